Context: an optimization exercise on an open-source flow, tuned for small area, a short achievable clock period and few clock cycles. The choices shown serve that exercise and are no tape-out recipe.
At most, simulation tests tie the RTL to the original design; equivalence was not proved.
Order is by start time. A run may have started before the one above it ended, and the first run may already hold edits.
The series may have gaps, and a smaller design here may also do less where the tests do not look.
Function not checked in runs 4 to 7: the RTL went through the layout flow alone.

File: design/flow/run.sh
#!/bin/bash
# synth_recipe.tcl (not shown) runs the flow's synth.tcl, then flattens the netlist and writes it again
# the make line also repeats each setting of config.mk as NAME=value (left out here)
make -C /OpenROAD-flow-scripts/flow DESIGN_CONFIG=/design/flow/config.mk WORK_HOME=/design/flow/orfs CLKGATE_MAP_FILE= SYNTH_SCRIPT=/design/flow/synth_recipe.tcl finish
File: design/flow/constraint.sdc
create_clock -name core_clock -period 6.5 [get_ports {i_clk}]
set_input_delay 1.3000 -clock core_clock [delete_from_list [all_inputs] [get_ports {i_clk}]]
set_output_delay 1.3000 -clock core_clock [all_outputs]
set_load 0.01 [all_outputs]
File: design/flow/config.mk
export PLATFORM = sky130hd
export DESIGN_NAME = sprite_frame_animator
export DESIGN_NICKNAME = sprite_frame_animator
export VERILOG_FILES = /design/flow/design.v
export SDC_FILE = /design/flow/constraint.sdc
export NUM_CORES = 4
export LEC_CHECK = 0
export CAP_MARGIN = 20
export CORE_MARGIN = 2
export CORE_UTILIZATION = 40
export SLEW_MARGIN = 20
File: design/flow/design.v
    localparam logic [1:0] ACT_BEGIN  = 2'd0;
    localparam logic [1:0] ACT_UPDATE = 2'd1;
    localparam logic [1:0] ACT_PIXEL  = 2'd2;
    localparam logic [1:0] KIND_CLEAR = 2'd0;
    localparam logic [1:0] KIND_FETCH = 2'd1;
    localparam logic [1:0] KIND_FILL  = 2'd2;
    localparam logic [2:0] REG_POS_X       = 3'd0;
    localparam logic [2:0] REG_POS_Y       = 3'd1;
    localparam logic [2:0] REG_PIXEL_SCALE = 3'd2;
    localparam logic [2:0] REG_SPRITE_W    = 3'd3;
    localparam logic [2:0] REG_SPRITE_H    = 3'd4;
    localparam logic [2:0] REG_FRAME_TOTAL = 3'd5;
    localparam logic [2:0] REG_INTERVAL    = 3'd6;
    localparam logic [2:0] REG_COLOR_KEY   = 3'd7;
`default_nettype none
module sprite_frame_animator (
    input  wire logic        i_clk,
    input  wire logic        i_rst_n,
    input  wire logic        i_in_valid,
    output logic             o_in_stall,
    input  wire logic [49:0] i_in_data,
    output logic             o_out_valid,
    input  wire logic        i_out_stall,
    output logic [90:0]      o_out_data,
    input  wire logic        i_cfg_valid,
    output logic             o_cfg_ready,
    input  wire logic [2:0]  i_cfg_index,
    input  wire logic [15:0] i_cfg_data
);
    localparam logic [1:0] ACT_BEGIN  = 2'd0;
    localparam logic [1:0] ACT_UPDATE = 2'd1;
    localparam logic [1:0] ACT_PIXEL  = 2'd2;
    localparam logic [1:0] KIND_CLEAR = 2'd0;
    localparam logic [1:0] KIND_FETCH = 2'd1;
    localparam logic [1:0] KIND_FILL  = 2'd2;
    localparam logic [2:0] REG_POS_X       = 3'd0;
    localparam logic [2:0] REG_POS_Y       = 3'd1;
    localparam logic [2:0] REG_PIXEL_SCALE = 3'd2;
    localparam logic [2:0] REG_SPRITE_W    = 3'd3;
    localparam logic [2:0] REG_SPRITE_H    = 3'd4;
    localparam logic [2:0] REG_FRAME_TOTAL = 3'd5;
    localparam logic [2:0] REG_INTERVAL    = 3'd6;
    localparam logic [2:0] REG_COLOR_KEY   = 3'd7;
    localparam logic [2:0] S_IDLE  = 3'd0;
    localparam logic [2:0] S_FETCH = 3'd1;
    localparam logic [2:0] S_CLR   = 3'd2;
    localparam logic [2:0] S_MOD   = 3'd3;
    localparam logic [2:0] S_RC1   = 3'd4;
    localparam logic [2:0] S_RC2   = 3'd5;
    localparam logic [2:0] S_RC3   = 3'd6;
    logic [10:0] r_pos_x, r_pos_y;
    logic [3:0]  r_scale;
    logic [5:0]  r_wm1, r_hm1;      
    logic [7:0]  r_fm1;             
    logic [15:0] r_interval;
    logic [15:0] r_key;
    logic [9:0]  r_cw, r_ch;        
    logic [12:0] r_wh;              
    logic [19:0] r_base;            
    logic [31:0] r_last;
    logic [7:0]  r_cur;
    logic [5:0]  r_col, r_row;
    logic        r_drawing;
    logic [2:0]  r_st;
    logic        r_busy;
    logic        r_upd;
    logic [5:0]  r_k;
    logic        r_valid;
    logic [1:0]  r_kind;
    logic [11:0] r_x, r_y;
    logic [15:0] r_color;
    logic [1:0]  in_act;
    logic [31:0] in_now;
    logic [15:0] in_color;
    assign in_act   = i_in_data[49:48];
    assign in_now   = i_in_data[47:16];
    assign in_color = i_in_data[15:0];
    logic out_free, take;
    assign out_free    = !r_valid || !i_out_stall;
    assign o_in_stall  = r_busy || !out_free;
    assign o_cfg_ready = !r_busy;
    assign take        = i_in_valid && !o_in_stall;
    logic cfg_we;
    assign cfg_we = i_cfg_valid && !r_busy;
    logic [31:0] elapsed;
    logic        due;
    assign elapsed = in_now - r_last;
    assign due     = elapsed >= {16'd0, r_interval};
    logic keyed;
    assign keyed = in_color == r_key;
    logic [6:0] eff_w, eff_h;
    assign eff_w = {1'b0, r_wm1} + 7'd1;
    assign eff_h = {1'b0, r_hm1} + 7'd1;
    logic col_end, row_end, first_col;
    assign col_end   = r_col >= r_wm1;
    assign row_end   = r_row >= r_hm1;
    assign first_col = r_col == 6'd0;
    logic [11:0] x_add, y_add;
    assign x_add = r_x + {8'd0, r_scale};
    assign y_add = r_y + {8'd0, r_scale};
    logic [5:0] xc, yc;
    assign xc = first_col ? 6'd0 : r_col - 6'd1;
    assign yc = !first_col ? r_row : (r_row == 6'd0) ? 6'd0 : r_row - 6'd1;
    logic x_step, y_step;
    assign x_step = r_k < xc;
    assign y_step = r_k < yc;
    logic [7:0] cur_inc;
    logic       cur_lt, cur_eq;
    assign cur_inc = r_cur + 8'd1;
    assign cur_lt  = r_cur < r_fm1;
    assign cur_eq  = r_cur == r_fm1;
    logic [19:0] base_sum;
    logic        rc2;
    logic        base_add;
    logic [19:0] cur_ext;
    assign rc2      = r_st == S_RC2;
    assign cur_ext  = {12'd0, r_cur};
    assign base_add = rc2 ? cur_ext[r_k[4:0]] : 1'b1;
    assign base_sum = (rc2 ? {r_base[18:0], 1'b0} : r_base) + (base_add ? {7'd0, r_wh} : 20'd0);
    logic [12:0] s_ext, h_ext;
    assign s_ext = {9'd0, r_scale};
    assign h_ext = {6'd0, eff_h};
    logic cfg_rc;
    assign cfg_rc = cfg_we && (i_cfg_index <= REG_SPRITE_H);
    always_ff @(posedge i_clk) begin
        if (!i_rst_n) begin
            r_pos_x    <= 11'd0;
            r_pos_y    <= 11'd0;
            r_scale    <= 4'd1;
            r_wm1      <= 6'd19;
            r_hm1      <= 6'd19;
            r_fm1      <= 8'd0;
            r_interval <= 16'd100;
            r_key      <= 16'd0;
        end else if (cfg_we) begin
            case (i_cfg_index)
                REG_POS_X:       r_pos_x <= i_cfg_data[10:0];
                REG_POS_Y:       r_pos_y <= i_cfg_data[10:0];
                REG_PIXEL_SCALE: r_scale <= i_cfg_data[3:0];
                REG_SPRITE_W:
                    r_wm1 <= (i_cfg_data[6:0] == 7'd0) ? 6'd0 :
                             (i_cfg_data[6:0] > 7'd64) ? 6'd63 : 6'(i_cfg_data[6:0] - 7'd1);
                REG_SPRITE_H:
                    r_hm1 <= (i_cfg_data[6:0] == 7'd0) ? 6'd0 :
                             (i_cfg_data[6:0] > 7'd64) ? 6'd63 : 6'(i_cfg_data[6:0] - 7'd1);
                REG_FRAME_TOTAL:
                    r_fm1 <= (i_cfg_data[7:0] == 8'd0) ? 8'd0 : i_cfg_data[7:0] - 8'd1;
                REG_INTERVAL:    r_interval <= i_cfg_data;
                default:         r_key <= i_cfg_data;
            endcase
        end
    end
    always_ff @(posedge i_clk) begin
        if (r_st == S_RC1) begin
            r_cw <= {r_cw[8:0], 1'b0} + (s_ext[r_k[3:0]] ? {3'd0, eff_w} : 10'd0);
            r_ch <= {r_ch[8:0], 1'b0} + (s_ext[r_k[3:0]] ? {3'd0, eff_h} : 10'd0);
            r_wh <= {r_wh[11:0], 1'b0} + (h_ext[r_k[3:0]] ? {6'd0, eff_w} : 13'd0);
        end
    end
    always_ff @(posedge i_clk) begin
        if (!i_rst_n) begin
            r_st      <= S_RC1;
            r_busy    <= 1'b1;
            r_upd     <= 1'b0;
            r_k       <= 6'd12;
            r_last    <= 32'd0;
            r_cur     <= 8'd0;
            r_col     <= 6'd0;
            r_row     <= 6'd0;
            r_drawing <= 1'b0;
            r_valid   <= 1'b0;
        end else begin
            if (r_valid && !i_out_stall) begin
                r_valid <= 1'b0;
            end
            case (r_st)
                S_IDLE: begin
                    if (cfg_rc) begin
                        r_st   <= S_RC1;
                        r_busy <= 1'b1;
                        r_k    <= 6'd12;
                    end
                    if (take) begin
                        case (in_act)
                            ACT_BEGIN: begin
                                r_last    <= in_now;
                                r_cur     <= 8'd0;
                                r_col     <= 6'd0;
                                r_row     <= 6'd0;
                                r_drawing <= 1'b1;
                                r_valid   <= 1'b1;
                            end
                            ACT_UPDATE: begin
                                if (due) begin
                                    r_last    <= in_now;
                                    r_col     <= 6'd0;
                                    r_row     <= 6'd0;
                                    r_drawing <= 1'b1;
                                    r_busy    <= 1'b1;
                                    if (cur_lt) begin
                                        r_cur   <= cur_inc;
                                        r_valid <= 1'b1;
                                        r_st    <= S_FETCH;
                                    end else if (cur_eq) begin
                                        r_cur   <= 8'd0;
                                        r_valid <= 1'b1;
                                        r_st    <= S_FETCH;
                                    end else begin
                                        r_cur   <= cur_inc;
                                        r_upd   <= 1'b1;
                                        r_st    <= S_MOD;
                                    end
                                end
                            end
                            ACT_PIXEL: begin
                                if (r_drawing) begin
                                    r_valid <= !keyed;
                                    if (col_end) begin
                                        r_col <= 6'd0;
                                        if (row_end) begin
                                            r_row     <= 6'd0;
                                            r_drawing <= 1'b0;
                                        end else begin
                                            r_row <= r_row + 6'd1;
                                        end
                                    end else begin
                                        r_col <= r_col + 6'd1;
                                    end
                                end
                            end
                            default: ;
                        endcase
                    end
                end
                S_FETCH: begin
                    if (out_free) begin
                        r_valid <= 1'b1;
                        r_st    <= S_IDLE;
                        r_busy  <= 1'b0;
                    end
                end
                S_CLR: begin
                    if (out_free) begin
                        r_valid <= 1'b1;
                        r_upd   <= 1'b0;
                        r_st    <= S_FETCH;
                    end
                end
                S_MOD: begin
                    if (cur_lt || cur_eq) begin
                        r_st <= S_RC2;
                        r_k  <= 6'd19;
                    end else begin
                        r_cur <= r_cur + ~r_fm1;
                    end
                end
                S_RC1: begin
                    r_k <= r_k - 6'd1;
                    if (r_k == 6'd0) begin
                        r_st <= S_RC2;
                        r_k  <= 6'd19;
                    end
                end
                S_RC2: begin
                    r_k <= r_k - 6'd1;
                    if (r_k == 6'd0) begin
                        r_st <= r_upd ? S_CLR : S_RC3;
                        r_k  <= 6'd0;
                    end
                end
                S_RC3: begin
                    r_k <= r_k + 6'd1;
                    if (!x_step && !y_step) begin
                        r_st   <= S_IDLE;
                        r_busy <= 1'b0;
                    end
                end
                default: begin
                    r_st   <= S_IDLE;
                    r_busy <= 1'b0;
                end
            endcase
        end
    end
    always_ff @(posedge i_clk) begin
        if (rc2) begin
            r_base <= base_sum;
        end else if (r_st == S_IDLE && take) begin
            if (in_act == ACT_BEGIN) begin
                r_base <= 20'd0;
            end else if (in_act == ACT_UPDATE && due && cur_lt) begin
                r_base <= base_sum;
            end else if (in_act == ACT_UPDATE && due && cur_eq) begin
                r_base <= 20'd0;
            end
        end
    end
    always_ff @(posedge i_clk) begin
        case (r_st)
            S_IDLE: begin
                if (take) begin
                    case (in_act)
                        ACT_BEGIN: begin
                            r_kind  <= KIND_FETCH;
                            r_x     <= 12'd0;
                            r_y     <= 12'd0;
                            r_color <= 16'd0;
                        end
                        ACT_UPDATE: begin
                            if (due) begin
                                r_kind  <= KIND_CLEAR;
                                r_x     <= {1'b0, r_pos_x};
                                r_y     <= {1'b0, r_pos_y};
                                r_color <= 16'd0;
                            end
                        end
                        ACT_PIXEL: begin
                            if (r_drawing) begin
                                r_kind  <= KIND_FILL;
                                r_color <= in_color;
                                r_x     <= first_col ? {1'b0, r_pos_x} : x_add;
                                if (first_col) begin
                                    r_y <= (r_row == 6'd0) ? {1'b0, r_pos_y} : y_add;
                                end
                            end
                        end
                        default: ;
                    endcase
                end
            end
            S_FETCH: begin
                if (out_free) begin
                    r_kind  <= KIND_FETCH;
                    r_x     <= 12'd0;
                    r_y     <= 12'd0;
                    r_color <= 16'd0;
                end
            end
            S_CLR: begin
                r_kind  <= KIND_CLEAR;
                r_x     <= {1'b0, r_pos_x};
                r_y     <= {1'b0, r_pos_y};
                r_color <= 16'd0;
            end
            S_RC2: begin
                r_x <= {1'b0, r_pos_x};
                r_y <= {1'b0, r_pos_y};
            end
            S_RC3: begin
                if (x_step) r_x <= x_add;
                if (y_step) r_y <= y_add;
            end
            default: ;
        endcase
    end
    logic [9:0] out_w, out_h;
    always_comb begin
        case (r_kind)
            KIND_CLEAR: begin
                out_w = r_cw;
                out_h = r_ch;
            end
            KIND_FILL: begin
                out_w = {6'd0, r_scale};
                out_h = {6'd0, r_scale};
            end
            default: begin
                out_w = 10'd0;
                out_h = 10'd0;
            end
        endcase
    end
    assign o_out_valid = r_valid;
    assign o_out_data  = {r_kind, r_x, r_y, out_w, out_h, r_color, r_cur, r_base,
                          r_kind != KIND_CLEAR};
endmodule
`default_nettype wire
==> results.ini, run 1 <==
[routing]
vias = 14820
final_antenna_net_count = 0
drc = 0
vias_per_cell = 5.431
pre_repair_dr_iteration_count = 5
wire_per_inst_um = 17.02
drt_iter0_drc = 1067
totalWireLength_mm = 46.45

[setup_path]
crit_end_category = flip-flop
critPathLaunchType = input pin
crit_end = r_y[10]$_DFFE_PP_
worstSetupStartpoint = i_in_data[18]
worst_r2r_startpoint = r_k[0]$_SDFFE_PN0P_
regToRegSetupSlack_ns = 1.04
type_of_the_worst_setup_path = in2reg
worst-endpoint-required_ns = 6.81
critical_path_peak_fanout = 12
r2r_end = r_base[18]$_DFFE_PP_
timing.reg2reg.worst_path_depth = 18
worstPathArrival_ns = 6.40

[synth]
syn_area_um2 = 16750
synthFlopType = sky130_fd_sc_hd__dfxtp_1
synth.distinct_cells = 83
synth.avg_cell_area_um2 = 8.244
synth_sequential_area_ratio = 0.3412
mappedNetlistNets = 2249
synth_edf_count = 95
synthesis.instances = 2032
postSynthRegisterBits = 238
async_reset_ff_frac = 0
yosys_warnings = 1

[global_routing]
antenna_found_initial = 2
global_route.overflow_total = 0
maximum_number_of_pins_on_one_net_before_global_route_repair = 72
grt_first_pass_wirelength_mm = 75.15
first_global_vias = 14360
track_usage = 0.2096

[finish]
final_cell_mix = sky130_fd_sc_hd__nand2_1, sky130_fd_sc_hd__clkdlybuf4s50_1, sky130_fd_sc_hd__a21oi_1, sky130_fd_sc_hd__nor2_1, sky130_fd_sc_hd__dfxtp_1
areaGrowthSynthToFinish_pct = 19.92
area.sequential_um2 = 5715
final_std_cell_area_no_fill_um2 = 20090
filler_cell_count = 3993
final_common_cell = sky130_fd_sc_hd__nand2_1
post_route_cells_drive_above_1_share = 0.05462
multiInputGateArea_um2 = 10220
antennaDiodeCount = 0
utilization = 0.4886
finish.net_count = 2392

[run_status]
run_status = timing/DRC/antenna clean

[sta]
unrepaired_setup_endpoints_after_global_routing = no
setup_viol_count_final = 0
slew_headroom = 0.2742
worst-slew-pin-transition_ns = 1.085
slew_violations = 0
postLayoutSetupSlackWorst_ns = 0.4083
hold-worst-slack_ns = 0.4549
finalClockSkew_ns = 0.01520
fin_crit_ns = 6.092
finalHoldViolations = 0
period_share = 0.9372
max_clock_freq_mhz = 164.2

[cts]
cts_tree = done
ctsLongestPathBuffers = 3
cts.reportedPaths.clkPinSlew_ns = 0.06
cts_setup_buffers = 0
clock_root_buffer_master = sky130_fd_sc_hd__clkbuf_16
worst_skew_pair.late_latency_ns = 0.56
cts_inserted_buffers = 28
cts-htree-levels = 1
clkSinkCount = 238

[place]
place_ws_ns = -0.1411
gp_congestion = 0.9128
io_buffers = 167
post_dp_hpwl_mm = 34.95
placedInstanceArea_um2 = 19130

[floorplan]
die-area_um2 = 43530
chipHeight_um = 208.6
design.portCount = 168
die_x_um = 208.6
initial_utilization = 0.4075
core_area_um2 = 41110
fp-row-count = 74

[job]
timing.max_cap.violations = 0

[min_path]
hp-class = reg2reg

## how the worst min path moves through the flow
stage	start	cells past startpoint	slack, ns	to
2_1_floorplan	r_last[10]$_SDFFE_PN0P_	2	0.43	r_last[10]$_SDFFE_PN0P_
3_3_place_gp	r_last[16]$_SDFFE_PN0P_	2	0.44	r_last[16]$_SDFFE_PN0P_
3_5_place_dp	r_last[16]$_SDFFE_PN0P_	2	0.45	r_last[16]$_SDFFE_PN0P_
4_1_cts	r_interval[7]$_SDFFE_PN0P_	2	0.46	r_interval[7]$_SDFFE_PN0P_
5_1_grt	r_last[16]$_SDFFE_PN0P_	2	0.47	r_last[16]$_SDFFE_PN0P_
6_report	r_last[16]$_SDFFE_PN0P_	2	0.45	r_last[16]$_SDFFE_PN0P_
## state kept, by name (all words and copies together), names as in the netlist, 8 cells and up
name        count
r_cur           8
r_cw           10
r_ch           10
r_pos_x        11
r_fm1           8
r_last         32
r_key          16
r_wh           13
r_base         20
r_x            12
r_y            12
r_color        16
r_pos_y        11
r_interval     16
## worst max-delay path, stage by stage
cell                              delay, ns
sky130_fd_sc_hd__clkdlybuf4s50_1       0.43
sky130_fd_sc_hd__ha_1                  0.32
sky130_fd_sc_hd__o211ai_1              0.20
sky130_fd_sc_hd__a21o_1                0.13
sky130_fd_sc_hd__nand2_1               0.07
sky130_fd_sc_hd__a311o_1               0.40
sky130_fd_sc_hd__nand3_1               0.10
sky130_fd_sc_hd__nand2_1               0.07
sky130_fd_sc_hd__a21o_1                0.18
sky130_fd_sc_hd__a21oi_1               0.16
sky130_fd_sc_hd__xnor2_1               0.13
sky130_fd_sc_hd__ha_1                  0.26
sky130_fd_sc_hd__a21o_1                0.18
sky130_fd_sc_hd__a21oi_1               0.13
sky130_fd_sc_hd__nor2b_1               0.06
sky130_fd_sc_hd__or3_1                 0.34
sky130_fd_sc_hd__a211oi_1              0.20
sky130_fd_sc_hd__o2111ai_1             0.13
sky130_fd_sc_hd__or4_1                 0.43
sky130_fd_sc_hd__nor4_2                0.25
sky130_fd_sc_hd__buf_4                 0.17
sky130_fd_sc_hd__nand4_1               0.11
sky130_fd_sc_hd__o2111ai_1             0.15
sky130_fd_sc_hd__buf_4                 0.20
sky130_fd_sc_hd__a21oi_1               0.11
sky130_fd_sc_hd__buf_12                0.18
## final cells by class
type                       instances  share of cell area
multi-input combinational       1576              0.5088
sequential                       238              0.2845
timing repair buffer             209              0.1038
clock buffer                      35             0.03775
tap                              532             0.03314
inverter                         122             0.02280
clock inverter                    17            0.009281
## synthesized netlist by cell type, types with 12 or more instances
master                       n  area share
sky130_fd_sc_hd__nand2_1   335       0.075
sky130_fd_sc_hd__o211ai_1   18      0.0081
sky130_fd_sc_hd__nor2b_1    39       0.015
sky130_fd_sc_hd__xor2_1     62       0.032
sky130_fd_sc_hd__nand2b_1   25      0.0093
sky130_fd_sc_hd__ha_1      135        0.10
sky130_fd_sc_hd__xnor2_1    62       0.032
sky130_fd_sc_hd__nor3_1     40       0.012
sky130_fd_sc_hd__and3_1     21      0.0078
sky130_fd_sc_hd__clkbuf_1   85       0.019
sky130_fd_sc_hd__a31oi_1    17      0.0063
sky130_fd_sc_hd__nor2_1    155       0.035
sky130_fd_sc_hd__and2_1     43       0.016
sky130_fd_sc_hd__nand3_1    59       0.018
sky130_fd_sc_hd__o21ai_0    84       0.025
sky130_fd_sc_hd__o21bai_1   12      0.0054
sky130_fd_sc_hd__o21a_1     17      0.0076
sky130_fd_sc_hd__mux2i_1    61       0.036
sky130_fd_sc_hd__a21o_1     43       0.019
sky130_fd_sc_hd__edfxtp_1   95        0.17
sky130_fd_sc_hd__inv_1     122       0.027
sky130_fd_sc_hd__nand4_1    16      0.0060
sky130_fd_sc_hd__dfxtp_1   143        0.17
sky130_fd_sc_hd__a21oi_1   160       0.048
## per-layer routing
metal  vias to the layer above  wire, µm  track usage  part of all wire
met5                         -        25            0           0.00054
met4                         4      1364      0.06034             0.029
met3                        87      2341      0.03622             0.050
met2                       356     21610       0.3546              0.47
met1                      6974     21110       0.2750              0.45
li1                       7399         -            -                 -
## per-stage QoR
step	setup TNS [ns]	instances
floorplan	0	2032
global placement	0	2677
detailed placement	-8.753	2677
CTS	0	2729
global route	0	2729
finish	0	2729
## what timing repair did
action / 4_1_cts / 5_1_grt
hold buffers: 0 / 0
setup endpoints to repair: 0 / 44
gates resized for setup: 0 / 1
hold endpoints to repair: 0 / 0
## logic make-up (layout without fill, tap and decap cells)
family                     after synthesis  count (layout)  share of synthesized area
AOI/OAI and AO/OA                      456             456                     0.1734
xor gates and xnor gates               124             124                    0.06483
adders and majority gates              144             144                     0.1110
buffers and inverters                  218             383                    0.05042
DFF                                    238             238                     0.3412
muxes                                   66              66                    0.04205
and+or+nand+nor                        786             786                     0.2171
Testbench counts, summed over its fixed seeds: cycles 44,237.
Power of run 1 is not shown: the default activity estimate is doubtful for this run.
==> run 2, diff against run 1 <==
--- a/design/flow/config.mk
+++ b/design/flow/config.mk
@@ -7,2 +7,3 @@
 export LEC_CHECK = 0
+export ABC_CLOCK_PERIOD_IN_PS = 3000
 export CAP_MARGIN = 20
@@ -10,2 +11,3 @@
 export CORE_UTILIZATION = 40
+export SETUP_SLACK_MARGIN = 3.0
 export SLEW_MARGIN = 20
==> run 2 against run 1 <==
Still clean on timing, DRC and antenna. Maximum frequency grew 12%. Final cell count grew 1.8%. Die area is the same. Sequential share of layout area shrank 1.7 points. Hold slack gained 0.0011 ns. Via count grew 3.2%. Synthesized cell count is the same. Global-route usage grew 0.79 points.
==> results.ini, run 2 <==
[finish]
antennaDiodeCount = 0
areaGrowthSynthToFinish_pct = 27.43
utilization = 0.5193
max_reg_flops = 32
post_route_cells_drive_above_1_share = 0.1219
final_common_cell = sky130_fd_sc_hd__nand2_1
regMostFlops = r_last
top_regs = r_last (32), r_base (20)
finish.cell_count_without_fillers = 2779
final_cell_mix = sky130_fd_sc_hd__nand2_1, sky130_fd_sc_hd__clkdlybuf4s50_1, sky130_fd_sc_hd__a21oi_1, sky130_fd_sc_hd__nor2_1, sky130_fd_sc_hd__dfxtp_1
finish.net_count = 2441

[synth]
yosys_warnings = 1
synth_edf_count = 95
synthDominantCellAreaShare = 0.1709
synthFlopType = sky130_fd_sc_hd__dfxtp_1
synthMostInstantiatedCell = sky130_fd_sc_hd__nand2_1
syn_area_um2 = 16750
synth.distinct_cells = 83
synth_sequential_area_ratio = 0.3412
postSynthRegisterBits = 238
async_reset_ff_frac = 0
yosysTopAreaCell = sky130_fd_sc_hd__dfxtp_1
synthesis.instances = 2032
synth.avg_cell_area_um2 = 8.244
synth.top_cells.by_count = sky130_fd_sc_hd__nand2_1, sky130_fd_sc_hd__a21oi_1, sky130_fd_sc_hd__nor2_1, sky130_fd_sc_hd__dfxtp_1, sky130_fd_sc_hd__ha_1
mappedNetlistNets = 2249
synth_top_cells_by_area = sky130_fd_sc_hd__dfxtp_1, sky130_fd_sc_hd__edfxtp_1, sky130_fd_sc_hd__ha_1

[cts]
clock_root_buffer_master = sky130_fd_sc_hd__clkbuf_16
clkSinkCount = 238
cts_inserted_buffers = 29
cts_tree = done
cts.hold.buffers_added = 0
cts-htree-levels = 1
worst_skew_pair.late_latency_ns = 0.59
cts.reportedPaths.clkPinSlew_ns = 0.06
ctsLongestPathBuffers = 3

[routing]
totalWireLength_mm = 49.03
drt_iter0_drc = 945
final_antenna_net_count = 0
vias_per_cell = 5.506
vias = 15300
pre_repair_dr_iteration_count = 5
wire_per_inst_um = 17.64
drc = 0

[floorplan]
core_area_um2 = 41110
die_x_um = 208.6
design.portCount = 168
initial_utilization = 0.4075
die-area_um2 = 43530
chipHeight_um = 208.6
fp-row-count = 74

[run_status]
run_status = timing/DRC/antenna clean

[sta]
fin_crit_ns = 5.445
setup_viol_count_final = 0
max_clock_freq_mhz = 183.6
hold-worst-slack_ns = 0.4560
finalClockSkew_ns = 0.02336
slew_headroom = 0.2575
finalHoldViolations = 0
unrepaired_setup_endpoints_after_global_routing = yes
period_share = 0.8377
slew_violations = 0
worst-slew-pin-transition_ns = 1.102

[place]
number_of_instances_in_the_placed_design = 2662
io_buffers = 167
gp_congestion = 0.9122
post_dp_hpwl_mm = 34.43

[setup_path]
type_of_the_worst_setup_path = in2reg
crit_end_category = flip-flop
cpPeakStageDelay_ns = 0.50
path_delay_family = simple AND/OR/NAND/NOR gates
critical_path_peak_fanout = 6
path_cells = dlygate4sd2_1 > ha_4 > and3_1 > a311o_1 > buf_4 > buf_4 > xor2_1 > ha_1 > a21o_1 > a21o_1 > a21oi_2 > o21ai_2 > a21boi_1 > o2111ai_1 > or4_1 > or4_4 > nor4b_4 > buf_4 > buf_6 > a21oi_4 > buf_12 > mux2i_2
critPathLaunchType = input pin
worst-path-buf-inv = 6
worst-endpoint-required_ns = 6.96
slowest_stage = sky130_fd_sc_hd__or4_4
critical-path-top-cell-by-count = sky130_fd_sc_hd__buf_4
worstPathArrival_ns = 5.91

[global_routing]
first_global_vias = 14740
grt_first_pass_wirelength_mm = 77.39
global_route.overflow_total = 0
track_usage = 0.2175
maximum_number_of_pins_on_one_net_before_global_route_repair = 101
antenna_found_initial = 2

[job]
timing.max_cap.violations = 0

[min_path]
hp-class = reg2reg

-- run 2: cell counts after synthesis --
Identical to the previous run, type by type.
-- run 2: worst paths after layout --
check        slack (ns)  cells past startpoint                        from                          to
min                0.46                      2  r_interval[3]$_SDFFE_PN0P_  r_interval[3]$_SDFFE_PN0P_
min reg2reg        0.46                      2  r_interval[3]$_SDFFE_PN0P_  r_interval[3]$_SDFFE_PN0P_
max                1.05                     22               i_in_data[24]     r_last[15]$_SDFFE_PN0P_
max reg2reg        1.35                     19         r_k[0]$_SDFFE_PN0P_        r_base[18]$_DFFE_PP_
-- run 2: what timing repair did --
item / 4_1_cts / 5_1_grt
setup buffers: 27 / 18
pin swaps: 51 / 34
gates cloned: 12 / 5
endpoints found under the setup margin: 164 / 167
resized for setup: 107 / 64
-- run 2: logic make-up after synthesis --
family,share of synthesized area
AOI/OAI and AO/OA,0.1734
xor gates and xnor gates,0.06483
adders and majority gates,0.1110
buffers and inverters,0.05042
DFF,0.3412
muxes,0.04205
and+or+nand+nor,0.2171
-- run 2: final cells by class --
class	count	area [µm²]
fillers	3858	19760
flip-flops and latches	238	5720
clock buffers	40	828.3
repair buffers	249	2525
clock inverters	14	140.1
multi-input cells	1584	11010
well taps	532	665.6
inverters	122	457.9
-- run 2: through the flow --
stage	setup slack (ns)	instance area [µm²]	setup TNS, ns
floorplan	0.6915	16960	0
global placement	0.01907	19120	0
detailed placement	-0.02520	19120	-0.4306
CTS	0.9680	20810	0
global route	0.8305	21350	0
finish	1.055	21350	0
-- run 2: routing by layer --
metal / global-route usage / vias up / routed length, µm
met5: 0 / - / 27
met4: 0.08202 / 4 / 1774
met3: 0.03697 / 93 / 2510
met2: 0.3650 / 374 / 23150
met1: 0.2806 / 7303 / 21570
li1: - / 7526 / -
-- run 2: worst min-delay path: cells and delay by family (launching register included) --
family           cells  cell delay (ns)
AO/OA/AOI/OAI        1             0.05
flip-flops           1             0.31
AND/OR/NAND/NOR      1             0.05
Power of run 2 is not shown: the default activity estimate is doubtful for this run.
==> run 3, diff against run 2 <==
--- a/design/flow/config.mk
+++ b/design/flow/config.mk
@@ -11,3 +11,2 @@
 export CORE_UTILIZATION = 40
-export SETUP_SLACK_MARGIN = 3.0
 export SLEW_MARGIN = 20
==> run 3 against run 2 <==
Still clean. Worst setup slack got worse by 0.65 ns. Maximum frequency is 11% lower. Sequential share of layout area rose by 1.7 points. Utilization down 3.1 points. Hold slack worse by 0.0011 ns. Sequential cell count did not move. Critical path depth is 4 higher. Clock skew is 0.0082 ns lower. Routed wire length fell by 5.3%. Die area stayed put. Clock-buffer cell count decreased by 5. Largest cell class unchanged. Highest routed layer unchanged.
==> results.ini, run 3 <==
[finish]
area.sequential_um2 = 5715
utilization = 0.4886
post_route_cells_drive_above_1_share = 0.05462
antennaDiodeCount = 0
final_common_cell = sky130_fd_sc_hd__nand2_1
max_reg_flops = 32
top_regs = r_last (32), r_base (20)
finish.net_count = 2392
multiInputGateArea_um2 = 10220
filler_cell_count = 3993
final_cell_mix = sky130_fd_sc_hd__nand2_1, sky130_fd_sc_hd__clkdlybuf4s50_1, sky130_fd_sc_hd__a21oi_1, sky130_fd_sc_hd__nor2_1, sky130_fd_sc_hd__dfxtp_1
final_std_cell_area_no_fill_um2 = 20090
areaGrowthSynthToFinish_pct = 19.92
regMostFlops = r_last

[run_status]
run_status = timing/DRC/antenna clean

[place]
io_buffers = 167
placedInstanceArea_um2 = 19130
post_dp_hpwl_mm = 34.95
gp_congestion = 0.9128

[cts]
clkSinkCount = 238
cts_setup_buffers = 0
cts.reportedPaths.clkPinSlew_ns = 0.06
clock_root_buffer_master = sky130_fd_sc_hd__clkbuf_16
cts.hold.buffers_added = 0
cts_tree = done
worst_skew_pair.late_latency_ns = 0.56
cts-htree-levels = 1
cts_inserted_buffers = 28
ctsLongestPathBuffers = 3

[synth]
yosysTopAreaCell = sky130_fd_sc_hd__dfxtp_1
synth.distinct_cells = 83
synthesis.instances = 2032
synthesized_area_fraction_occupied_by_and_or_nand_nor_cells = 0.2171
synthFlopType = sky130_fd_sc_hd__dfxtp_1
syn_area_um2 = 16750
synth_edf_count = 95
adder_cell_share_of_the_synthesized_area = 0.1110
synth_sequential_area_ratio = 0.3412
synth.top_cells.by_count = sky130_fd_sc_hd__nand2_1, sky130_fd_sc_hd__a21oi_1, sky130_fd_sc_hd__nor2_1, sky130_fd_sc_hd__dfxtp_1, sky130_fd_sc_hd__ha_1
yosys_warnings = 1
main_combinational_cell_family_by_area_after_synthesis = simple AND/OR/NAND/NOR gates
synthDominantCellAreaShare = 0.1709
synth_top_cells_by_area = sky130_fd_sc_hd__dfxtp_1, sky130_fd_sc_hd__edfxtp_1, sky130_fd_sc_hd__ha_1
synth.avg_cell_area_um2 = 8.244
synthMuxAreaShare = 0.04205
synth_compound_area_frac = 0.1734
mappedNetlistNets = 2249
async_reset_ff_frac = 0
postSynthRegisterBits = 238
yosys.area_share.xor_xnor = 0.06483
synthMostInstantiatedCell = sky130_fd_sc_hd__nand2_1

[global_routing]
global_route.overflow_total = 0
antenna_found_initial = 2
track_usage = 0.2096
maximum_number_of_pins_on_one_net_before_global_route_repair = 72
first_global_vias = 14360
grt_first_pass_wirelength_mm = 75.15

[sta]
setup_tns_ns = 0
finalClockSkew_ns = 0.01520
finalHoldViolations = 0
worst-slew-pin-transition_ns = 1.085
slew_headroom = 0.2742
max_clock_freq_mhz = 164.2
period_share = 0.9372
setup_viol_count_final = 0
slew_violations = 0
unrepaired_setup_endpoints_after_global_routing = no
hold-worst-slack_ns = 0.4549
fin_crit_ns = 6.092

[setup_path]
worst-endpoint-required_ns = 6.81
crit_end_category = flip-flop
type_of_the_worst_setup_path = in2reg
r2r_end = r_base[18]$_DFFE_PP_
timing.reg2reg.worst_path_depth = 18
worst_r2r_startpoint = r_k[0]$_SDFFE_PN0P_
critPathLaunchType = input pin
worstPathArrival_ns = 6.40
regToRegSetupSlack_ns = 1.04
critical_path_peak_fanout = 12

[routing]
drt_iter0_drc = 1067
totalWireLength_mm = 46.45
final_antenna_net_count = 0
vias_per_cell = 5.431
pre_repair_dr_iteration_count = 5
wire_per_inst_um = 17.02
drc = 0
vias = 14820

[floorplan]
die-area_um2 = 43530
design.portCount = 168
fp-row-count = 74
chipHeight_um = 208.6
die_x_um = 208.6
initial_utilization = 0.4075
core_area_um2 = 41110

[min_path]
hold_depth = 2
hold_path_end = r_last[16]$_SDFFE_PN0P_
hp-class = reg2reg
hp-start = r_last[16]$_SDFFE_PN0P_

[job]
timing.max_cap.violations = 0

[run 3: critical path, stage by stage]
cell and delay [ns]:
sky130_fd_sc_hd__clkdlybuf4s50_1 0.43, sky130_fd_sc_hd__ha_1 0.32, sky130_fd_sc_hd__o211ai_1 0.20, sky130_fd_sc_hd__a21o_1 0.13
sky130_fd_sc_hd__nand2_1 0.07, sky130_fd_sc_hd__a311o_1 0.40, sky130_fd_sc_hd__nand3_1 0.10, sky130_fd_sc_hd__nand2_1 0.07
sky130_fd_sc_hd__a21o_1 0.18, sky130_fd_sc_hd__a21oi_1 0.16, sky130_fd_sc_hd__xnor2_1 0.13, sky130_fd_sc_hd__ha_1 0.26
sky130_fd_sc_hd__a21o_1 0.18, sky130_fd_sc_hd__a21oi_1 0.13, sky130_fd_sc_hd__nor2b_1 0.06, sky130_fd_sc_hd__or3_1 0.34
sky130_fd_sc_hd__a211oi_1 0.20, sky130_fd_sc_hd__o2111ai_1 0.13, sky130_fd_sc_hd__or4_1 0.43, sky130_fd_sc_hd__nor4_2 0.25
sky130_fd_sc_hd__buf_4 0.17, sky130_fd_sc_hd__nand4_1 0.11, sky130_fd_sc_hd__o2111ai_1 0.15, sky130_fd_sc_hd__buf_4 0.20
sky130_fd_sc_hd__a21oi_1 0.11, sky130_fd_sc_hd__buf_12 0.18
[run 3: worst max path at each step]
stage / from / to / cells past startpoint
4_1_cts: i_in_data[18] / r_y[10]$_DFFE_PP_ / 26
2_1_floorplan: i_in_data[18] / r_color[0]$_SDFFCE_PP0P_ / 23
5_1_grt: i_in_data[18] / r_y[10]$_DFFE_PP_ / 26
6_report: i_in_data[18] / r_y[10]$_DFFE_PP_ / 26
3_5_place_dp: i_in_data[18] / r_y[9]$_DFFE_PP_ / 26
3_3_place_gp: i_in_data[18] / r_y[9]$_DFFE_PP_ / 26
[run 3: final cells by class]
cell class,count,share of cell area
clock inverter,17,0.009281
tap,532,0.03314
clock buffer,35,0.03775
timing repair buffer,209,0.1038
sequential,238,0.2845
inverter,122,0.02280
multi-input combinational,1576,0.5088
[run 3: metal layers]
layer,GRT usage,share of wire,vias to the layer above
met3,0.03622,0.050,87
met4,0.06034,0.029,4
met5,0,0.00054,-
li1,-,-,7399
met2,0.3546,0.47,356
met1,0.2750,0.45,6974
[run 3: through the flow]
stage	std cells	setup WS [ns]
after global routing	2729	0.03888
after floorplan	2032	0.09672
after CTS	2729	0.4068
after detailed placement	2677	-0.1411
after global placement	2677	0.005567
final	2729	0.4083
[run 3: cell families after synthesis]
family,after synthesis
simple gates,786
compound gates,456
flops,238
buf+inv,218
fa+ha+maj,144
xor+xnor,124
mux,66
[run 3: timing repair]
action | 4_1_cts | 5_1_grt
endpoints found under the hold margin | 0 | 0
endpoints found under the setup margin | 0 | 44
gates resized for setup | 0 | 1
Power of run 3 is not shown: the default activity estimate is doubtful for this run.
==> run 4, diff against run 3 <==
--- a/design/flow/design.v
+++ b/design/flow/design.v
@@ -46,10 +46,10 @@
     localparam logic [2:0] S_CLR   = 3'd2;
-    localparam logic [2:0] S_MOD   = 3'd3;
-    localparam logic [2:0] S_RC1   = 3'd4;
-    localparam logic [2:0] S_RC2   = 3'd5;
-    localparam logic [2:0] S_RC3   = 3'd6;
+    localparam logic [2:0] S_STEP  = 3'd3;
+    localparam logic [2:0] S_PROD  = 3'd4;
+    localparam logic [2:0] S_XY    = 3'd5;
+    localparam logic [2:0] S_WAIT  = 3'd6;
     logic [10:0] r_pos_x, r_pos_y;
     logic [3:0]  r_scale;
-    logic [5:0]  r_wm1, r_hm1;      
-    logic [7:0]  r_fm1;             
+    logic [6:0]  r_w, r_h;          
+    logic [7:0]  r_f;               
     logic [15:0] r_interval;
@@ -60,2 +60,3 @@
     logic [31:0] r_last;
+    logic [16:0] r_lim;             
     logic [7:0]  r_cur;
@@ -65,4 +66,4 @@
     logic        r_busy;
-    logic        r_upd;
-    logic [5:0]  r_k;
+    logic        r_upd;             
+    logic [7:0]  r_n;               
     logic        r_valid;
@@ -84,15 +85,25 @@
     assign cfg_we = i_cfg_valid && !r_busy;
-    logic [31:0] elapsed;
-    logic        due;
-    assign elapsed = in_now - r_last;
-    assign due     = elapsed >= {16'd0, r_interval};
+    logic [15:0] last_hi_inc;
+    logic        lo_ge, hi_eq0, hi_eq1, lim_ge0, lim_ge1, due;
+    always_comb begin
+        for (int i = 0; i < 16; i++) begin
+            last_hi_inc[i] = r_last[16 + i] ^ (&(r_last[31:16] | ~16'((17'd1 << i) - 17'd1)));
+        end
+    end
+    assign lo_ge       = in_now[15:0] >= r_last[15:0];
+    assign hi_eq0      = in_now[31:16] == r_last[31:16];
+    assign hi_eq1      = in_now[31:16] == last_hi_inc;
+    assign lim_ge0     = {1'b0, in_now[15:0]} >= r_lim;
+    assign lim_ge1     = {1'b1, in_now[15:0]} >= r_lim;
+    assign due         = lo_ge ? (!hi_eq0 || lim_ge0) : (!hi_eq1 || lim_ge1);
     logic keyed;
     assign keyed = in_color == r_key;
-    logic [6:0] eff_w, eff_h;
-    assign eff_w = {1'b0, r_wm1} + 7'd1;
-    assign eff_h = {1'b0, r_hm1} + 7'd1;
-    logic col_end, row_end, first_col;
-    assign col_end   = r_col >= r_wm1;
-    assign row_end   = r_row >= r_hm1;
+    logic [6:0] col_inc, row_inc;
+    logic       col_end, row_end, first_col, first_row;
+    assign col_inc   = {1'b0, r_col} + 7'd1;
+    assign row_inc   = {1'b0, r_row} + 7'd1;
+    assign col_end   = col_inc >= r_w;
+    assign row_end   = row_inc >= r_h;
     assign first_col = r_col == 6'd0;
+    assign first_row = r_row == 6'd0;
     logic [11:0] x_add, y_add;
@@ -100,26 +111,23 @@
     assign y_add = r_y + {8'd0, r_scale};
-    logic [5:0] xc, yc;
-    assign xc = first_col ? 6'd0 : r_col - 6'd1;
-    assign yc = !first_col ? r_row : (r_row == 6'd0) ? 6'd0 : r_row - 6'd1;
     logic x_step, y_step;
-    assign x_step = r_k < xc;
-    assign y_step = r_k < yc;
-    logic [7:0] cur_inc;
-    logic       cur_lt, cur_eq;
+    assign x_step = r_n[5:0] > ~r_col;
+    assign y_step = (r_n[5:0] > ~r_row) || (!first_col && r_n[5:0] == ~r_row);
+    logic [7:0]  cur_inc;
+    logic        cur_lt, cur_eq;
     assign cur_inc = r_cur + 8'd1;
-    assign cur_lt  = r_cur < r_fm1;
-    assign cur_eq  = r_cur == r_fm1;
+    assign cur_lt  = cur_inc < r_f;
+    assign cur_eq  = cur_inc == r_f;
     logic [19:0] base_sum;
-    logic        rc2;
-    logic        base_add;
-    logic [19:0] cur_ext;
-    assign rc2      = r_st == S_RC2;
-    assign cur_ext  = {12'd0, r_cur};
-    assign base_add = rc2 ? cur_ext[r_k[4:0]] : 1'b1;
-    assign base_sum = (rc2 ? {r_base[18:0], 1'b0} : r_base) + (base_add ? {7'd0, r_wh} : 20'd0);
+    assign base_sum = r_base + {7'd0, r_wh};
     logic [12:0] s_ext, h_ext;
     assign s_ext = {9'd0, r_scale};
-    assign h_ext = {6'd0, eff_h};
+    assign h_ext = {6'd0, r_h};
     logic cfg_rc;
     assign cfg_rc = cfg_we && (i_cfg_index <= REG_SPRITE_H);
+    logic upd_go, upd_fast, upd_wrap;
+    assign upd_go   = take && in_act == ACT_UPDATE && due;
+    assign upd_fast = upd_go && cur_lt;
+    assign upd_wrap = upd_go && cur_eq;
+    logic step_wrap;
+    assign step_wrap = r_upd && cur_eq;
     always_ff @(posedge i_clk) begin
@@ -129,5 +137,5 @@
             r_scale    <= 4'd1;
-            r_wm1      <= 6'd19;
-            r_hm1      <= 6'd19;
-            r_fm1      <= 8'd0;
+            r_w        <= 7'd20;
+            r_h        <= 7'd20;
+            r_f        <= 8'd1;
             r_interval <= 16'd100;
@@ -140,9 +148,9 @@
                 REG_SPRITE_W:
-                    r_wm1 <= (i_cfg_data[6:0] == 7'd0) ? 6'd0 :
-                             (i_cfg_data[6:0] > 7'd64) ? 6'd63 : 6'(i_cfg_data[6:0] - 7'd1);
+                    r_w <= (i_cfg_data[6:0] == 7'd0) ? 7'd1 :
+                           (i_cfg_data[6:0] > 7'd64) ? 7'd64 : i_cfg_data[6:0];
                 REG_SPRITE_H:
-                    r_hm1 <= (i_cfg_data[6:0] == 7'd0) ? 6'd0 :
-                             (i_cfg_data[6:0] > 7'd64) ? 6'd63 : 6'(i_cfg_data[6:0] - 7'd1);
+                    r_h <= (i_cfg_data[6:0] == 7'd0) ? 7'd1 :
+                           (i_cfg_data[6:0] > 7'd64) ? 7'd64 : i_cfg_data[6:0];
                 REG_FRAME_TOTAL:
-                    r_fm1 <= (i_cfg_data[7:0] == 8'd0) ? 8'd0 : i_cfg_data[7:0] - 8'd1;
+                    r_f <= (i_cfg_data[7:0] == 8'd0) ? 8'd1 : i_cfg_data[7:0];
                 REG_INTERVAL:    r_interval <= i_cfg_data;
@@ -153,6 +161,6 @@
     always_ff @(posedge i_clk) begin
-        if (r_st == S_RC1) begin
-            r_cw <= {r_cw[8:0], 1'b0} + (s_ext[r_k[3:0]] ? {3'd0, eff_w} : 10'd0);
-            r_ch <= {r_ch[8:0], 1'b0} + (s_ext[r_k[3:0]] ? {3'd0, eff_h} : 10'd0);
-            r_wh <= {r_wh[11:0], 1'b0} + (h_ext[r_k[3:0]] ? {6'd0, eff_w} : 13'd0);
+        if (r_st == S_PROD) begin
+            r_cw <= {r_cw[8:0], 1'b0} + (s_ext[r_n[3:0]] ? {3'd0, r_w} : 10'd0);
+            r_ch <= {r_ch[8:0], 1'b0} + (s_ext[r_n[3:0]] ? {3'd0, r_h} : 10'd0);
+            r_wh <= {r_wh[11:0], 1'b0} + (h_ext[r_n[3:0]] ? {6'd0, r_w} : 13'd0);
         end
@@ -161,6 +169,6 @@
         if (!i_rst_n) begin
-            r_st      <= S_RC1;
+            r_st      <= S_PROD;
             r_busy    <= 1'b1;
             r_upd     <= 1'b0;
-            r_k       <= 6'd12;
+            r_n       <= 8'd12;
             r_last    <= 32'd0;
@@ -178,5 +186,9 @@
                     if (cfg_rc) begin
-                        r_st   <= S_RC1;
+                        r_st   <= S_PROD;
+                        r_busy <= 1'b1;
+                        r_n    <= 8'd12;
+                    end
+                    if (cfg_we && i_cfg_index == REG_INTERVAL) begin
+                        r_st   <= S_WAIT;
                         r_busy <= 1'b1;
-                        r_k    <= 6'd12;
                     end
@@ -191,2 +203,4 @@
                                 r_valid   <= 1'b1;
+                                r_st      <= S_WAIT;
+                                r_busy    <= 1'b1;
                             end
@@ -208,5 +222,6 @@
                                     end else begin
-                                        r_cur   <= cur_inc;
+                                        r_cur   <= 8'd0;
+                                        r_n     <= cur_inc;
                                         r_upd   <= 1'b1;
-                                        r_st    <= S_MOD;
+                                        r_st    <= S_STEP;
                                     end
@@ -223,6 +238,6 @@
                                         end else begin
-                                            r_row <= r_row + 6'd1;
+                                            r_row <= row_inc[5:0];
                                         end
                                     end else begin
-                                        r_col <= r_col + 6'd1;
+                                        r_col <= col_inc[5:0];
                                     end
@@ -234,2 +249,6 @@
                 end
+                S_WAIT: begin
+                    r_st   <= S_IDLE;
+                    r_busy <= 1'b0;
+                end
                 S_FETCH: begin
@@ -248,27 +267,22 @@
                 end
-                S_MOD: begin
-                    if (cur_lt || cur_eq) begin
-                        r_st <= S_RC2;
-                        r_k  <= 6'd19;
-                    end else begin
-                        r_cur <= r_cur + ~r_fm1;
-                    end
-                end
-                S_RC1: begin
-                    r_k <= r_k - 6'd1;
-                    if (r_k == 6'd0) begin
-                        r_st <= S_RC2;
-                        r_k  <= 6'd19;
+                S_PROD: begin
+                    r_n <= r_n - 8'd1;
+                    if (r_n[3:0] == 4'd0) begin
+                        r_st  <= S_STEP;
+                        r_n   <= r_cur;
+                        r_cur <= 8'd0;
                     end
                 end
-                S_RC2: begin
-                    r_k <= r_k - 6'd1;
-                    if (r_k == 6'd0) begin
-                        r_st <= r_upd ? S_CLR : S_RC3;
-                        r_k  <= 6'd0;
+                S_STEP: begin
+                    if (r_n == 8'd0) begin
+                        r_st <= r_upd ? S_CLR : S_XY;
+                        r_n  <= 8'd62;
+                    end else begin
+                        r_n   <= r_n - 8'd1;
+                        r_cur <= step_wrap ? 8'd0 : cur_inc;
                     end
                 end
-                S_RC3: begin
-                    r_k <= r_k + 6'd1;
-                    if (!x_step && !y_step) begin
+                S_XY: begin
+                    r_n <= r_n - 8'd1;
+                    if ((!x_step && !y_step) || r_n == 8'd0) begin
                         r_st   <= S_IDLE;
@@ -285,11 +299,16 @@
     always_ff @(posedge i_clk) begin
-        if (rc2) begin
-            r_base <= base_sum;
+        r_lim <= {1'b0, r_last[15:0]} + {1'b0, r_interval};
+    end
+    always_ff @(posedge i_clk) begin
+        if (r_st == S_STEP) begin
+            if (r_n != 8'd0) begin
+                r_base <= step_wrap ? 20'd0 : base_sum;
+            end
+        end else if (r_st == S_PROD) begin
+            r_base <= 20'd0;
         end else if (r_st == S_IDLE && take) begin
-            if (in_act == ACT_BEGIN) begin
+            if (in_act == ACT_BEGIN || upd_wrap || (upd_go && !cur_lt)) begin
                 r_base <= 20'd0;
-            end else if (in_act == ACT_UPDATE && due && cur_lt) begin
+            end else if (upd_fast) begin
                 r_base <= base_sum;
-            end else if (in_act == ACT_UPDATE && due && cur_eq) begin
-                r_base <= 20'd0;
             end
@@ -322,3 +341,3 @@
                                 if (first_col) begin
-                                    r_y <= (r_row == 6'd0) ? {1'b0, r_pos_y} : y_add;
+                                    r_y <= first_row ? {1'b0, r_pos_y} : y_add;
                                 end
@@ -344,3 +363,3 @@
             end
-            S_RC2: begin
+            S_STEP: begin
                 r_x <= {1'b0, r_pos_x};
@@ -348,3 +367,3 @@
             end
-            S_RC3: begin
+            S_XY: begin
                 if (x_step) r_x <= x_add;
--- a/design/flow/config.mk
+++ b/design/flow/config.mk
@@ -7,3 +7,3 @@
 export LEC_CHECK = 0
-export ABC_CLOCK_PERIOD_IN_PS = 3000
+export ABC_AREA = 1
 export CAP_MARGIN = 20
@@ -11,2 +11,3 @@
 export CORE_UTILIZATION = 40
+export SETUP_SLACK_MARGIN = 3.5
 export SLEW_MARGIN = 20
==> run 4 against run 3 <==
Critical path type is now reg2out. Worst setup slack gained 2.9 ns. Cell area grew 3.2%. Maximum frequency grew 92%. First-iteration DRC count shrank 22%. Global-route usage grew 1.0 points. Die area shrank 5.9%. Via count shrank 4.1%. Register-to-register slack gained 2.6 ns. Clock skew grew 0.0078 ns. Synthesized cell count shrank 2.9%. Still clean. Critical path depth shrank 22. Routed wire length grew 0.71%.
==> results.ini, run 4 <==
[routing]
vias_per_cell = 5.144
pre_repair_dr_iteration_count = 5
totalWireLength_mm = 46.78
drc = 0
wire_per_inst_um = 16.92
drt_iter0_drc = 830
final_antenna_net_count = 0
vias = 14220

[finish]
filler_cell_count = 3658
max_reg_flops = 32
top_regs = r_last (32), r_base (20), r_lim (17)
antennaDiodeCount = 0
areaGrowthSynthToFinish_pct = 31.64
regMostFlops = r_last
final_cell_mix = sky130_fd_sc_hd__inv_1, sky130_fd_sc_hd__nand2_1, sky130_fd_sc_hd__nor2_1, sky130_fd_sc_hd__a21oi_1, sky130_fd_sc_hd__dfxtp_1
post_route_cells_drive_above_1_share = 0.1803
final_std_cell_area_no_fill_um2 = 20730
final_common_cell = sky130_fd_sc_hd__inv_1
finish.net_count = 2435

[min_path]
hold_path_end = r_last[19]$_SDFFE_PN0P_
hp-class = reg2reg
hold_depth = 2
hp-start = r_last[19]$_SDFFE_PN0P_

[setup_path]
critical_path_peak_fanout = 5
type_of_the_worst_setup_path = reg2out
path_delay_family = flip-flops
worst-path-buf-inv = 2
crit_end_category = output pin
slowest_stage = sky130_fd_sc_hd__edfxtp_1
regToRegSetupSlack_ns = 3.61
worstPathArrival_ns = 1.87
path_cells = or2_4 > buf_6 > o21ai_2 > buf_2
timing.reg2reg.worst_path_depth = 18
r2r_end = r_wh[11]$_DFFE_PP_
worst_r2r_startpoint = r_n[0]$_SDFFE_PN0P_
worst-endpoint-required_ns = 5.20
cpPeakStageDelay_ns = 0.55
critPathLaunchType = flip-flop

[sta]
slew_violations = 0
postLayoutSetupSlackWorst_ns = 3.326
setup_tns_ns = 0
max_clock_freq_mhz = 315.1
unrepaired_setup_endpoints_after_global_routing = yes
finalClockSkew_ns = 0.02299
slew_headroom = 0.4295
finalHoldViolations = 0
period_share = 0.4883
worst-slew-pin-transition_ns = 0.8537
fin_crit_ns = 3.174
setup_viol_count_final = 0

[global_routing]
grt_first_pass_wirelength_mm = 72.71
first_global_vias = 13850
track_usage = 0.2200
maximum_number_of_pins_on_one_net_before_global_route_repair = 64
antenna_found_initial = 1
global_route.overflow_total = 0

[synth]
synth.avg_cell_area_um2 = 7.981
postSynthRegisterBits = 259
synth_edf_count = 95
synthDominantCellAreaShare = 0.2085
async_reset_ff_frac = 0
mappedNetlistNets = 2187
synthMostInstantiatedCell = sky130_fd_sc_hd__inv_1
synthesis.instances = 1973
synthFlopType = sky130_fd_sc_hd__dfxtp_1
synth.distinct_cells = 64
synth.top_cells.by_count = sky130_fd_sc_hd__inv_1, sky130_fd_sc_hd__nand2_1, sky130_fd_sc_hd__nor2_1, sky130_fd_sc_hd__a21oi_1, sky130_fd_sc_hd__dfxtp_1
synth_sequential_area_ratio = 0.3897
yosys_warnings = 1
synth_top_cells_by_area = sky130_fd_sc_hd__dfxtp_1, sky130_fd_sc_hd__edfxtp_1, sky130_fd_sc_hd__ha_1
syn_area_um2 = 15750
yosysTopAreaCell = sky130_fd_sc_hd__dfxtp_1

[cts]
cts-htree-levels = 1
cts_inserted_buffers = 31
cts_tree = done
clkSinkCount = 259
worst_skew_pair.late_latency_ns = 0.58
clock_root_buffer_master = sky130_fd_sc_hd__clkbuf_16
cts.reportedPaths.clkPinSlew_ns = 0.07
ctsLongestPathBuffers = 3

[job]
timing.max_cap.violations = 0

[place]
placedInstanceArea_um2 = 18260
post_dp_hpwl_mm = 33.17
io_buffers = 167
place_ws_ns = 2.013
gp_congestion = 0.9154

[floorplan]
die-area_um2 = 40970
chipHeight_um = 202.4
fp-row-count = 72
initial_utilization = 0.4065
die_x_um = 202.4
core_area_um2 = 38740
design.portCount = 168

[run_status]
run_status = timing/DRC/antenna clean

run 4: timing repair:
action                                 4_1_cts  5_1_grt
endpoints found under the hold margin        0        0
pin swaps                                   47       83
hold buffers                                 0        0
setup buffers                               31       43
resized for setup                          275      154
setup endpoints to repair                  198      182
gates cloned                                 6        4
run 4: worst max path at each step:
stage	startpoint	depth (start not counted)	slack, ns	endpoint
floorplan	i_in_data[26]	9	3.12	r_base[0]$_DFFE_PP_
detailed placement	i_in_data[48]	8	2.01	r_x[10]$_DFFE_PP_
global placement	i_in_data[27]	11	1.84	r_base[13]$_DFFE_PP_
CTS	r_kind[1]$_DFFE_PP_	2	3.31	o_out_data[90]
global route	r_kind[1]$_DFFE_PP_	4	3.30	o_out_data[57]
finish	r_kind[1]$_DFFE_PP_	4	3.33	o_out_data[57]
run 4: final cells by class:
type                            count  area [µm²]  share of cell area
Multi-Input combinational cell   1380        9350              0.4511
Timing Repair inverter              1       16.27           0.0007847
Sequential cell                   259        6162              0.2973
Timing Repair Buffer              252        2399              0.1157
Clock inverter                      9       75.07            0.003622
Inverter                          296        1154             0.05565
Tap cell                          518       648.1             0.03127
Clock buffer                       49       924.6             0.04461
run 4: worst register-to-register path, delay by kind of cell, from the launching register on:
kind	cells	cell delay, ns
and+or+nand+nor	8	0.78
adders and majority gates	2	0.54
AOI/OAI and AO/OA	3	0.46
DFF	1	0.39
buffers and inverters	4	0.34
xor gates and xnor gates	1	0.13
run 4: per-stage QoR:
stage                     hold WS (ns)  instances  utilization
after detailed placement        0.4672       2621       0.4714
final                           0.4728       2764       0.5351
after global routing            0.4998       2764       0.5351
after floorplan                 0.4416       1973            -
after CTS                       0.4752       2716       0.5120
after global placement          0.4551       2620       0.4710
run 4: per-layer routing:
metal / vias up / part of all wire / GRT usage
met5: - / 0 / 0
li1: 7121 / - / -
met4: 0 / 0.033 / 0.07299
met1: 6662 / 0.43 / 0.2731
met3: 96 / 0.057 / 0.04434
met2: 340 / 0.48 / 0.3805
run 4: logic make-up after synthesis:
logic type | count (synthesis) | synth area share
simple gates | 684 | 0.1947
compound gates | 454 | 0.1631
buf+inv | 342 | 0.08566
flops | 259 | 0.3897
fa+ha+maj | 140 | 0.1146
xor+xnor | 94 | 0.05228
Power of run 4 is not shown: the default activity estimate is doubtful for this run.
==> run 5, diff against run 4 <==
--- a/design/flow/config.mk
+++ b/design/flow/config.mk
@@ -7,3 +7,2 @@
 export LEC_CHECK = 0
-export ABC_AREA = 1
 export CAP_MARGIN = 20
==> run 5 against run 4 <==
Cell area is 0.87% lower. Via count shrank 5.4%. Non-clock buffer count increased by 11. Global-route usage shrank 0.33 points. Worst setup slack worse by 0.46 ns. Clock-buffer cell count is 5 lower. Register-to-register slack worse by 0.52 ns. Synthesized cell count shrank 13%. First-iteration DRC count rose by 4.9%. Sequential share of layout area up 0.20 points. Sequential cell count unchanged.
==> results.ini, run 5 <==
[floorplan]
design.portCount = 168
die-area_um2 = 40430
fp-row-count = 72
chipHeight_um = 201.1
die_x_um = 201.1
core_area_um2 = 38470
initial_utilization = 0.4039

[cts]
cts.hold.buffers_added = 0
cts.reportedPaths.clkPinSlew_ns = 0.06
clkSinkCount = 259
clock_root_buffer_master = sky130_fd_sc_hd__clkbuf_16
worst_skew_pair.late_latency_ns = 0.53
cts_inserted_buffers = 34
cts-htree-levels = 2
cts_tree = done
ctsLongestPathBuffers = 3

[synth]
synthesis.instances = 1707
synth.avg_cell_area_um2 = 9.101
yosys_warnings = 1
synthDominantCellAreaShare = 0.2113
yosysTopAreaCell = sky130_fd_sc_hd__dfxtp_1
synth.top_cells.by_count = sky130_fd_sc_hd__nand2_1, sky130_fd_sc_hd__dfxtp_1, sky130_fd_sc_hd__nor2_1, sky130_fd_sc_hd__ha_1, sky130_fd_sc_hd__a21oi_1
synth_edf_count = 95
synthFlopType = sky130_fd_sc_hd__dfxtp_1
postSynthRegisterBits = 259
mappedNetlistNets = 1921
synthMostInstantiatedCell = sky130_fd_sc_hd__nand2_1
synth.distinct_cells = 77
syn_area_um2 = 15540
async_reset_ff_frac = 0
synth_top_cells_by_area = sky130_fd_sc_hd__dfxtp_1, sky130_fd_sc_hd__edfxtp_1, sky130_fd_sc_hd__ha_1
synth_sequential_area_ratio = 0.3949

[sta]
slew_violations = 0
unrepaired_setup_endpoints_after_global_routing = yes
setup_tns_ns = 0
period_share = 0.5596
finalClockSkew_ns = 0.02464
postLayoutSetupSlackWorst_ns = 2.863
fin_crit_ns = 3.637
finalHoldViolations = 0
worst-slew-pin-transition_ns = 1.037
max_clock_freq_mhz = 274.9
slew_headroom = 0.2910
setup_viol_count_final = 0

[place]
io_buffers = 167
gp_congestion = 0.8737
place_ws_ns = 1.420
post_dp_hpwl_mm = 31.25
number_of_instances_in_the_placed_design = 2339

[setup_path]
type_of_the_worst_setup_path = in2reg
worst-endpoint-required_ns = 6.73
critical_path_peak_fanout = 5
critical-path-top-cell-by-count = sky130_fd_sc_hd__buf_6
crit_end_category = flip-flop
path_cells = buf_8 > ha_4 > a21o_1 > a211oi_4 > o211ai_1 > o31a_1 > o211a_1 > buf_6 > a211oi_4 > o21ai_4 > buf_6 > a21boi_4 > buf_6
slowest_stage = sky130_fd_sc_hd__o31a_1
critPathLaunchType = input pin
cpPeakStageDelay_ns = 0.33
worstPathArrival_ns = 3.87

[global_routing]
maximum_number_of_pins_on_one_net_before_global_route_repair = 74
global_route.overflow_total = 0
antenna_found_initial = 4
grt_first_pass_wirelength_mm = 70.19
first_global_vias = 13120
track_usage = 0.2166

[finish]
post_route_cells_drive_above_1_share = 0.1663
final_cell_mix = sky130_fd_sc_hd__nand2_1, sky130_fd_sc_hd__dfxtp_1, sky130_fd_sc_hd__nor2_1, sky130_fd_sc_hd__clkdlybuf4s50_1, sky130_fd_sc_hd__ha_1
final_common_cell = sky130_fd_sc_hd__nand2_1
top_regs = r_last (32), r_base (20), r_lim (17)
areaGrowthSynthToFinish_pct = 32.26
utilization = 0.5342
finish.cell_count_without_fillers = 2492
max_reg_flops = 32
finish.net_count = 2160
regMostFlops = r_last
filler_cell_count = 3473

[routing]
wire_per_inst_um = 18.42
pre_repair_dr_iteration_count = 5
totalWireLength_mm = 45.91
vias = 13450
vias_per_cell = 5.398
drt_iter0_drc = 871
final_antenna_net_count = 0
drc = 0

[min_path]
hp-class = reg2reg

[job]
timing.max_cap.violations = 0

[run_status]
run_status = timing/DRC/antenna clean

run 5: through the flow:
stage	hold WS [ns]	cell area (µm²)
after floorplan	0.4363	15690
after global placement	0.4464	17810
after detailed placement	0.4505	17820
after CTS	0.4583	19940
after global routing	0.4843	20540
final	0.4603	20550
run 5: critical path: cells and delay by family:
family	cells	cell delay, ns
buffers and inverters	4	0.55
adders and majority gates	1	0.21
AOI/OAI and AO/OA	8	1.81
run 5: cell families (layout without fill, tap and decap cells):
| group | count (synthesis) | in the layout | synth area share |
|---|---|---|---|
| AOI/OAI and AO/OA | 355 | 357 | 0.1454 |
| muxes | 79 | 79 | 0.05259 |
| buffers and inverters | 169 | 431 | 0.04389 |
| other | 0 | 2 | 0 |
| and+or+nand+nor | 583 | 584 | 0.1782 |
| xor gates and xnor gates | 122 | 122 | 0.06878 |
| DFF | 259 | 259 | 0.3949 |
| adders and majority gates | 140 | 140 | 0.1161 |
run 5: final timing paths:
path,from,endpoint,slack (ns),cells after the start
max,i_in_data[29],r_base[2]$_DFFE_PP_,2.86,13
min,r_interval[3]$_SDFFE_PN0P_,r_interval[3]$_SDFFE_PN0P_,0.46,2
max reg2reg,r_cur[2]$_SDFFE_PN0P_,r_base[18]$_DFFE_PP_,3.09,13
min reg2reg,r_interval[3]$_SDFFE_PN0P_,r_interval[3]$_SDFFE_PN0P_,0.46,2
run 5: area by class of cell:
| class | instances | area, µm² | share of cell area |
|---|---|---|---|
| clock inverters | 18 | 211.5 | 0.01029 |
| well taps | 518 | 648.1 | 0.03154 |
| multi-input cells | 1282 | 9510 | 0.4628 |
| clock buffers | 44 | 939.7 | 0.04573 |
| diodes | 2 | 5.005 | 0.0002436 |
| flip-flops and latches | 259 | 6150 | 0.2993 |
| inverters | 106 | 410.4 | 0.01997 |
| repair buffers | 263 | 2674 | 0.1301 |
run 5: per-layer routing:
| layer | part of all wire | routed length, µm | up-vias | global-route usage |
|---|---|---|---|---|
| met1 | 0.43 | 19830 | 6388 | 0.2788 |
| met3 | 0.066 | 3020 | 91 | 0.04123 |
| met2 | 0.47 | 21600 | 438 | 0.3630 |
| li1 | - | - | 6530 | - |
| met4 | 0.031 | 1405 | 6 | 0.07672 |
| met5 | 0.00091 | 42 | - | 0 |
run 5: repair_timing:
action	4_1_cts	5_1_grt
gates cloned	10	2
pin swaps	38	65
setup buffers	45	32
resized for setup	164	160
setup endpoints to repair	248	253
Power of run 5 is not shown: the default activity estimate is doubtful for this run.
==> run 6, diff against run 5 <==
--- a/design/flow/design.v
+++ b/design/flow/design.v
@@ -50,2 +50,3 @@
     localparam logic [2:0] S_WAIT  = 3'd6;
+    localparam logic [2:0] S_PINIT = 3'd7;
     logic [10:0] r_pos_x, r_pos_y;
@@ -70,2 +71,3 @@
     logic [1:0]  r_kind;
+    logic        r_isclr;           
     logic [11:0] r_x, r_y;
@@ -111,5 +113,10 @@
     assign y_add = r_y + {8'd0, r_scale};
-    logic x_step, y_step;
-    assign x_step = r_n[5:0] > ~r_col;
-    assign y_step = (r_n[5:0] > ~r_row) || (!first_col && r_n[5:0] == ~r_row);
+    logic [5:0] t;
+    logic       prod, px_step, py_step, x_step, y_step;
+    assign t       = ~r_n[5:0];
+    assign prod    = r_st == S_PROD;
+    assign px_step = {1'b0, t} < r_w;
+    assign py_step = {1'b0, t} < r_h;
+    assign x_step  = prod ? px_step : (t < r_col);
+    assign y_step  = prod ? py_step : ((t < r_row) || (!first_col && t == r_row));
     logic [7:0]  cur_inc;
@@ -120,6 +127,3 @@
     logic [19:0] base_sum;
-    assign base_sum = r_base + {7'd0, r_wh};
-    logic [12:0] s_ext, h_ext;
-    assign s_ext = {9'd0, r_scale};
-    assign h_ext = {6'd0, r_h};
+    assign base_sum = r_base + (prod ? {13'd0, r_w} : {7'd0, r_wh});
     logic cfg_rc;
@@ -161,6 +165,6 @@
     always_ff @(posedge i_clk) begin
-        if (r_st == S_PROD) begin
-            r_cw <= {r_cw[8:0], 1'b0} + (s_ext[r_n[3:0]] ? {3'd0, r_w} : 10'd0);
-            r_ch <= {r_ch[8:0], 1'b0} + (s_ext[r_n[3:0]] ? {3'd0, r_h} : 10'd0);
-            r_wh <= {r_wh[11:0], 1'b0} + (h_ext[r_n[3:0]] ? {6'd0, r_w} : 13'd0);
+        if (prod && x_step) r_cw <= x_add[9:0];
+        if (prod && y_step) begin
+            r_ch <= y_add[9:0];
+            r_wh <= base_sum[12:0];
         end
@@ -169,6 +173,6 @@
         if (!i_rst_n) begin
-            r_st      <= S_PROD;
+            r_st      <= S_PINIT;
             r_busy    <= 1'b1;
             r_upd     <= 1'b0;
-            r_n       <= 8'd12;
+            r_n       <= 8'd63;
             r_last    <= 32'd0;
@@ -186,5 +190,5 @@
                     if (cfg_rc) begin
-                        r_st   <= S_PROD;
+                        r_st   <= S_PINIT;
                         r_busy <= 1'b1;
-                        r_n    <= 8'd12;
+                        r_n    <= 8'd63;
                     end
@@ -267,5 +271,8 @@
                 end
+                S_PINIT: begin
+                    r_st <= S_PROD;
+                end
                 S_PROD: begin
                     r_n <= r_n - 8'd1;
-                    if (r_n[3:0] == 4'd0) begin
+                    if (r_n == 8'd0) begin
                         r_st  <= S_STEP;
@@ -306,4 +313,6 @@
             end
-        end else if (r_st == S_PROD) begin
+        end else if (r_st == S_PINIT || (prod && r_n == 8'd0)) begin
             r_base <= 20'd0;
+        end else if (prod) begin
+            if (y_step) r_base <= base_sum;
         end else if (r_st == S_IDLE && take) begin
@@ -323,2 +332,3 @@
                             r_kind  <= KIND_FETCH;
+                            r_isclr <= 1'b0;
                             r_x     <= 12'd0;
@@ -330,2 +340,3 @@
                                 r_kind  <= KIND_CLEAR;
+                                r_isclr <= 1'b1;
                                 r_x     <= {1'b0, r_pos_x};
@@ -338,2 +349,3 @@
                                 r_kind  <= KIND_FILL;
+                                r_isclr <= 1'b0;
                                 r_color <= in_color;
@@ -352,2 +364,3 @@
                     r_kind  <= KIND_FETCH;
+                    r_isclr <= 1'b0;
                     r_x     <= 12'd0;
@@ -359,2 +372,3 @@
                 r_kind  <= KIND_CLEAR;
+                r_isclr <= 1'b1;
                 r_x     <= {1'b0, r_pos_x};
@@ -367,3 +381,7 @@
             end
-            S_XY: begin
+            S_PINIT: begin
+                r_x <= 12'd0;
+                r_y <= 12'd0;
+            end
+            S_PROD, S_XY: begin
                 if (x_step) r_x <= x_add;
@@ -375,21 +393,7 @@
     logic [9:0] out_w, out_h;
-    always_comb begin
-        case (r_kind)
-            KIND_CLEAR: begin
-                out_w = r_cw;
-                out_h = r_ch;
-            end
-            KIND_FILL: begin
-                out_w = {6'd0, r_scale};
-                out_h = {6'd0, r_scale};
-            end
-            default: begin
-                out_w = 10'd0;
-                out_h = 10'd0;
-            end
-        endcase
-    end
+    assign out_w = ({10{r_isclr}} & r_cw) | ({10{r_kind[1]}} & {6'd0, r_scale});
+    assign out_h = ({10{r_isclr}} & r_ch) | ({10{r_kind[1]}} & {6'd0, r_scale});
     assign o_out_valid = r_valid;
     assign o_out_data  = {r_kind, r_x, r_y, out_w, out_h, r_color, r_cur, r_base,
-                          r_kind != KIND_CLEAR};
+                          !r_isclr};
 endmodule
==> design/flow/flow/run.sh (new file) <==
#!/bin/bash
# Layout: the standard ORFS flow, with the I/O port buffers inserted as buf_1 cells
# (the resizer upsizes those on critical paths). The full tool output goes to flow.log.
set -euo pipefail
export BUFFER_PORTS_ARGS="-buffer_cell sky130_fd_sc_hd__buf_1"
bash standard.sh > flow.log 2>&1
==> design/flow/standard.sh (new file) <==
#!/bin/bash
# synth_recipe.tcl (not shown) runs the flow's synth.tcl, then flattens the netlist and writes it again
# the make line also repeats each setting of config.mk as NAME=value (left out here)
make -C /OpenROAD-flow-scripts/flow DESIGN_CONFIG=/design/flow/config.mk WORK_HOME=/design/flow/orfs CLKGATE_MAP_FILE= SYNTH_SCRIPT=/design/flow/synth_recipe.tcl "${@:-finish}"
removed: design/flow/run.sh
==> run 6 against run 5 <==
Still clean on timing, DRC and antenna. Final cell count fell by 2.5%. Maximum frequency increased by 1.3%. Routed wire length shrank 0.21%. Utilization is 2.8 points lower. Sequential cell count up 1. Die area is 1.3% lower. Via count decreased by 1.7%. Synthesized cell count shrank 0.82%.
==> results.ini, run 6 <==
[run_status]
run_status = timing/DRC/antenna clean

[finish]
final_common_cell = sky130_fd_sc_hd__nand2_1
utilization = 0.5057
finish.cell_count_without_fillers = 2430
areaGrowthSynthToFinish_pct = 24.31
final_cell_mix = sky130_fd_sc_hd__nand2_1, sky130_fd_sc_hd__dfxtp_1, sky130_fd_sc_hd__buf_1, sky130_fd_sc_hd__a21oi_1, sky130_fd_sc_hd__nor2_1
top_regs = r_last (32), r_base (20), r_lim (17)
finish.net_count = 2095
post_route_cells_drive_above_1_share = 0.1393
filler_cell_count = 3580
regMostFlops = r_last
final_std_cell_area_no_fill_um2 = 19050
max_reg_flops = 32

[setup_path]
path_depth = 12
cpPeakStageDelay_ns = 0.41
critical-path-top-cell-by-count = sky130_fd_sc_hd__buf_6
worst-endpoint-required_ns = 6.79
r2r_end = r_base[8]$_DFFE_PP_
slowest_stage = sky130_fd_sc_hd__or3_4
critical_path_peak_fanout = 9
worstSetupStartpoint = i_in_data[22]
crit_end_category = flip-flop
path_cells = buf_6 > ha_4 > and4_1 > nand2_1 > o211ai_1 > a2111o_1 > a211oi_2 > or2_4 > or3_4 > a221oi_4 > buf_6 > buf_16
regToRegSetupSlack_ns = 3.18
path_delay_family = simple AND/OR/NAND/NOR gates
worst-path-buf-inv = 3
critPathLaunchType = input pin
worstPathArrival_ns = 3.88
type_of_the_worst_setup_path = in2reg
worst_r2r_startpoint = r_cur[0]$_SDFFE_PN0P_
timing.reg2reg.worst_path_depth = 13

[sta]
period_share = 0.5522
slew_headroom = 0.3070
setup_tns_ns = 0
finalClockSkew_ns = 0.01430
slew_violations = 0
setup_viol_count_final = 0
finalHoldViolations = 0
unrepaired_setup_endpoints_after_global_routing = yes
worst-slew-pin-transition_ns = 1.036
fin_crit_ns = 3.589
max_clock_freq_mhz = 278.6

[place]
placedInstanceArea_um2 = 16660
number_of_instances_in_the_placed_design = 2320
gp_congestion = 0.8890
post_dp_hpwl_mm = 32.18
io_buffers = 167

[cts]
clkSinkCount = 260
ctsLongestPathBuffers = 3
clock_root_buffer_master = sky130_fd_sc_hd__clkbuf_16
cts-htree-levels = 1
cts.reportedPaths.clkPinSlew_ns = 0.06
cts_inserted_buffers = 30
worst_skew_pair.late_latency_ns = 0.58
cts_tree = done

[min_path]
hold_depth = 2
hold_path_end = r_w[6]$_SDFFE_PN0P_
hp-class = reg2reg
hp-start = r_w[6]$_SDFFE_PN0P_

[synth]
syn_area_um2 = 15320
synth.avg_cell_area_um2 = 9.052
synth_sequential_area_ratio = 0.4024
synthFlopType = sky130_fd_sc_hd__dfxtp_1
yosysTopAreaCell = sky130_fd_sc_hd__dfxtp_1
synth_edf_count = 96
synth.distinct_cells = 84
synth_top_cells_by_area = sky130_fd_sc_hd__dfxtp_1, sky130_fd_sc_hd__edfxtp_1, sky130_fd_sc_hd__ha_1
synth.top_cells.by_count = sky130_fd_sc_hd__nand2_1, sky130_fd_sc_hd__dfxtp_1, sky130_fd_sc_hd__a21oi_1, sky130_fd_sc_hd__nor2_1, sky130_fd_sc_hd__ha_1
synthMostInstantiatedCell = sky130_fd_sc_hd__nand2_1
mappedNetlistNets = 1895
async_reset_ff_frac = 0
yosys_warnings = 1
postSynthRegisterBits = 260
synthDominantCellAreaShare = 0.2142
synthesis.instances = 1693

[floorplan]
design.portCount = 168
fp-row-count = 71
initial_utilization = 0.4069
die_x_um = 199.7
core_area_um2 = 37670
chipHeight_um = 199.7
die-area_um2 = 39890

[global_routing]
global_route.overflow_total = 0
grt_first_pass_wirelength_mm = 69.19
antenna_found_initial = 2
maximum_number_of_pins_on_one_net_before_global_route_repair = 43
track_usage = 0.2213
first_global_vias = 12660

[routing]
wire_per_inst_um = 18.85
vias_per_cell = 5.444
final_antenna_net_count = 0
totalWireLength_mm = 45.81
drc = 0
drt_iter0_drc = 1014
vias = 13230
pre_repair_dr_iteration_count = 5

[job]
timing.max_cap.violations = 0

run 6: changes by cell type in the layout (fill, tap and decap cells not counted), moves of 20 or more:
cell	before	now
sky130_fd_sc_hd__buf_1	0	156
sky130_fd_sc_hd__clkdlybuf4s50_1	125	0
sky130_fd_sc_hd__nand2_1	163	207
sky130_fd_sc_hd__a22oi_1	0	31
sky130_fd_sc_hd__mux2i_1	75	53
sky130_fd_sc_hd__nor2_1	135	114
sky130_fd_sc_hd__a21oi_1	99	119
sky130_fd_sc_hd__nor2b_1	18	38
run 6: worst max path at each step:
stage,endpoint,slack (ns)
2_1_floorplan,r_color[0]$_SDFFCE_PP0P_,2.36
3_3_place_gp,r_x[10]$_DFFE_PP_,1.62
3_5_place_dp,r_color[10]$_SDFFCE_PP0P_,1.65
4_1_cts,r_base[15]$_DFFE_PP_,2.95
5_1_grt,r_color[6]$_SDFFCE_PP0P_,2.81
6_report,r_color[6]$_SDFFCE_PP0P_,2.91
run 6: timing repair:
item                                    CTS  global route
setup buffers                            26            14
pin swaps                                35            32
hold buffers                              0             0
endpoints found under the setup margin  187           163
gates resized for setup                  86            91
gates cloned                              6             5
run 6: logic make-up (layout without fill, tap and decap cells):
logic type                 after synthesis  after routing  share of synthesized area
DFF                                    260            260                     0.4024
muxes                                   55             55                    0.03601
buffers and inverters                  167            388                    0.04588
and+or+nand+nor                        601            601                     0.1893
xor gates and xnor gates                99             99                    0.05658
adders and majority gates              128            128                     0.1065
other                                    0              2                          0
AOI/OAI and AO/OA                      383            386                     0.1635
run 6: routing by layer:
| metal | vias up | GRT usage | wire (µm) |
|---|---|---|---|
| li1 | 6423 | - | - |
| met1 | 6250 | 0.2956 | 19600 |
| met2 | 449 | 0.3612 | 21320 |
| met3 | 108 | 0.03444 | 3295 |
| met4 | 0 | 0.08395 | 1594 |
| met5 | - | 0 | 0 |
run 6: final cells by class:
type	instances	area (µm²)	area share
sequential	260	6173	0.3241
clock inverter	15	193.9	0.01018
antenna	2	5.005	0.0002627
multi-input combinational	1269	9211	0.4835
tap	511	639.4	0.03356
timing repair buffer	236	1516	0.07961
clock buffer	41	948.4	0.04979
inverter	96	361.6	0.01898
run 6: through the flow:
stage	hold slack, ns	worst slack [ns]
floorplan	0.4360	2.357
global placement	0.4439	1.623
detailed placement	0.4479	1.647
CTS	0.4561	2.950
global route	0.4784	2.811
finish	0.4520	2.911
run 6: worst register-to-register path, stage by stage, from the launching register on:
cell and delay [ns]:
sky130_fd_sc_hd__dfxtp_4 0.41, sky130_fd_sc_hd__and3_1 0.16, sky130_fd_sc_hd__nand3_1 0.15, sky130_fd_sc_hd__or2_2 0.35, sky130_fd_sc_hd__xnor2_1 0.18, sky130_fd_sc_hd__ha_1 0.34
sky130_fd_sc_hd__nand4_1 0.16, sky130_fd_sc_hd__nor2_1 0.30, sky130_fd_sc_hd__a21o_1 0.19, sky130_fd_sc_hd__o22ai_1 0.13, sky130_fd_sc_hd__a31oi_4 0.34, sky130_fd_sc_hd__buf_6 0.16
sky130_fd_sc_hd__buf_12 0.13, sky130_fd_sc_hd__nor2_4 0.04
Power of run 6 is not shown: the default activity estimate is doubtful for this run.
==> run 7, diff against run 6 <==
==> design/flow/run.sh (new file) <==
#!/bin/bash
# synth_recipe.tcl (not shown) runs the flow's synth.tcl, then flattens the netlist and writes it again
# the make line also repeats each setting of config.mk as NAME=value (left out here)
make -C /OpenROAD-flow-scripts/flow DESIGN_CONFIG=/design/flow/config.mk WORK_HOME=/design/flow/orfs CLKGATE_MAP_FILE= SYNTH_SCRIPT=/design/flow/synth_recipe.tcl finish
removed: design/flow/flow/run.sh
removed: design/flow/standard.sh
==> run 7 against run 6 <==
Critical endpoint is now r_color[15]$_SDFFCE_PP0P_. Hold slack improved by 0.0016 ns. Clock-buffer cell count decreased by 6. Non-clock buffer count increased by 24. Synthesized area unchanged. Register-to-register slack about the same. Cell area increased by 6.9%. Sequential share of layout area decreased by 2.1 points. Synthesized cell count unchanged. Still clean. Clock skew increased by 0.00059 ns.
==> results.ini, run 7 <==
[setup_path]
timing.reg2reg.worst_path_depth = 13
worst_r2r_startpoint = r_cur[4]$_SDFFE_PN0P_
worst-endpoint-required_ns = 6.78
crit_end_category = flip-flop
critical_path_peak_fanout = 5
r2r_end = r_base[9]$_DFFE_PP_
critPathLaunchType = input pin
worstPathArrival_ns = 4.01
regToRegSetupSlack_ns = 3.17
type_of_the_worst_setup_path = in2reg

[sta]
worst-slew-pin-transition_ns = 1.216
slew_headroom = 0.1805
finalClockSkew_ns = 0.01489
unrepaired_setup_endpoints_after_global_routing = yes
setup_tns_ns = 0
finalHoldViolations = 0
slew_violations = 0
fin_crit_ns = 3.733
setup_viol_count_final = 0
max_clock_freq_mhz = 267.9
period_share = 0.5742

[floorplan]
design.portCount = 168
fp-row-count = 71
chipHeight_um = 199.7
core_area_um2 = 37670
die-area_um2 = 39890
initial_utilization = 0.4069
die_x_um = 199.7

[synth]
synth.distinct_cells = 84
postSynthRegisterBits = 260
synth.avg_cell_area_um2 = 9.052
synth.top_cells.by_count = sky130_fd_sc_hd__nand2_1, sky130_fd_sc_hd__dfxtp_1, sky130_fd_sc_hd__a21oi_1, sky130_fd_sc_hd__nor2_1, sky130_fd_sc_hd__ha_1
syn_area_um2 = 15320
synth_top_cells_by_area = sky130_fd_sc_hd__dfxtp_1, sky130_fd_sc_hd__edfxtp_1, sky130_fd_sc_hd__ha_1
synthFlopType = sky130_fd_sc_hd__dfxtp_1
synthMostInstantiatedCell = sky130_fd_sc_hd__nand2_1
async_reset_ff_frac = 0
mappedNetlistNets = 1895
synthesis.instances = 1693
yosysTopAreaCell = sky130_fd_sc_hd__dfxtp_1
synth_edf_count = 96
synth_sequential_area_ratio = 0.4024
synthDominantCellAreaShare = 0.2142
yosys_warnings = 1

[cts]
worst_skew_pair.late_latency_ns = 0.57
cts_inserted_buffers = 29
clkSinkCount = 260
cts.reportedPaths.clkPinSlew_ns = 0.06
ctsLongestPathBuffers = 3
clock_root_buffer_master = sky130_fd_sc_hd__clkbuf_16
cts-htree-levels = 1
cts_tree = done
cts.hold.buffers_added = 0

[global_routing]
first_global_vias = 12890
maximum_number_of_pins_on_one_net_before_global_route_repair = 86
track_usage = 0.2309
antenna_found_initial = 2
grt_first_pass_wirelength_mm = 72.21
global_route.overflow_total = 0

[routing]
wire_per_inst_um = 19.24
drt_iter0_drc = 1031
vias_per_cell = 5.438
vias = 13330
totalWireLength_mm = 47.17
final_antenna_net_count = 0
drc = 0
pre_repair_dr_iteration_count = 6

[min_path]
hold_depth = 2
hold_path_end = r_w[3]$_SDFFE_PN0P_
hp-class = reg2reg
hp-start = r_w[3]$_SDFFE_PN0P_

[finish]
max_reg_flops = 32
finish.net_count = 2119
top_regs = r_last (32), r_base (20), r_lim (17)
areaGrowthSynthToFinish_pct = 32.87
regMostFlops = r_last
final_cell_mix = sky130_fd_sc_hd__nand2_1, sky130_fd_sc_hd__dfxtp_1, sky130_fd_sc_hd__a21oi_1, sky130_fd_sc_hd__clkdlybuf4s50_1, sky130_fd_sc_hd__nor2_1
post_route_cells_drive_above_1_share = 0.1716
final_common_cell = sky130_fd_sc_hd__nand2_1

[place]
gp_congestion = 0.9260
io_buffers = 167
post_dp_hpwl_mm = 32.36

[job]
timing.max_cap.violations = 0

[run_status]
run_status = timing/DRC/antenna clean

-- run 7: cell counts after synthesis --
No cell type changed its count.
-- run 7: worst max-delay path by stage --
stage	from	end	slack (ns)	depth (start not counted)
after floorplan	i_in_data[18]	r_color[0]$_SDFFCE_PP0P_	2.36	10
after global placement	i_in_data[18]	r_color[7]$_SDFFCE_PP0P_	1.34	10
after detailed placement	i_in_data[18]	r_color[2]$_SDFFCE_PP0P_	1.29	10
after CTS	i_in_data[18]	r_color[5]$_SDFFCE_PP0P_	2.85	14
after global routing	i_in_data[23]	r_color[5]$_SDFFCE_PP0P_	2.72	14
final	i_in_data[29]	r_color[15]$_SDFFCE_PP0P_	2.77	14
-- run 7: cell families (layout without fill, tap and decap cells) --
family,count (synthesis),in the layout,share of synthesized area
flops,260,260,0.4024
xor+xnor,99,99,0.05658
simple gates,601,601,0.1893
buf+inv,167,410,0.04588
compound gates,383,387,0.1635
mux,55,55,0.03601
other cells,0,1,0
fa+ha+maj,128,128,0.1065
-- run 7: worst max-delay path, cell delays in order --
cell,delay (ns)
sky130_fd_sc_hd__clkdlybuf4s15_1,0.23
sky130_fd_sc_hd__ha_1,0.31
sky130_fd_sc_hd__o21a_1,0.14
sky130_fd_sc_hd__o21ai_2,0.07
sky130_fd_sc_hd__a21oi_2,0.19
sky130_fd_sc_hd__nor4_2,0.06
sky130_fd_sc_hd__a31o_2,0.26
sky130_fd_sc_hd__or2_4,0.26
sky130_fd_sc_hd__or3_4,0.40
sky130_fd_sc_hd__a221oi_4,0.32
sky130_fd_sc_hd__buf_12,0.16
sky130_fd_sc_hd__buf_6,0.10
sky130_fd_sc_hd__buf_12,0.10
sky130_fd_sc_hd__buf_16,0.10
-- run 7: repair_timing --
action	in CTS	in global routing
gates cloned	13	4
pin swaps	58	46
setup endpoints to repair	262	232
setup buffers	45	19
resized for setup	214	118
-- run 7: final cells by class --
| class | instances | area, µm² |
|---|---|---|
| repair buffers | 260 | 2756 |
| inverters | 96 | 365.4 |
| clock inverters | 19 | 225.2 |
| multi-input cells | 1270 | 9363 |
| well taps | 511 | 639.4 |
| fillers | 3407 | 17300 |
| diodes | 1 | 2.502 |
| clock buffers | 35 | 832.0 |
| flip-flops and latches | 260 | 6178 |
-- run 7: per-stage QoR --
| step | area (µm²) | util | setup slack, ns | cells | hold WS, ns |
|---|---|---|---|---|---|
| final | 20360 | 0.5406 | 2.767 | 2452 | 0.4537 |
| after global routing | 20360 | 0.5406 | 2.716 | 2452 | 0.4760 |
| after CTS | 19830 | 0.5266 | 2.854 | 2428 | 0.4549 |
| after detailed placement | 17680 | 0.4694 | 1.290 | 2316 | 0.4463 |
| after global placement | 17670 | 0.4692 | 1.336 | 2316 | 0.4428 |
| after floorplan | 15570 | - | 2.357 | 1693 | 0.4360 |
-- run 7: per-layer routing --
layer	vias up	share of wire	track usage	wire length [µm]
li1	6490	-	-	-
met1	6297	0.43	0.3008	20510
met2	433	0.48	0.3954	22520
met3	111	0.058	0.03495	2750
met4	2	0.029	0.07023	1377
met5	-	0.00025	0	12
Power of run 7 is not shown: the default activity estimate is doubtful for this run.
==> run 8, diff against run 7 <==
--- a/design/flow/design.v
+++ b/design/flow/design.v
@@ -87,15 +87,26 @@
     assign cfg_we = i_cfg_valid && !r_busy;
-    logic [15:0] last_hi_inc;
-    logic        lo_ge, hi_eq0, hi_eq1, lim_ge0, lim_ge1, due;
-    always_comb begin
-        for (int i = 0; i < 16; i++) begin
-            last_hi_inc[i] = r_last[16 + i] ^ (&(r_last[31:16] | ~16'((17'd1 << i) - 17'd1)));
+    function automatic logic ge16(input logic [15:0] a, input logic [15:0] b);
+        logic [15:0] g, e;
+        g = a & ~b;
+        e = ~(g | (~a & b));
+        for (int lvl = 0; lvl < 4; lvl++) begin
+            for (int i = 0; i < 16; i += (2 << lvl)) begin
+                g[i] = g[i + (1 << lvl)] | (e[i + (1 << lvl)] & g[i]);
+                e[i] = e[i + (1 << lvl)] & e[i];
+            end
         end
+        ge16 = g[0] | e[0];
+    endfunction
+    logic [15:0] last_hi_inc;
+    logic        lo_ge, hi_eq0, hi_eq1, lim_ge, due;
+    assign last_hi_inc[0] = !r_last[16];
+    for (genvar i = 1; i < 16; i++) begin : g_hi_inc
+        assign last_hi_inc[i] = r_last[16 + i] ^ (&r_last[15 + i:16]);
     end
-    assign lo_ge       = in_now[15:0] >= r_last[15:0];
+    assign lo_ge       = ge16(in_now[15:0], r_last[15:0]);
     assign hi_eq0      = in_now[31:16] == r_last[31:16];
     assign hi_eq1      = in_now[31:16] == last_hi_inc;
-    assign lim_ge0     = {1'b0, in_now[15:0]} >= r_lim;
-    assign lim_ge1     = {1'b1, in_now[15:0]} >= r_lim;
-    assign due         = lo_ge ? (!hi_eq0 || lim_ge0) : (!hi_eq1 || lim_ge1);
+    assign lim_ge      = ge16(in_now[15:0], r_lim[15:0]);
+    assign due = !((hi_eq0 && lo_ge && (r_lim[16] || !lim_ge)) ||
+                   (hi_eq1 && r_lim[16] && !lim_ge));
     logic keyed;
@@ -326,53 +337,28 @@
     always_ff @(posedge i_clk) begin
+        if (take) begin
+            r_kind  <= {in_act[1], !in_act[1] && !in_act[0]};
+            r_isclr <= !in_act[1] && in_act[0];
+            r_color <= in_act[1] ? in_color : 16'd0;
+        end else if (r_st == S_FETCH) begin
+            if (out_free) begin
+                r_kind  <= KIND_FETCH;
+                r_isclr <= 1'b0;
+                r_color <= 16'd0;
+            end
+        end else if (r_st == S_CLR) begin
+            r_kind  <= KIND_CLEAR;
+            r_isclr <= 1'b1;
+            r_color <= 16'd0;
+        end
+    end
+    always_ff @(posedge i_clk) begin
         case (r_st)
             S_IDLE: begin
-                if (take) begin
-                    case (in_act)
-                        ACT_BEGIN: begin
-                            r_kind  <= KIND_FETCH;
-                            r_isclr <= 1'b0;
-                            r_x     <= 12'd0;
-                            r_y     <= 12'd0;
-                            r_color <= 16'd0;
-                        end
-                        ACT_UPDATE: begin
-                            if (due) begin
-                                r_kind  <= KIND_CLEAR;
-                                r_isclr <= 1'b1;
-                                r_x     <= {1'b0, r_pos_x};
-                                r_y     <= {1'b0, r_pos_y};
-                                r_color <= 16'd0;
-                            end
-                        end
-                        ACT_PIXEL: begin
-                            if (r_drawing) begin
-                                r_kind  <= KIND_FILL;
-                                r_isclr <= 1'b0;
-                                r_color <= in_color;
-                                r_x     <= first_col ? {1'b0, r_pos_x} : x_add;
-                                if (first_col) begin
-                                    r_y <= first_row ? {1'b0, r_pos_y} : y_add;
-                                end
-                            end
-                        end
-                        default: ;
-                    endcase
-                end
-            end
-            S_FETCH: begin
-                if (out_free) begin
-                    r_kind  <= KIND_FETCH;
-                    r_isclr <= 1'b0;
-                    r_x     <= 12'd0;
-                    r_y     <= 12'd0;
-                    r_color <= 16'd0;
+                if (take && in_act == ACT_PIXEL && r_drawing) begin
+                    r_x <= first_col ? {1'b0, r_pos_x} : x_add;
+                    if (first_col) begin
+                        r_y <= first_row ? {1'b0, r_pos_y} : y_add;
+                    end
                 end
             end
-            S_CLR: begin
-                r_kind  <= KIND_CLEAR;
-                r_isclr <= 1'b1;
-                r_x     <= {1'b0, r_pos_x};
-                r_y     <= {1'b0, r_pos_y};
-                r_color <= 16'd0;
-            end
             S_STEP: begin
@@ -395,4 +381,7 @@
     assign out_h = ({10{r_isclr}} & r_ch) | ({10{r_kind[1]}} & {6'd0, r_scale});
+    logic [11:0] out_x, out_y;
+    assign out_x = ({12{r_kind[1]}} & r_x) | ({12{r_isclr}} & {1'b0, r_pos_x});
+    assign out_y = ({12{r_kind[1]}} & r_y) | ({12{r_isclr}} & {1'b0, r_pos_y});
     assign o_out_valid = r_valid;
-    assign o_out_data  = {r_kind, r_x, r_y, out_w, out_h, r_color, r_cur, r_base,
+    assign o_out_data  = {r_kind, out_x, out_y, out_w, out_h, r_color, r_cur, r_base,
                           !r_isclr};
==> design/flow/flow/run.sh (new file) <==
#!/bin/bash
# Layout: the standard ORFS flow, with the I/O port buffers inserted as buf_1 cells
# (the resizer upsizes those on critical paths). The full tool output goes to flow.log.
set -euo pipefail
export BUFFER_PORTS_ARGS="-buffer_cell sky130_fd_sc_hd__buf_1"
bash standard.sh > flow.log 2>&1
==> design/flow/standard.sh (new file) <==
#!/bin/bash
# synth_recipe.tcl (not shown) runs the flow's synth.tcl, then flattens the netlist and writes it again
# the make line also repeats each setting of config.mk as NAME=value (left out here)
make -C /OpenROAD-flow-scripts/flow DESIGN_CONFIG=/design/flow/config.mk WORK_HOME=/design/flow/orfs CLKGATE_MAP_FILE= SYNTH_SCRIPT=/design/flow/synth_recipe.tcl "${@:-finish}"
--- a/design/flow/config.mk
+++ b/design/flow/config.mk
@@ -10,2 +10,3 @@
 export CORE_UTILIZATION = 40
+export CTS_BUF_LIST = sky130_fd_sc_hd__clkbuf_4
 export SETUP_SLACK_MARGIN = 3.5
removed: design/flow/run.sh
==> run 8 against run 7 <==
Final cell count rose by 5.2%. Clock skew increased by 0.039 ns. Via count grew 6.6%. Sequential cell count did not move. Register-to-register slack gained 0.07 ns. Clock-buffer cell count up 71. Cell area decreased by 3.2%. Critical path depth increased by 1. Die area up 1.5%. Non-clock buffer count shrank 4. Critical path type unchanged. Critical endpoint is now r_last[24]$_SDFFE_PN0P_.
==> results.ini, run 8 <==
[setup_path]
worst-endpoint-required_ns = 7.17
critical-path-top-cell-by-count = sky130_fd_sc_hd__buf_4
worstPathArrival_ns = 4.02
cpPeakStageDelay_ns = 0.45
critical_path_peak_fanout = 5
path_delay_family = buffers and inverters
critPathLaunchType = input pin
type_of_the_worst_setup_path = in2reg
worst_r2r_startpoint = r_last[17]$_SDFFE_PN0P_
worst-path-buf-inv = 7
timing.reg2reg.worst_path_depth = 16
path_depth = 15
worstSetupStartpoint = i_in_data[45]
path_cells = buf_2 > xnor2_4 > nor3b_1 > o311a_1 > o2111ai_2 > nor4b_4 > buf_4 > buf_4 > buf_6 > or4_4 > a21oi_4 > buf_6 > buf_4 > buf_12 > mux2i_1
slowest_stage = sky130_fd_sc_hd__or4_4
crit_end_category = flip-flop

[floorplan]
chipHeight_um = 201.3
fp-row-count = 72
die_x_um = 201.3
die-area_um2 = 40510
core_area_um2 = 38560
design.portCount = 168
initial_utilization = 0.4038

[job]
timing.max_cap.violations = 0

[cts]
clock_root_buffer_master = sky130_fd_sc_hd__clkbuf_4
cts.hold.buffers_added = 0
worst_skew_pair.late_latency_ns = 0.77
cts.reportedPaths.clkPinSlew_ns = 0.06
clkSinkCount = 260
cts-htree-levels = 3
cts_inserted_buffers = 76
ctsLongestPathBuffers = 3
cts_tree = done

[routing]
drc = 0
vias_per_cell = 5.509
pre_repair_dr_iteration_count = 7
totalWireLength_mm = 48.77
vias = 14210
drt_iter0_drc = 1118
wire_per_inst_um = 18.90
final_antenna_net_count = 0

[sta]
finalClockSkew_ns = 0.05394
period_share = 0.5160
setup_tns_ns = 0
setup_viol_count_final = 0
unrepaired_setup_endpoints_after_global_routing = yes
max_clock_freq_mhz = 298.2
slew_headroom = 0.3241
fin_crit_ns = 3.354
worst-slew-pin-transition_ns = 1.003
finalHoldViolations = 0
slew_violations = 0

[min_path]
hp-class = reg2reg
hold_depth = 2
hp-start = r_interval[4]$_SDFFE_PN0P_

[synth]
postSynthRegisterBits = 260
synth_sequential_area_ratio = 0.3961
synthesis.instances = 1733
synthFlopType = sky130_fd_sc_hd__dfxtp_1
synth.avg_cell_area_um2 = 8.983
synth.distinct_cells = 82
mappedNetlistNets = 1933
async_reset_ff_frac = 0
synthMostInstantiatedCell = sky130_fd_sc_hd__nand2_1
yosys_warnings = 1
synth_edf_count = 96
yosysTopAreaCell = sky130_fd_sc_hd__dfxtp_1
syn_area_um2 = 15570
synth_top_cells_by_area = sky130_fd_sc_hd__dfxtp_1, sky130_fd_sc_hd__edfxtp_1, sky130_fd_sc_hd__ha_1
synthDominantCellAreaShare = 0.2109
synth.top_cells.by_count = sky130_fd_sc_hd__nand2_1, sky130_fd_sc_hd__dfxtp_1, sky130_fd_sc_hd__ha_1, sky130_fd_sc_hd__inv_1, sky130_fd_sc_hd__a21oi_1

[place]
gp_congestion = 0.8960
io_buffers = 167
number_of_instances_in_the_placed_design = 2360
placedInstanceArea_um2 = 16890
post_dp_hpwl_mm = 31.83

[run_status]
run_status = timing/DRC/antenna clean

[finish]
finish.cell_count_without_fillers = 2580
areaGrowthSynthToFinish_pct = 26.64
filler_cell_count = 3679
final_cell_mix = sky130_fd_sc_hd__nand2_1, sky130_fd_sc_hd__dfxtp_1, sky130_fd_sc_hd__buf_1, sky130_fd_sc_hd__inv_1, sky130_fd_sc_hd__ha_1
finish.net_count = 2199
top_regs = r_last (32), r_base (20), r_lim (17)
max_reg_flops = 32
final_common_cell = sky130_fd_sc_hd__nand2_1
regMostFlops = r_last
final_std_cell_area_no_fill_um2 = 19710
post_route_cells_drive_above_1_share = 0.2058

[global_routing]
antenna_found_initial = 2
maximum_number_of_pins_on_one_net_before_global_route_repair = 75
global_route.overflow_total = 0
grt_first_pass_wirelength_mm = 74.42
first_global_vias = 13610
track_usage = 0.2315

[run 8: cell families (layout without fill, tap and decap cells)]
| family | count (synthesis) | after routing | share of synthesized area |
|---|---|---|---|
| AND/OR/NAND/NOR | 597 | 597 | 0.1778 |
| AO/OA/AOI/OAI | 400 | 404 | 0.1779 |
| flip-flops | 260 | 260 | 0.3961 |
| buffers and inverters | 187 | 510 | 0.04678 |
| adder cells (fa/ha/maj) | 126 | 126 | 0.1032 |
| XOR/XNOR | 96 | 96 | 0.05498 |
| multiplexers | 67 | 67 | 0.04324 |
| other | 0 | 2 | 0 |
[run 8: area by class of cell]
class                           count  area (µm²)  area share
Inverter                          115       441.7     0.02240
Antenna cell                        2       5.005   0.0002539
Multi-Input combinational cell   1290        9513      0.4825
Clock inverter                     33       216.5     0.01098
Clock buffer                      106       795.8     0.04037
Tap cell                          518       648.1     0.03288
Timing Repair Buffer              256        1892     0.09596
Sequential cell                   260        6202      0.3146
[run 8: worst paths after layout]
check | to | slack (ns)
worst min-delay path | r_interval[4]$_SDFFE_PN0P_ | 0.46
worst max-delay path | r_last[24]$_SDFFE_PN0P_ | 3.15
worst min register to register | r_interval[4]$_SDFFE_PN0P_ | 0.46
worst max register to register | r_base[8]$_DFFE_PP_ | 3.24
[run 8: routing by layer]
| layer | GRT usage | vias to the layer above | part of all wire |
|---|---|---|---|
| met3 | 0.04989 | 106 | 0.074 |
| met2 | 0.3695 | 537 | 0.45 |
| met1 | 0.3109 | 6763 | 0.45 |
| met4 | 0.07983 | 2 | 0.028 |
| met5 | 0 | - | 0.00027 |
| li1 | - | 6804 | - |
[run 8: per-stage QoR]
| stage | utilization | setup slack (ns) | hold slack (ns) |
|---|---|---|---|
| after floorplan | - | 3.002 | 0.4347 |
| after global placement | 0.4380 | 2.099 | 0.4427 |
| after detailed placement | 0.4381 | 2.043 | 0.4534 |
| after CTS | 0.4939 | 3.280 | 0.4666 |
| after global routing | 0.5112 | 3.072 | 0.4845 |
| final | 0.5113 | 3.146 | 0.4618 |
[run 8: worst reg2reg max path, delay by kind of cell, from the launching register on]
family                   cells  cell delay (ns)
buffers and inverters        4             0.70
XOR/XNOR                     1             0.14
adder cells (fa/ha/maj)      2             0.38
flip-flops                   1             0.35
AO/OA/AOI/OAI                5             0.93
AND/OR/NAND/NOR              4             0.53
[run 8: repair_timing]
action | 4_1_cts | 5_1_grt
setup buffers | 41 | 20
resized for setup | 141 | 159
pin swaps | 37 | 66
gates cloned | 13 | 5
setup endpoints to repair | 185 | 191
Testbench counts for the RTL of run 8, summed over its fixed seeds: cycles 44,285.
Power of run 8 is not shown: the default activity estimate is doubtful for this run.
==> run 9, diff against run 8 <==
--- a/design/flow/config.mk
+++ b/design/flow/config.mk
@@ -7,5 +7,6 @@
 export LEC_CHECK = 0
+export ABC_AREA = 1
 export CAP_MARGIN = 20
 export CORE_MARGIN = 2
-export CORE_UTILIZATION = 40
+export CORE_UTILIZATION = 75
 export CTS_BUF_LIST = sky130_fd_sc_hd__clkbuf_4
==> run 9 against run 8 <==
The flow now stops in global routing. Synthesized area up 0.96%. Synthesized cell count is 20% higher.
==> results.ini, run 9 <==
[synth]
synth.avg_cell_area_um2 = 7.574
synthesis.instances = 2075
synthMostInstantiatedCell = sky130_fd_sc_hd__nand2_1
synth_top_cells_by_area = sky130_fd_sc_hd__dfxtp_1, sky130_fd_sc_hd__edfxtp_1, sky130_fd_sc_hd__ha_1
async_reset_ff_frac = 0
synth.distinct_cells = 55
synth_edf_count = 96
mappedNetlistNets = 2275
synth_sequential_area_ratio = 0.3923
synthFlopType = sky130_fd_sc_hd__dfxtp_1
synthDominantCellAreaShare = 0.2089
syn_area_um2 = 15720
synth.top_cells.by_count = sky130_fd_sc_hd__nand2_1, sky130_fd_sc_hd__inv_1, sky130_fd_sc_hd__nor2_1, sky130_fd_sc_hd__a21oi_1, sky130_fd_sc_hd__o21ai_0
yosysTopAreaCell = sky130_fd_sc_hd__dfxtp_1
yosys_warnings = 1
postSynthRegisterBits = 260

[cts]
clkSinkCount = 260
clock_root_buffer_master = sky130_fd_sc_hd__clkbuf_4
cts_inserted_buffers = 68
cts-htree-levels = 3
ctsLongestPathBuffers = 3

[sta]
repair-timing-grt-worst-ep = o_out_data[83]
endpoint_type = top-level output

[place]
post_dp_hpwl_mm = 32.90
gp_congestion = 0.9884
io_buffers = 167

[floorplan]
die_x_um = 148.8
design.portCount = 168
fp-row-count = 52
initial_utilization = 0.7693
chipHeight_um = 148.8

[global_routing]
track_usage = 0.9525
maximum_number_of_pins_on_one_net_before_global_route_repair = 77
global_route.overflow_total = 1026

[run_status]
flow.first_error = [ERROR GRT-0232] Routing congestion too high. Check the congestion heatmap in the GUI.
run_status = aborted with a tool error
stop_stage = global routing

==> run 9: cell types whose count changed after synthesis, sizes merged, moves of 36 or more <==
cell and delta:
inv +232, o22ai +36, xnor2 -43, a21oi +73
o21ai +105, a22o -56, nand2 +95, nor2 +145
mux2i -65
==> run 9: how the worst max path moves through the flow <==
stage,startpoint,endpoint,slack [ns]
after CTS,r_isclr$_DFFE_PP_,o_out_data[80],3.34
after detailed placement,i_in_data[23],r_base[10]$_DFFE_PP_,2.46
after global placement,i_in_data[23],r_base[13]$_DFFE_PP_,2.55
after floorplan,i_in_data[23],r_base[0]$_DFFE_PP_,3.14
==> run 9: through the flow <==
stage,hold WS (ns),utilization,area (µm²),setup WS [ns],cells
after global placement,0.4522,0.8119,16590,2.553,2469
after floorplan,0.4353,-,15820,3.144,2075
after CTS,0.4764,0.8874,18130,3.340,2625
after detailed placement,0.4646,0.8119,16590,2.465,2469
==> run 9: logic make-up after synthesis <==
logic type,share of synthesized area
AND/OR/NAND/NOR,0.2014
AO/OA/AOI/OAI,0.1600
buffers and inverters,0.09999
flip-flops,0.3923
adder cells (fa/ha/maj),0.1022
XOR/XNOR,0.04402
==> run 9: repair_timing <==
| action | 4_1_cts |
|---|---|
| resized for setup | 100 |
| gates cloned | 12 |
| endpoints found under the setup margin | 149 |
| hold buffers | 0 |
| hold endpoints to repair | 0 |
| setup buffers | 21 |
| pin swaps | 17 |
==> run 9: metal layers <==
layer / global-route usage / GRT overflow
met5: 0.4909 / 2
met4: 1.064 / 287
met3: 0.7893 / 11
met2: 1.150 / 715
met1: 0.8827 / 11
==> run 10, diff against run 9 <==
--- a/design/flow/design.v
+++ b/design/flow/design.v
@@ -80,5 +80,7 @@
     assign in_color = i_in_data[15:0];
+    logic r_seen;                   
+    logic r_due;                    
     logic out_free, take;
     assign out_free    = !r_valid || !i_out_stall;
-    assign o_in_stall  = r_busy || !out_free;
+    assign o_in_stall  = r_busy || !out_free || (in_act[0] && !r_seen);
     assign o_cfg_ready = !r_busy;
@@ -142,3 +144,3 @@
     logic upd_go, upd_fast, upd_wrap;
-    assign upd_go   = take && in_act == ACT_UPDATE && due;
+    assign upd_go   = take && in_act == ACT_UPDATE && r_due;
     assign upd_fast = upd_go && cur_lt;
@@ -149,2 +151,10 @@
         if (!i_rst_n) begin
+            r_seen <= 1'b0;
+        end else begin
+            r_seen <= i_in_valid && in_act[0] && !r_busy && !take;
+        end
+        r_due <= due;
+    end
+    always_ff @(posedge i_clk) begin
+        if (!i_rst_n) begin
             r_pos_x    <= 11'd0;
@@ -222,3 +232,3 @@
                             ACT_UPDATE: begin
-                                if (due) begin
+                                if (r_due) begin
                                     r_last    <= in_now;
@@ -361,4 +371,20 @@
                     end
+                end else if (take && in_act == ACT_BEGIN) begin
+                    r_x <= 12'd0;
+                    r_y <= 12'd0;
+                end else if (upd_go) begin
+                    r_x <= {1'b0, r_pos_x};
+                    r_y <= {1'b0, r_pos_y};
                 end
             end
+            S_FETCH: begin
+                if (out_free) begin
+                    r_x <= 12'd0;
+                    r_y <= 12'd0;
+                end
+            end
+            S_CLR: begin
+                r_x <= {1'b0, r_pos_x};
+                r_y <= {1'b0, r_pos_y};
+            end
             S_STEP: begin
@@ -381,7 +407,4 @@
     assign out_h = ({10{r_isclr}} & r_ch) | ({10{r_kind[1]}} & {6'd0, r_scale});
-    logic [11:0] out_x, out_y;
-    assign out_x = ({12{r_kind[1]}} & r_x) | ({12{r_isclr}} & {1'b0, r_pos_x});
-    assign out_y = ({12{r_kind[1]}} & r_y) | ({12{r_isclr}} & {1'b0, r_pos_y});
     assign o_out_valid = r_valid;
-    assign o_out_data  = {r_kind, out_x, out_y, out_w, out_h, r_color, r_cur, r_base,
+    assign o_out_data  = {r_kind, r_x, r_y, out_w, out_h, r_color, r_cur, r_base,
                           !r_isclr};
--- a/design/flow/config.mk
+++ b/design/flow/config.mk
@@ -10,5 +10,5 @@
 export CORE_MARGIN = 2
-export CORE_UTILIZATION = 75
+export CORE_UTILIZATION = 55
 export CTS_BUF_LIST = sky130_fd_sc_hd__clkbuf_4
-export SETUP_SLACK_MARGIN = 3.5
+export SETUP_SLACK_MARGIN = 3.4
 export SLEW_MARGIN = 20
==> run 10 against run 9 <==
Now clean on timing, DRC and antenna. Synthesized cell count down 1.4%. Synthesized area down 0.64%.
==> results.ini, run 10 <==
[synth]
adder_cell_share_of_the_synthesized_area = 0.1029
synth_edf_count = 96
yosys.area_share.xor_xnor = 0.04431
postSynthRegisterBits = 262
synthMostInstantiatedCell = sky130_fd_sc_hd__nand2_1
synthesized_area_fraction_occupied_by_and_or_nand_nor_cells = 0.2149
synthDominantCellAreaShare = 0.2128
synth_sequential_area_ratio = 0.3974
synth_top_cells_by_area = sky130_fd_sc_hd__dfxtp_1, sky130_fd_sc_hd__edfxtp_1, sky130_fd_sc_hd__ha_1
synth.distinct_cells = 51
yosysTopAreaCell = sky130_fd_sc_hd__dfxtp_1
synth.top_cells.by_count = sky130_fd_sc_hd__nand2_1, sky130_fd_sc_hd__inv_1, sky130_fd_sc_hd__nor2_1, sky130_fd_sc_hd__a21oi_1, sky130_fd_sc_hd__o21ai_0
syn_area_um2 = 15620
synthMuxAreaShare = 0
synthFlopType = sky130_fd_sc_hd__dfxtp_1
async_reset_ff_frac = 0
yosys_warnings = 1
mappedNetlistNets = 2245
synth.avg_cell_area_um2 = 7.636
main_combinational_cell_family_by_area_after_synthesis = simple AND/OR/NAND/NOR gates
synth_compound_area_frac = 0.1542
synthesis.instances = 2045

[cts]
clkSinkCount = 262
worst_skew_pair.late_latency_ns = 0.67
cts_tree = done
clock_root_buffer_master = sky130_fd_sc_hd__clkbuf_4
cts-htree-levels = 3
cts_inserted_buffers = 75
ctsLongestPathBuffers = 3
cts.reportedPaths.clkPinSlew_ns = 0.05

[setup_path]
regToRegSetupSlack_ns = 3.59
crit_end_category = output pin
critical_path_peak_fanout = 5
worstPathArrival_ns = 1.78
r2r_end = r_base[2]$_DFFE_PP_
worst-endpoint-required_ns = 5.20
cpPeakStageDelay_ns = 0.17
type_of_the_worst_setup_path = in2out
worst_r2r_startpoint = r_cur[0]$_SDFFE_PN0P_
path_cells = buf_4 > inv_4 > o211ai_4 > buf_6
slowest_stage = sky130_fd_sc_hd__o211ai_4
critPathLaunchType = input pin
timing.reg2reg.worst_path_depth = 15

[place]
placedInstanceArea_um2 = 16550
io_buffers = 167
post_dp_hpwl_mm = 31.28
number_of_instances_in_the_placed_design = 2548
gp_congestion = 0.9466

[finish]
final_cell_mix = sky130_fd_sc_hd__nand2_1, sky130_fd_sc_hd__inv_1, sky130_fd_sc_hd__nor2_1, sky130_fd_sc_hd__a21oi_1, sky130_fd_sc_hd__o21ai_0
finish.cell_count_without_fillers = 2691
finish.net_count = 2453
areaGrowthSynthToFinish_pct = 13.21
post_route_cells_drive_above_1_share = 0.08709
max_reg_flops = 32
area.sequential_um2 = 6210
multiInputGateArea_um2 = 8135
regMostFlops = r_last
filler_cell_count = 2603
top_regs = r_last (32), r_base (20), r_lim (17)
final_std_cell_area_no_fill_um2 = 17680
final_common_cell = sky130_fd_sc_hd__nand2_1

[floorplan]
fp-row-count = 61
die_x_um = 172.5
core_area_um2 = 27860
chipHeight_um = 172.5
design.portCount = 168
die-area_um2 = 29760
initial_utilization = 0.5606

[global_routing]
antenna_found_initial = 1
grt_first_pass_wirelength_mm = 67.24
track_usage = 0.2780
global_route.overflow_total = 0
first_global_vias = 13460
maximum_number_of_pins_on_one_net_before_global_route_repair = 116

[sta]
fin_crit_ns = 3.083
max_clock_freq_mhz = 324.4
period_share = 0.4743
worst-slew-pin-transition_ns = 1.114
finalHoldViolations = 0
finalClockSkew_ns = 0.03291
hold-worst-slack_ns = 0.4681
setup_viol_count_final = 0
unrepaired_setup_endpoints_after_global_routing = no
setup_tns_ns = 0
slew_headroom = 0.2545
slew_violations = 0

[routing]
drc = 0
pre_repair_dr_iteration_count = 6
drt_iter0_drc = 945
wire_per_inst_um = 15.58
totalWireLength_mm = 41.93
vias_per_cell = 5.308
final_antenna_net_count = 0
vias = 14290

[min_path]
hp-class = reg2reg
hold_depth = 2
hp-start = r_n[4]$_SDFFE_PN1P_
hold_path_end = r_n[4]$_SDFFE_PN1P_

[job]
timing.max_cap.violations = 0

[run_status]
run_status = timing/DRC/antenna clean

## run 10: cell count changes after synthesis, moves of 11 or more
cell and delta:
sky130_fd_sc_hd__nand3_1 +16, sky130_fd_sc_hd__o22ai_1 -35, sky130_fd_sc_hd__a21oi_1 +23, sky130_fd_sc_hd__nand2_1 +13
sky130_fd_sc_hd__nor3_1 -11, sky130_fd_sc_hd__inv_2 +12, sky130_fd_sc_hd__inv_1 -55
## run 10: per-layer routing
layer / share of wire / routed length, µm / global-route usage / vias to the layer above
li1: - / - / - / 7257
met1: 0.45 / 19060 / 0.3680 / 6531
met2: 0.45 / 18950 / 0.4545 / 425
met3: 0.070 / 2942 / 0.05659 / 72
met4: 0.023 / 974 / 0.09366 / 0
met5: 0 / 0 / 0 / -
## run 10: cells by family (layout without fill, tap and decap cells)
kind of cell,count (synthesis),after routing
other,0,5
DFF,262,262
and+or+nand+nor,783,783
buffers and inverters,351,614
AOI/OAI and AO/OA,444,444
xor gates and xnor gates,79,79
adders and majority gates,126,126
## run 10: worst max-delay path by stage
stage                                      from                    to  slack [ns]  cells after the start
after CTS                         i_in_data[48]            o_in_stall        3.34                      4
after detailed placement          i_in_data[48]  r_st[1]$_SDFFE_PN1P_        2.75                     12
after global routing      r_cur[0]$_SDFFE_PN0P_   r_base[2]$_DFFE_PP_        3.32                     15
after global placement            i_in_data[48]  r_st[1]$_SDFFE_PN1P_        2.79                     12
final                             i_in_data[48]            o_in_stall        3.42                      4
after floorplan                     i_out_stall      r_y[0]$_DFFE_PP_        3.42                      9
## run 10: through the flow
stage / setup slack (ns) / utilization
floorplan: 3.417 / -
detailed placement: 2.745 / 0.5942
global placement: 2.786 / 0.5941
CTS: 3.335 / 0.6305
finish: 3.417 / 0.6346
global route: 3.315 / 0.6346
## run 10: what timing repair did
| action | in CTS | in global routing |
|---|---|---|
| resized for setup | 5 | 23 |
| setup endpoints to repair | 37 | 51 |
| pin swaps | 2 | 1 |
| hold endpoints to repair | 0 | 0 |
| hold buffers | 0 | 0 |
| setup buffers | 4 | 1 |
## run 10: layout make-up
cell class,count,area share
flip-flops and latches,262,0.3512
inverters,306,0.06553
diodes,5,0.0007077
well taps,378,0.02675
clock inverters,18,0.005662
multi-input cells,1432,0.4602
clock buffers,114,0.04841
repair buffers,176,0.04154
## run 10: critical path, delay by kind of cell
kind,cells,cell delay (ns)
buffers and inverters,3,0.31
AOI/OAI and AO/OA,1,0.17
Testbench counts for the RTL of run 10, summed over its fixed seeds: cycles 44,912.
Power of run 10 is not shown: the default activity estimate is doubtful for this run.
==> run 11, diff against run 10 <==
--- a/design/flow/design.v
+++ b/design/flow/design.v
@@ -49,3 +49,2 @@
     localparam logic [2:0] S_XY    = 3'd5;
-    localparam logic [2:0] S_WAIT  = 3'd6;
     localparam logic [2:0] S_PINIT = 3'd7;
@@ -61,3 +60,2 @@
     logic [31:0] r_last;
-    logic [16:0] r_lim;             
     logic [7:0]  r_cur;
@@ -110,5 +108,7 @@
     assign hi_eq1      = in_now[31:16] == last_hi_inc;
-    assign lim_ge      = ge16(in_now[15:0], r_lim[15:0]);
-    assign due = !((hi_eq0 && lo_ge && (r_lim[16] || !lim_ge)) ||
-                   (hi_eq1 && r_lim[16] && !lim_ge));
+    logic [16:0] lo_limit;
+    assign lo_limit    = {1'b0, r_last[15:0]} + {1'b0, r_interval};
+    assign lim_ge      = ge16(in_now[15:0], lo_limit[15:0]);
+    assign due = !((hi_eq0 && lo_ge && (lo_limit[16] || !lim_ge)) ||
+                   (hi_eq1 && lo_limit[16] && !lim_ge));
     logic keyed;
@@ -215,6 +215,2 @@
                     end
-                    if (cfg_we && i_cfg_index == REG_INTERVAL) begin
-                        r_st   <= S_WAIT;
-                        r_busy <= 1'b1;
-                    end
                     if (take) begin
@@ -228,4 +224,2 @@
                                 r_valid   <= 1'b1;
-                                r_st      <= S_WAIT;
-                                r_busy    <= 1'b1;
                             end
@@ -274,6 +268,2 @@
                 end
-                S_WAIT: begin
-                    r_st   <= S_IDLE;
-                    r_busy <= 1'b0;
-                end
                 S_FETCH: begin
@@ -326,5 +316,2 @@
     end
-    always_ff @(posedge i_clk) begin
-        r_lim <= {1'b0, r_last[15:0]} + {1'b0, r_interval};
-    end
     always_ff @(posedge i_clk) begin
==> run 11 against run 10 <==
Die area shrank 2.8%. Worst setup slack improved by 0.0046 ns. Global-route usage increased by 0.29 points. Routed wire length fell by 2.1%. Clock-buffer cell count is 10 lower. Sequential cell count decreased by 17. First-iteration DRC count fell by 12%. Non-clock buffer count is 14 higher. Synthesized area down 2.9%. Via count decreased by 3.5%. Hold slack worse by 0.0025 ns. Critical endpoint unchanged. Largest cell class unchanged.
==> results.ini, run 11 <==
[sta]
max_clock_freq_mhz = 324.8
setup_tns_ns = 0
finalClockSkew_ns = 0.05614
period_share = 0.4736
finalHoldViolations = 0
unrepaired_setup_endpoints_after_global_routing = yes
fin_crit_ns = 3.079
slew_violations = 0
slew_headroom = 0.3497
worst-slew-pin-transition_ns = 0.9719
setup_viol_count_final = 0

[finish]
top_regs = r_last (32), r_base (20)
multiInputGateArea_um2 = 8123
area.sequential_um2 = 5879
areaGrowthSynthToFinish_pct = 14.85
final_common_cell = sky130_fd_sc_hd__inv_1
finish.net_count = 2349
final_cell_mix = sky130_fd_sc_hd__inv_1, sky130_fd_sc_hd__nand2_1, sky130_fd_sc_hd__a21oi_1, sky130_fd_sc_hd__nor2_1, sky130_fd_sc_hd__o21ai_0
max_reg_flops = 32
filler_cell_count = 2459
post_route_cells_drive_above_1_share = 0.1183
regMostFlops = r_last

[floorplan]
die-area_um2 = 28920
initial_utilization = 0.5612
chipHeight_um = 170.1
design.portCount = 168
fp-row-count = 60
die_x_um = 170.1
core_area_um2 = 27030

[min_path]
hold_depth = 2
hp-start = r_busy$_SDFFE_PN1P_
hp-class = reg2reg
hold_path_end = r_busy$_SDFFE_PN1P_

[routing]
final_antenna_net_count = 0
totalWireLength_mm = 41.06
pre_repair_dr_iteration_count = 5
wire_per_inst_um = 16.16
drt_iter0_drc = 832
vias_per_cell = 5.425
vias = 13790
drc = 0

[place]
post_dp_hpwl_mm = 30.49
io_buffers = 167
gp_congestion = 0.8898

[synth]
mappedNetlistNets = 2132
async_reset_ff_frac = 0
synth_top_cells_by_area = sky130_fd_sc_hd__dfxtp_1, sky130_fd_sc_hd__edfxtp_1, sky130_fd_sc_hd__ha_1
synth.avg_cell_area_um2 = 7.855
synthDominantCellAreaShare = 0.1967
synth.top_cells.by_count = sky130_fd_sc_hd__inv_1, sky130_fd_sc_hd__nand2_1, sky130_fd_sc_hd__a21oi_1, sky130_fd_sc_hd__nor2_1, sky130_fd_sc_hd__o21ai_0
synth_edf_count = 96
postSynthRegisterBits = 245
syn_area_um2 = 15170
synthesis.instances = 1931
synth_sequential_area_ratio = 0.3867
synthFlopType = sky130_fd_sc_hd__dfxtp_1
yosys_warnings = 1
synthMostInstantiatedCell = sky130_fd_sc_hd__inv_1
yosysTopAreaCell = sky130_fd_sc_hd__dfxtp_1
synth.distinct_cells = 61

[global_routing]
track_usage = 0.2809
first_global_vias = 12980
global_route.overflow_total = 0
antenna_found_initial = 2
grt_first_pass_wirelength_mm = 65.04
maximum_number_of_pins_on_one_net_before_global_route_repair = 82

[setup_path]
critical_path_peak_fanout = 5
critPathLaunchType = input pin
worst_r2r_startpoint = r_last[3]$_SDFFE_PN0P_
regToRegSetupSlack_ns = 3.48
crit_end_category = output pin
r2r_end = r_due$_DFF_P_
worstPathArrival_ns = 1.78
type_of_the_worst_setup_path = in2out
worst-endpoint-required_ns = 5.20
timing.reg2reg.worst_path_depth = 16
worstSetupStartpoint = i_in_data[48]

[cts]
cts_tree = done
clkSinkCount = 245
clock_root_buffer_master = sky130_fd_sc_hd__clkbuf_4
cts-htree-levels = 3
cts.hold.buffers_added = 0
ctsLongestPathBuffers = 3
cts.reportedPaths.clkPinSlew_ns = 0.06
cts_inserted_buffers = 70
worst_skew_pair.late_latency_ns = 0.69

[run_status]
run_status = timing/DRC/antenna clean

[job]
timing.max_cap.violations = 0

[run 11: layer usage]
layer	vias up	GRT usage	wire length [µm]
met5	-	0	0
met1	6308	0.3815	19150
met4	0	0.09959	1038
li1	6973	-	-
met2	428	0.4495	18370
met3	76	0.05256	2507
[run 11: worst max path at each step]
| stage | slack (ns) | endpoint |
|---|---|---|
| finish | 3.42 | o_in_stall |
| global route | 3.25 | r_due$_DFF_P_ |
| CTS | 3.33 | r_due$_DFF_P_ |
| floorplan | 3.45 | r_base[0]$_DFFE_PP_ |
| detailed placement | 2.84 | r_base[16]$_DFFE_PP_ |
| global placement | 2.80 | r_due$_DFF_P_ |
[run 11: kinds of logic after synthesis]
group	Yosys count	synth area share
compound gates	467	0.1754
buf+inv	361	0.09363
flops	245	0.3867
fa+ha+maj	127	0.1067
simple gates	656	0.1933
xor+xnor	75	0.04422
[run 11: what timing repair did]
item / 4_1_cts / 5_1_grt
gates resized for setup: 29 / 36
pin swaps: 15 / 21
setup buffers: 10 / 8
setup endpoints to repair: 57 / 43
[run 11: worst max-delay path, cell delays in order]
cell	delay, ns
sky130_fd_sc_hd__buf_6	0.10
sky130_fd_sc_hd__inv_2	0.06
sky130_fd_sc_hd__o211ai_4	0.18
sky130_fd_sc_hd__buf_6	0.14
[run 11: through the flow]
step	hold slack [ns]	std cells	util	area (µm²)	worst slack (ns)
floorplan	0.4245	1931	-	15190	3.446
global placement	0.4504	2397	0.5938	16050	2.797
detailed placement	0.4576	2397	0.5938	16050	2.841
CTS	0.4649	2529	0.6350	17160	3.335
global route	0.4910	2541	0.6445	17420	3.248
finish	0.4656	2541	0.6445	17420	3.422
[run 11: layout make-up]
cell class                 count  area share
sequential                   245      0.3375
antenna                        2   0.0002873
clock buffer                 104     0.04482
multi-input combinational   1325      0.4663
timing repair buffer         190     0.04942
inverter                     316     0.06910
clock inverter                18    0.008045
tap                          341     0.02449
Testbench counts for the RTL of run 11, summed over its fixed seeds: cycles 44,864.
Power of run 11 is not shown: the default activity estimate is doubtful for this run.
==> run 12, diff against run 11 <==
--- a/design/flow/config.mk
+++ b/design/flow/config.mk
@@ -11,3 +11,5 @@
 export CORE_UTILIZATION = 55
-export CTS_BUF_LIST = sky130_fd_sc_hd__clkbuf_4
+export CTS_BUF_LIST = sky130_fd_sc_hd__clkbuf_8
+export CTS_CLUSTER_DIAMETER = 50
+export CTS_CLUSTER_SIZE = 30
 export SETUP_SLACK_MARGIN = 3.4
==> run 12 against run 11 <==
Still clean. Critical path depth did not move. Synthesized area unchanged. Worst setup slack lost 0.0011 ns. Non-clock buffer count fell by 4. Sequential cell count stayed put. Clock-buffer cell count shrank 71. Hold slack gained 0.0082 ns. Synthesized cell count is the same. Critical path type unchanged.
==> results.ini, run 12 <==
[run_status]
run_status = timing/DRC/antenna clean

[synth]
yosys.area_share.xor_xnor = 0.04422
postSynthRegisterBits = 245
synthDominantCellAreaShare = 0.1967
adder_cell_share_of_the_synthesized_area = 0.1067
synth_compound_area_frac = 0.1754
synthesized_area_fraction_occupied_by_and_or_nand_nor_cells = 0.1933
synth_edf_count = 96
synth_sequential_area_ratio = 0.3867
synthMostInstantiatedCell = sky130_fd_sc_hd__inv_1
mappedNetlistNets = 2132
main_combinational_cell_family_by_area_after_synthesis = simple AND/OR/NAND/NOR gates
async_reset_ff_frac = 0
yosys_warnings = 1
synth.distinct_cells = 61
synth_top_cells_by_area = sky130_fd_sc_hd__dfxtp_1, sky130_fd_sc_hd__edfxtp_1, sky130_fd_sc_hd__ha_1
synth.avg_cell_area_um2 = 7.855
synthesis.instances = 1931
synthMuxAreaShare = 0
syn_area_um2 = 15170
synthFlopType = sky130_fd_sc_hd__dfxtp_1
synth.top_cells.by_count = sky130_fd_sc_hd__inv_1, sky130_fd_sc_hd__nand2_1, sky130_fd_sc_hd__a21oi_1, sky130_fd_sc_hd__nor2_1, sky130_fd_sc_hd__o21ai_0
yosysTopAreaCell = sky130_fd_sc_hd__dfxtp_1

[global_routing]
track_usage = 0.2753
global_route.overflow_total = 0
antenna_found_initial = 1
maximum_number_of_pins_on_one_net_before_global_route_repair = 82
grt_first_pass_wirelength_mm = 64.28
first_global_vias = 12620

[setup_path]
critical-path-top-cell-by-count = sky130_fd_sc_hd__buf_6
cpPeakStageDelay_ns = 0.18
worstPathArrival_ns = 1.78
crit_end_category = output pin
critPathLaunchType = input pin
critical_path_peak_fanout = 5
slowest_stage = sky130_fd_sc_hd__o211ai_4
type_of_the_worst_setup_path = in2out
worst-endpoint-required_ns = 5.20
regToRegSetupSlack_ns = 3.47
path_cells = buf_6 > inv_2 > o211ai_4 > buf_6

[finish]
filler_cell_count = 2418
area.sequential_um2 = 5882
finish.net_count = 2307
areaGrowthSynthToFinish_pct = 13.60
final_common_cell = sky130_fd_sc_hd__inv_1
finish.cell_count_without_fillers = 2473
final_cell_mix = sky130_fd_sc_hd__inv_1, sky130_fd_sc_hd__nand2_1, sky130_fd_sc_hd__a21oi_1, sky130_fd_sc_hd__nor2_1, sky130_fd_sc_hd__o21ai_0
multiInputGateArea_um2 = 8154
regMostFlops = r_last
post_route_cells_drive_above_1_share = 0.09526
top_regs = r_last (32), r_base (20)
max_reg_flops = 32

[cts]
cts-htree-levels = 1
clkSinkCount = 245
cts_inserted_buffers = 31
cts_tree = done
ctsLongestPathBuffers = 3
clock_root_buffer_master = sky130_fd_sc_hd__clkbuf_8
cts.reportedPaths.clkPinSlew_ns = 0.08
worst_skew_pair.late_latency_ns = 0.62

[routing]
vias_per_cell = 5.450
drt_iter0_drc = 813
vias = 13480
final_antenna_net_count = 0
pre_repair_dr_iteration_count = 6
wire_per_inst_um = 16.48
drc = 0
totalWireLength_mm = 40.75

[sta]
slew_violations = 0
max_clock_freq_mhz = 324.7
fin_crit_ns = 3.080
period_share = 0.4738
worst-slew-pin-transition_ns = 1.089
slew_headroom = 0.2715
hold-worst-slack_ns = 0.4738
finalHoldViolations = 0
setup_tns_ns = 0
unrepaired_setup_endpoints_after_global_routing = yes
setup_viol_count_final = 0
finalClockSkew_ns = 0.01646

[floorplan]
core_area_um2 = 27030
design.portCount = 168
die-area_um2 = 28920
die_x_um = 170.1
chipHeight_um = 170.1
initial_utilization = 0.5612
fp-row-count = 60

[min_path]
hp-class = reg2reg

[place]
number_of_instances_in_the_placed_design = 2397
io_buffers = 167
gp_congestion = 0.8898
post_dp_hpwl_mm = 30.49

[job]
timing.max_cap.violations = 0

[run 12: routing by layer]
metal,GRT usage,share of wire,up-vias
met2,0.4487,0.45,378
met5,0,0,-
met1,0.3829,0.47,6171
met4,0.07767,0.027,0
li1,-,-,6858
met3,0.03884,0.053,71
[run 12: path summary, 6_finish.rpt]
kind	start	end	cells after the start
setup / recovery	i_in_data[48]	o_in_stall	4
setup reg to reg	r_interval[0]$_SDFFE_PN0P_	r_due$_DFF_P_	17
hold / removal	r_busy$_SDFFE_PN1P_	r_busy$_SDFFE_PN1P_	2
hold reg to reg	r_busy$_SDFFE_PN1P_	r_busy$_SDFFE_PN1P_	2
[run 12: final cells by class]
cell class,instances,area share
well taps,341,0.02476
flip-flops and latches,245,0.3414
inverters,316,0.06986
clock buffers,33,0.02636
multi-input cells,1326,0.4732
diodes,1,0.0001452
repair buffers,186,0.04626
clock inverters,25,0.01801
[run 12: through the flow]
stage               cell area, µm²  worst slack, ns    util
finish                       17230            3.420  0.6375
global route                 17230            3.246  0.6375
CTS                          17000            3.351  0.6290
detailed placement           16050            2.841  0.5938
global placement             16050            2.797  0.5938
floorplan                    15190            3.446       -
[run 12: repair_timing]
| action | 4_1_cts | 5_1_grt |
|---|---|---|
| hold buffers | 0 | 0 |
| gates cloned | 0 | 1 |
| setup buffers | 9 | 6 |
| resized for setup | 31 | 38 |
| endpoints found under the setup margin | 46 | 51 |
| pin swaps | 14 | 18 |
[run 12: cell families after synthesis]
group	Yosys count
simple gates	656
compound gates	467
buf+inv	361
flops	245
fa+ha+maj	127
xor+xnor	75
[run 12: critical path, delay by kind of cell]
family | cells | cell delay, ns
AO/OA/AOI/OAI | 1 | 0.18
buffers and inverters | 3 | 0.30
Power of run 12 is not shown: the default activity estimate is doubtful for this run.

==> re-timing with driven ports <==
How much do the figures lean on ideal ports? The routed layouts below were timed once more, with nothing changed but the port constraints. Step 1 (the two cells are an assumption about what drives the block):
set clk [get_ports {i_clk}]
set_driving_cell -lib_cell sky130_fd_sc_hd__clkbuf_16 $clk
set_driving_cell -lib_cell sky130_fd_sc_hd__buf_2 [delete_from_list [all_inputs] $clk]
Step 2, shift: input delay + t, output delay - t, t = (earliest + latest rising clock arrival at the registers) / 2. This alone moves slack from input paths to output paths. Three values: ideal ports, drivers, drivers and shift; two values: the first two.
run	shift t [ns]	setup slack, ns	worst setup path at the end	worst data-port slew with drivers (ns)
run 1	0.604	0.408 / 0.440 / -0.164	input to register	0.06
run 2	0.633	1.055 / 1.078 / 0.445	input to register	0.07
run 3	0.604	0.408 / 0.440 / -0.164	input to register	0.06
run 4	0.623	3.326 / 3.272 / 2.859	input to register	0.08
run 5	0.577	2.863 / 2.877 / 2.300	input to register	0.09
run 6	0.623	2.911 / 2.928 / 2.305	input to register	0.08
run 7	0.627	2.767 / 2.794 / 2.167	input to register	0.09
run 8	0.791	3.146 / 3.171 / 2.380	input to register	0.09
run 10	0.699	3.417 / 3.391 / 2.889	input to register	0.05
run 11	0.712	3.422 / 3.355 / 2.957	input to register	0.08
run 12	0.654	3.420 / 3.351 / 2.962	input to register	0.08
With both steps, setup timing fails in run 1 and run 3, where it was met with ideal ports. For run 8, which loses most, drivers alone change the setup slack by +0.025 ns; drivers and shift together by -0.766 ns.
